Source: an optimization exercise on an open RTL-to-GDS flow (aim: a short achievable clock period and few clock cycles). Production flows keep margins and buffers that such runs may drop. In this exercise RTL edits were held to simulation tests only and were not proved equivalent to the original. Runs are listed by start time; runs that overlapped did not see each other's results, and the first one shown may already differ from the original design. Not every run is shown, and edits may drop behaviour that the tests do not exercise. Power and IR drop assume default switching activity.

===== config.mk =====
export PLATFORM = sky130hd
export DESIGN_NAME = qcore_top
export DESIGN_NICKNAME = qcore_top
export VERILOG_FILES = /design/flow/design.v
export SDC_FILE = /design/flow/constraint.sdc
export NUM_CORES = 4
export LEC_CHECK = 0
export CAP_MARGIN = 20
export CORE_MARGIN = 2
export CORE_UTILIZATION = 40
export SLEW_MARGIN = 20

===== constraint.sdc =====
create_clock -name core_clock -period 6.5 [get_ports {clk_i}]
set_input_delay 1.3000 -clock core_clock [delete_from_list [all_inputs] [get_ports {clk_i}]]
set_output_delay 1.3000 -clock core_clock [all_outputs]
set_load 0.01 [all_outputs]

===== design.v =====
package qcore_pkg;
   typedef enum logic [2:0] {
      NOP    = 3'd0,
      REG_WR = 3'd1,
      MEM_WR = 3'd2,
      BRANCH = 3'd3
   } header_e;
   typedef enum logic [2:0] {
      ALWAYS = 3'd0,
      EQ     = 3'd1,  
      LT     = 3'd2,  
      NZ     = 3'd3,
      NS     = 3'd4,
      FLAG   = 3'd5,  
      NFLAG  = 3'd6,
      NEVER  = 3'd7
   } cond_e;
   typedef enum logic [3:0] {
      ADD    = 4'd0,
      SUB    = 4'd1,
      AND    = 4'd2,
      OR     = 4'd3,
      XOR    = 4'd4,
      SHL    = 4'd5,
      SHR    = 4'd6,
      PASS_B = 4'd7
   } alu_op_e;
   typedef enum logic [1:0] {
      ALU_RR = 2'd0,  
      ALU_RI = 2'd1,  
      IMM    = 2'd2,
      LOAD   = 2'd3   
   } reg_src_e;
   typedef struct packed {
      logic [6:0]               rsvd;
      header_e                  header;
      cond_e                    cond;
      alu_op_e                  alu_op;
      logic                     flag_we;
      reg_src_e                 src;
      logic [4-1:0] rd;
      logic [4-1:0] rs0;
      logic [4-1:0] rs1;
      logic [32-1:0]  imm;
   } instr_t;
   typedef struct packed {
      logic                     reg_we;
      logic                     dmem_we;
      logic                     dmem_re;
      logic                     flag_we;
      alu_op_e                  alu_op;
      reg_src_e                 src;
      logic [4-1:0] rd;
   } ctrl_t;
endpackage
module qcore_alu (
   input  logic [32-1:0] a_i,
   input  logic [32-1:0] b_i,
   input  qcore_pkg::alu_op_e       op_i,
   output logic [32-1:0] result_o,
   output logic                     z_o,
   output logic                     s_o
);
   always_comb begin
      case (op_i)
         qcore_pkg::ADD:    result_o = a_i + b_i;
         qcore_pkg::SUB:    result_o = a_i - b_i;
         qcore_pkg::AND:    result_o = a_i & b_i;
         qcore_pkg::OR:     result_o = a_i | b_i;
         qcore_pkg::XOR:    result_o = a_i ^ b_i;
         qcore_pkg::SHL:    result_o = a_i << b_i[4:0];   
         qcore_pkg::SHR:    result_o = a_i >> b_i[4:0];   
         qcore_pkg::PASS_B: result_o = b_i;
         default:           result_o = '0;
      endcase
   end
   assign z_o = (result_o == '0);
   assign s_o = result_o[32-1];
endmodule
module qcore_fetch (
   input  logic                      clk_i,
   input  logic                      rst_ni,
   input  logic                      en_i,
   input  logic                      stall_i,          
   input  logic                      branch_taken_i,
   input  logic [8-1:0] branch_target_i,
   input  logic [64-1:0] pmem_dt_i,
   output logic [8-1:0] pmem_addr_o,
   output logic                      pmem_en_o,
   output qcore_pkg::instr_t         instr_o,
   output logic                      valid_o
);
   logic [8-1:0] pc_q;
   logic                      flush_q;   
   logic                      valid_q;
   qcore_pkg::instr_t         instr_q;
   logic                      advance;
   assign advance = en_i & ~stall_i;  
   always_ff @(posedge clk_i) begin
      if (!rst_ni) begin
         pc_q    <= '0;
         flush_q <= 1'b1;   
         valid_q <= 1'b0;
      end else if (advance) begin
         pc_q    <= branch_taken_i ? branch_target_i : pc_q + 1'b1;
         flush_q <= branch_taken_i;   
         valid_q <= ~(branch_taken_i | flush_q);
      end
   end
   always_ff @(posedge clk_i) begin
      if (advance) instr_q <= pmem_dt_i;
   end
   assign pmem_addr_o = pc_q;
   assign pmem_en_o   = advance;   
   assign instr_o     = instr_q;
   assign valid_o     = valid_q;
endmodule
module qcore_decode (
   input  logic                      clk_i,
   input  logic                      rst_ni,
   input  logic                      en_i,
   input  qcore_pkg::instr_t         instr_i,
   input  logic                      valid_i,
   input  logic                      flag_i,      
   input  logic                      z_i,
   input  logic                      s_i,
   input  qcore_pkg::ctrl_t          x_ctrl_i,    
   input  logic [32-1:0]  rs0_dt_i,
   input  logic [32-1:0]  rs1_dt_i,
   output logic [4-1:0]  rs0_addr_o,
   output logic [4-1:0]  rs1_addr_o,
   output logic                      stall_o,
   output logic                      branch_taken_o,
   output logic [8-1:0] branch_target_o,
   output qcore_pkg::ctrl_t          ctrl_o,
   output logic [32-1:0]  op_a_o,
   output logic [32-1:0]  op_b_o,
   output logic [32-1:0]  imm_o
);
   logic             is_reg_wr, is_mem_wr, is_br;
   logic             cond_ok, exec_ok;
   logic             use_rs0, use_rs1;
   logic             tests_zs;
   logic             reg_hz, flag_hz, stall;
   qcore_pkg::ctrl_t ctrl_d;
   assign is_reg_wr = valid_i & (instr_i.header == qcore_pkg::REG_WR);
   assign is_mem_wr = valid_i & (instr_i.header == qcore_pkg::MEM_WR);
   assign is_br     = valid_i & (instr_i.header == qcore_pkg::BRANCH);
   always_comb begin
      case (instr_i.cond)
         qcore_pkg::ALWAYS: cond_ok = 1'b1;
         qcore_pkg::EQ:     cond_ok = z_i;
         qcore_pkg::LT:     cond_ok = s_i;
         qcore_pkg::NZ:     cond_ok = ~z_i;
         qcore_pkg::NS:     cond_ok = ~s_i;
         qcore_pkg::FLAG:   cond_ok = flag_i;
         qcore_pkg::NFLAG:  cond_ok = ~flag_i;
         default:           cond_ok = 1'b0;  
      endcase
   end
   assign use_rs0  = (is_reg_wr & (instr_i.src != qcore_pkg::IMM)) | is_mem_wr;  
   assign use_rs1  = (is_reg_wr & (instr_i.src == qcore_pkg::ALU_RR)) | is_mem_wr;
   assign tests_zs = (instr_i.cond == qcore_pkg::EQ) | (instr_i.cond == qcore_pkg::LT) |
                     (instr_i.cond == qcore_pkg::NZ) | (instr_i.cond == qcore_pkg::NS);
   assign reg_hz   = x_ctrl_i.reg_we &
                     ((use_rs0 & (x_ctrl_i.rd == instr_i.rs0)) |
                      (use_rs1 & (x_ctrl_i.rd == instr_i.rs1)));
   assign flag_hz  = x_ctrl_i.flag_we & tests_zs & (is_reg_wr | is_mem_wr | is_br);
   assign stall    = reg_hz | flag_hz;
   assign exec_ok  = cond_ok & ~stall;
   always_comb begin
      ctrl_d         = '0;
      ctrl_d.reg_we  = is_reg_wr & exec_ok;
      ctrl_d.dmem_we = is_mem_wr & exec_ok;
      ctrl_d.dmem_re = ctrl_d.reg_we & (instr_i.src == qcore_pkg::LOAD);
      ctrl_d.flag_we = ctrl_d.reg_we & instr_i.flag_we &
                       ((instr_i.src == qcore_pkg::ALU_RR) | (instr_i.src == qcore_pkg::ALU_RI));
      ctrl_d.alu_op  = instr_i.alu_op;
      ctrl_d.src     = instr_i.src;
      ctrl_d.rd      = instr_i.rd;
   end
   always_ff @(posedge clk_i) begin
      if (!rst_ni)   ctrl_o <= '0;
      else if (en_i) ctrl_o <= ctrl_d;   
   end
   always_ff @(posedge clk_i) begin
      if (en_i) begin
         op_a_o <= rs0_dt_i;
         op_b_o <= rs1_dt_i;    
         imm_o  <= instr_i.imm;
      end
   end
   assign rs0_addr_o      = instr_i.rs0;
   assign rs1_addr_o      = instr_i.rs1;
   assign stall_o         = stall;
   assign branch_taken_o  = is_br & exec_ok;
   assign branch_target_o = instr_i.imm[8-1:0];  
endmodule
module qcore_reg_bank (
   input  logic                     clk_i,
   input  logic                     rst_ni,
   input  logic                     en_i,
   input  logic                     we_i,
   input  logic [4-1:0] w_addr_i,
   input  logic [32-1:0] w_dt_i,
   input  logic [4-1:0] r0_addr_i,
   input  logic [4-1:0] r1_addr_i,
   output logic [32-1:0] r0_dt_o,
   output logic [32-1:0] r1_dt_o
);
   logic [32-1:0] regs_q [2**4];
   logic                     wr;
   assign wr = en_i & we_i;   
   always_ff @(posedge clk_i) begin
      for (int i = 0; i < 2**4; i++) begin
         if (!rst_ni)                                regs_q[i] <= '0;
         else if (wr && (w_addr_i == 4'(i))) regs_q[i] <= w_dt_i;  
      end
   end
   assign r0_dt_o = (wr && (w_addr_i == r0_addr_i)) ? w_dt_i : regs_q[r0_addr_i];
   assign r1_dt_o = (wr && (w_addr_i == r1_addr_i)) ? w_dt_i : regs_q[r1_addr_i];
endmodule
module qcore_execute (
   input  logic                      clk_i,
   input  logic                      rst_ni,
   input  logic                      en_i,
   input  qcore_pkg::ctrl_t          ctrl_i,
   input  logic [32-1:0]  op_a_i,
   input  logic [32-1:0]  op_b_i,
   input  logic [32-1:0]  imm_i,
   output logic                      z_o,
   output logic                      s_o,
   output qcore_pkg::ctrl_t          x_ctrl_o,
   output logic                      dmem_we_o,
   output logic [8-1:0] dmem_addr_o,
   output logic [32-1:0]  dmem_w_dt_o,
   output qcore_pkg::ctrl_t          r_ctrl_o,
   output logic [32-1:0]  r_alu_o,
   output logic [32-1:0]  r_imm_o
);
   logic [32-1:0]  alu_b, alu_res, addr_sum;
   logic                      alu_z, alu_s;
   logic [8-1:0] r_addr_q;   
   assign alu_b = (ctrl_i.src == qcore_pkg::ALU_RI) ? imm_i : op_b_i;
   qcore_alu alu_i (
      .a_i      (op_a_i),
      .b_i      (alu_b),
      .op_i     (ctrl_i.alu_op),
      .result_o (alu_res),
      .z_o      (alu_z),
      .s_o      (alu_s)
   );
   assign addr_sum    = op_a_i + imm_i;
   assign dmem_addr_o = en_i ? addr_sum[8-1:0] : r_addr_q;
   assign dmem_w_dt_o = op_b_i;
   assign dmem_we_o   = en_i & ctrl_i.dmem_we;
   always_ff @(posedge clk_i) begin
      if (!rst_ni) begin
         z_o      <= 1'b0;
         s_o      <= 1'b0;
         r_ctrl_o <= '0;
      end else if (en_i) begin
         if (ctrl_i.flag_we) begin
            z_o <= alu_z;
            s_o <= alu_s;
         end
         r_ctrl_o <= ctrl_i;
      end
   end
   always_ff @(posedge clk_i) begin
      if (en_i) begin
         r_alu_o  <= alu_res;
         r_imm_o  <= imm_i;
         r_addr_q <= addr_sum[8-1:0];
      end
   end
   assign x_ctrl_o = ctrl_i;   
endmodule
module qcore_result (
   input  qcore_pkg::ctrl_t         ctrl_i,
   input  logic [32-1:0] alu_i,
   input  logic [32-1:0] imm_i,
   input  logic [32-1:0] dmem_r_dt_i,   
   output logic                     we_o,
   output logic [4-1:0] addr_o,
   output logic [32-1:0] dt_o
);
   always_comb begin
      if (ctrl_i.dmem_re)                     dt_o = dmem_r_dt_i;
      else if (ctrl_i.src == qcore_pkg::IMM)  dt_o = imm_i;
      else                                    dt_o = alu_i;   
   end
   assign we_o   = ctrl_i.reg_we;   
   assign addr_o = ctrl_i.rd;
endmodule
module qcore_top (
   input  logic                      clk_i,
   input  logic                      rst_ni,
   input  logic                      en_i,
   input  logic                      flag_i,
   input  logic [64-1:0] pmem_dt_i,
   input  logic [32-1:0]  dmem_r_dt_i,
   output logic [8-1:0] pmem_addr_o,
   output logic                      pmem_en_o,
   output logic                      dmem_we_o,
   output logic [8-1:0] dmem_addr_o,
   output logic [32-1:0]  dmem_w_dt_o
);
   qcore_pkg::instr_t         f_instr;
   logic                      f_valid;
   logic                      d_stall, d_branch_taken;
   logic [8-1:0] d_branch_target;
   logic [4-1:0]  rs0_addr, rs1_addr;
   logic [32-1:0]  rs0_dt, rs1_dt;
   qcore_pkg::ctrl_t          d_ctrl;
   logic [32-1:0]  d_op_a, d_op_b, d_imm;
   logic                      x_z, x_s;
   qcore_pkg::ctrl_t          x_ctrl, r_ctrl;
   logic [32-1:0]  r_alu, r_imm;
   logic                      w_we;
   logic [4-1:0]  w_addr;
   logic [32-1:0]  w_dt;
   qcore_fetch fetch_i (
      .clk_i(clk_i), .rst_ni(rst_ni), .en_i(en_i),
      .stall_i(d_stall), .branch_taken_i(d_branch_taken),
      .branch_target_i(d_branch_target), .pmem_dt_i(pmem_dt_i),
      .pmem_addr_o(pmem_addr_o), .pmem_en_o(pmem_en_o),
      .instr_o(f_instr), .valid_o(f_valid)
   );
   qcore_decode decode_i (
      .clk_i(clk_i), .rst_ni(rst_ni), .en_i(en_i),
      .instr_i(f_instr), .valid_i(f_valid), .flag_i(flag_i),
      .z_i(x_z), .s_i(x_s), .x_ctrl_i(x_ctrl),
      .rs0_dt_i(rs0_dt), .rs1_dt_i(rs1_dt),
      .rs0_addr_o(rs0_addr), .rs1_addr_o(rs1_addr),
      .stall_o(d_stall), .branch_taken_o(d_branch_taken),
      .branch_target_o(d_branch_target), .ctrl_o(d_ctrl),
      .op_a_o(d_op_a), .op_b_o(d_op_b), .imm_o(d_imm)
   );
   qcore_reg_bank reg_bank_i (
      .clk_i(clk_i), .rst_ni(rst_ni), .en_i(en_i),
      .we_i(w_we), .w_addr_i(w_addr), .w_dt_i(w_dt),
      .r0_addr_i(rs0_addr), .r1_addr_i(rs1_addr),
      .r0_dt_o(rs0_dt), .r1_dt_o(rs1_dt)
   );
   qcore_execute execute_i (
      .clk_i(clk_i), .rst_ni(rst_ni), .en_i(en_i),
      .ctrl_i(d_ctrl), .op_a_i(d_op_a), .op_b_i(d_op_b), .imm_i(d_imm),
      .z_o(x_z), .s_o(x_s), .x_ctrl_o(x_ctrl),
      .dmem_we_o(dmem_we_o), .dmem_addr_o(dmem_addr_o), .dmem_w_dt_o(dmem_w_dt_o),
      .r_ctrl_o(r_ctrl), .r_alu_o(r_alu), .r_imm_o(r_imm)
   );
   qcore_result result_i (
      .ctrl_i(r_ctrl), .alu_i(r_alu), .imm_i(r_imm), .dmem_r_dt_i(dmem_r_dt_i),
      .we_o(w_we), .addr_o(w_addr), .dt_o(w_dt)
   );
endmodule

===== run.sh =====
#!/bin/bash
# synth_recipe.tcl (not shown) runs the flow's synth.tcl, then flattens the netlist and writes it again
# the make line also repeats each setting of config.mk as NAME=value (left out here)
make -C /OpenROAD-flow-scripts/flow DESIGN_CONFIG=/design/flow/config.mk WORK_HOME=/design/flow/orfs CLKGATE_MAP_FILE= SYNTH_SCRIPT=/design/flow/synth_recipe.tcl finish

==> impl_metrics.py, run 1 <==
metrics = {
    "outcome": {
        "run_status": "finished clean",
    },
    "pwr": {
        "p_seq_frac": 0.425,
        "clkPwrFrac": 0.401,
        "intPower_mw": 8.475,
        "p_sw_mw": 3.738,
        "p_sw_frac": 0.3061,
        "power_frac_comb": 0.174,
        "power_density_nw_per_um2": 255.5,
        "p_leak_nw": 16.30,
        "peakVddDrop_v": 0.0001754,
    },
    "floorplan": {
        "dieHeight_um": 326.2,
        "fp-row-count": 118,
        "initial_core_util": 0.4023,
        "core_um2": 103200,
        "die_area_um2": 106400,
        "ios": 150,
        "die_w_um": 326.2,
    },
    "yosys": {
        "ys_async_sr_fraction": 0,
        "synth.cell_area_um2": 41510,
        "synthTopCellsByArea": "dfxtp_1, edfxtp_1, nand2_1",
        "ys_seq_elements": 771,
        "syn_nets": 5268,
        "synth_edf_count": 217,
        "yosys_warnings": 7,
        "yosysMostFrequentCell": "nand2_1",
        "synth_xor_area_frac": 0.01688,
        "yosys.area_share.adder": 0.03171,
        "synth_top_area_share": 0.2672,
        "synth-compound-area-share": 0.2449,
        "synth_comb_area_leader": "compound AO/OA/AOI/OAI gates",
        "synth_top_area_cell": "dfxtp_1",
        "synth_cells": 5064,
        "ys_seq_area_frac": 0.4241,
        "synth-simple-area-share": 0.1809,
        "synthFlopType": "dfxtp_1",
        "synth.area.mux_share": 0.05428,
        "syn_area_per_cell_um2": 8.198,
        "synth_common_cells": "nand2_1, a21oi_1, dfxtp_1",
        "yosysUniqueCellTypes": 81,
    },
    "placement": {
        "detailed_place.area_um2": 44980,
        "hpwlAfterDp_um": 126300,
        "place_congestion": 1.106,
        "place_inst": 6361,
        "port_buffers": 142,
    },
    "worst_setup_path": {
        "critPathArrivalTime_ps": 6810,
        "reg2reg_from": "decode_i.ctrl_o[5]",
        "cpPeakStageDelay_ps": 580,
        "path_class": "reg -> reg",
        "rrSetupSlack_ps": 290,
        "path_cells": "nor2b_4 > buf_4 > or3_1 > a2111oi_2 > and2_1 > nand2_1 > or3_1 > o21ai_0 > xnor2_1 > ha_1 > nand2_1 > nor3_1 > o22a_1 > and2_1 > mux2i_1 > o221ai_1 > or3_1 > or4_1 > nor4_1 > nand4b_1 > o41ai_2",
        "worst_r2r_path_depth": 21,
        "critical_path.max_fanout": 8,
        "crit_start": "decode_i.ctrl_o[5]",
        "cp.required_ps": 7100,
        "crit_path_frequent_cell": "or3_1",
        "critical-path-top-delay-family": "simple AND/OR/NAND/NOR gates",
        "path_buf_inv": 1,
        "timing.rr.end": "execute_i.z_o",
        "start_kind": "flip-flop",
        "cp_slowest_cell": "or4_1",
        "setup.worst_path.end_class": "flip-flop",
    },
    "timing": {
        "setup_violations": 0,
        "slew_viol_final": 0,
        "finalSetupTns_ps": 0,
        "finalHoldViolCount": 0,
        "worstMarginPinSlew_ps": 1201,
        "skew_ps": 32.79,
        "grt_setup_unrepaired": "false",
        "final.period_utilization": 0.9555,
        "fin_crit_ps": 6211,
        "max_slew_margin": 0.1977,
        "fmax_ghz": 0.1610,
    },
    "global_route": {
        "grt_max_degree": 150,
        "grt-ovfl-total": 0,
        "grt_pass1_vias": 39559,
        "grt_use_total": 0.3743,
        "grt_pass1_wl_um": 290200,
        "antenna_found_initial": 9,
    },
    "job": {
        "maxCapViolCount": 0,
    },
    "clock_tree": {
        "clk_latency_ps": 690,
        "cts_max_path_buffers": 3,
        "cts_hold_buffers": 0,
        "clockRootBuffer": "clkbuf_16",
        "cts_buffers": 87,
        "clkTransAtPathRegs_ps": 80,
        "cts.sinks": 771,
        "htreeDepth": 3,
        "cts_tree": "built",
    },
    "finish": {
        "syn_to_final_growth_pct": 15.16,
        "drive_gt1_frac": 0.08870,
        "design_area_um2": 47810,
        "fin_cells": 6522,
        "final_nets": 5277,
    },
    "worst_hold_path": {
        "min_from": "fetch_i.instr_q[8]",
        "holdPathEnd": "decode_i.imm_o[8]",
        "whs_path_depth": 0,
        "hp-class": "reg -> reg",
    },
    "route": {
        "routed_wl_um": 207600,
        "ant_nets": 0,
        "via_per_inst": 6.570,
        "post-route-drc-count": 0,
        "drt_iter0_drc": 6893,
        "vias": 42847,
        "wire_per_inst_um": 31.83,
        "drtPass1Iterations": 8,
    },
}
[stage by stage]
step	util	power (mW)	setup WS, ps	hold WS (ps)
after floorplan	-	6.347	1263	400.3
after detailed placement	0.4358	7.304	180.9	408.0
after CTS	0.4627	12.14	177.0	417.7
after global routing	0.4632	12.49	105.9	420.8
after global placement	0.4358	7.309	245.0	401.7
final	0.4632	12.21	289.1	420.0
[power groups by stage]
stage / clock network, mW / registers [mW] / logic (mW)
after floorplan: 0 / 5.24 / 1.11
after global placement: 0 / 5.29 / 2.02
after detailed placement: 0 / 5.29 / 2.02
after CTS: 4.93 / 5.19 / 2.02
after global routing: 5.12 / 5.19 / 2.17
final: 4.90 / 5.19 / 2.13
[cell families (layout without fill, tap and decap cells)]
| kind of cell | Yosys count | after routing |
|---|---|---|
| multiplexers | 209 | 209 |
| flip-flops | 771 | 771 |
| XOR/XNOR | 80 | 80 |
| AND/OR/NAND/NOR | 1787 | 1787 |
| adder cells (fa/ha/maj) | 104 | 104 |
| buffers and inverters | 499 | 576 |
| other | 0 | 1 |
| AO/OA/AOI/OAI | 1614 | 1614 |
[worst reg2reg max path: stages (launching register included)]
cell	delay, ps
dfxtp_1	540
nor2b_4	100
buf_4	190
or3_1	330
a2111oi_2	450
and2_1	330
nand2_1	160
or3_1	470
o21ai_0	220
xnor2_1	90
ha_1	400
nand2_1	140
nor3_1	80
o22a_1	240
and2_1	150
mux2i_1	370
o221ai_1	230
or3_1	380
or4_1	580
nor4_1	330
nand4b_1	170
o41ai_2	210
[layout by cell type, fill, tap and decap left out, types with 11 or more instances in the layout]
| cell | n |
|---|---|
| a211oi_1 | 32 |
| a21o_1 | 18 |
| a21oi_1 | 726 |
| a221oi_1 | 66 |
| a22o_1 | 51 |
| a22oi_1 | 391 |
| a31oi_1 | 18 |
| and3_1 | 11 |
| buf_4 | 191 |
| clkbuf_1 | 19 |
| clkbuf_16 | 89 |
| clkbuf_8 | 17 |
| clkdlybuf4s50_1 | 141 |
| clkinv_2 | 12 |
| dfxtp_1 | 553 |
| edfxtp_1 | 217 |
| ha_1 | 102 |
| inv_1 | 77 |
| mux2i_1 | 187 |
| mux4_2 | 11 |
| nand2_1 | 1194 |
| nand2_2 | 12 |
| nand2b_1 | 34 |
| nand3_1 | 74 |
| nand4_1 | 99 |
| nor2_1 | 198 |
| nor2_4 | 30 |
| nor3_1 | 29 |
| nor3_2 | 17 |
| o211ai_1 | 16 |
| o21ai_0 | 82 |
| o21ai_1 | 26 |
| o221ai_1 | 26 |
| o22ai_1 | 83 |
| or3_1 | 20 |
| xnor2_1 | 66 |
| xor2_1 | 14 |
[state kept, by name, summed over array words and instances, names as in the netlist]
register / cells
execute_i.r_imm_o: 32
execute_i.s_o: 1
execute_i.r_ctrl_o: 8
execute_i.r_addr_q: 8
fetch_i.instr_q: 57
reg_bank_i.regs_q: 512
decode_i.ctrl_o: 14
fetch_i.flush_q: 1
fetch_i.pc_q: 8
fetch_i.valid_q: 1
decode_i.op_a_o: 32
decode_i.imm_o: 32
execute_i.z_o: 1
decode_i.op_b_o: 32
execute_i.r_alu_o: 32
[repair_timing]
item / CTS / global route
resized for setup: 0 / 2
endpoints found under the hold margin: 0 / 0
setup buffers: 0 / 1
setup endpoints to repair: 0 / 1
[final cells by class]
cell class                      count  area, µm²
Fill cell                        9984      55390
Sequential cell                   771      17610
Antenna cell                        1      2.502
Clock inverter                     32      247.7
Multi-Input combinational cell   3794      22420
Timing Repair Buffer              338       2952
Inverter                           81      314.1
Clock buffer                      125       2532
Tap cell                         1380       1727
[layer usage]
| metal | part of all wire | global-route usage | routed length, µm | vias up |
|---|---|---|---|---|
| met2 | 0.43 | 0.5647 | 88230 | 3309 |
| met1 | 0.36 | 0.4591 | 75020 | 20189 |
| met3 | 0.13 | 0.1130 | 27460 | 1009 |
| li1 | - | - | - | 18330 |
| met5 | 0.00032 | 0 | 66 | - |
| met4 | 0.081 | 0.2545 | 16810 | 10 |
[how the worst max path moves through the flow]
stage / end / slack (ps) / cells past startpoint
after CTS: execute_i.z_o / 180 / 22
after global placement: execute_i.z_o / 240 / 22
final: execute_i.z_o / 290 / 21
after floorplan: execute_i.z_o / 1260 / 21
after global routing: execute_i.z_o / 110 / 21
after detailed placement: execute_i.z_o / 180 / 22
Testbench counts, summed over its fixed seeds: cycles 100,675.
==> inputs of run 2 (changes only) <==
==> design.v (replaced) <==
package qcore_pkg;
   typedef enum logic [2:0] {
      NOP    = 3'd0,
      REG_WR = 3'd1,
      MEM_WR = 3'd2,
      BRANCH = 3'd3
   } header_e;
   typedef enum logic [2:0] {
      ALWAYS = 3'd0,
      EQ     = 3'd1,  
      LT     = 3'd2,  
      NZ     = 3'd3,
      NS     = 3'd4,
      FLAG   = 3'd5,  
      NFLAG  = 3'd6,
      NEVER  = 3'd7
   } cond_e;
   typedef enum logic [3:0] {
      ADD    = 4'd0,
      SUB    = 4'd1,
      AND    = 4'd2,
      OR     = 4'd3,
      XOR    = 4'd4,
      SHL    = 4'd5,
      SHR    = 4'd6,
      PASS_B = 4'd7
   } alu_op_e;
   typedef enum logic [1:0] {
      ALU_RR = 2'd0,  
      ALU_RI = 2'd1,  
      IMM    = 2'd2,
      LOAD   = 2'd3   
   } reg_src_e;
   typedef struct packed {
      logic [6:0]               rsvd;
      header_e                  header;
      cond_e                    cond;
      alu_op_e                  alu_op;
      logic                     flag_we;
      reg_src_e                 src;
      logic [4-1:0] rd;
      logic [4-1:0] rs0;
      logic [4-1:0] rs1;
      logic [32-1:0]  imm;
   } instr_t;
   typedef struct packed {
      logic                     reg_we;
      logic                     dmem_we;
      logic                     dmem_re;
      logic                     flag_we;
      alu_op_e                  alu_op;
      reg_src_e                 src;
      logic [4-1:0] rd;
   } ctrl_t;
endpackage
module qcore_top (
   input  logic                      clk_i,
   input  logic                      rst_ni,
   input  logic                      en_i,
   input  logic                      flag_i,
   input  logic [64-1:0] pmem_dt_i,
   input  logic [32-1:0]  dmem_r_dt_i,
   output logic [8-1:0] pmem_addr_o,
   output logic                      pmem_en_o,
   output logic                      dmem_we_o,
   output logic [8-1:0] dmem_addr_o,
   output logic [32-1:0]  dmem_w_dt_o
);
   logic [7:0]  fa_q;           
   logic        dv_q;           
   logic        fl_q;           
   logic        z_q, s_q;
   logic [31:0] rf_q [16];
   logic        x_v, x_rw, x_mw, x_br, x_fwe, x_pt, hz_q;
   logic [2:0]  x_cond;
   logic [3:0]  x_op, x_rd, x_rs0, x_rs1;
   logic [1:0]  x_src;
   logic [31:0] x_imm, x_a, x_b;
   logic        x_fa, x_fb;     
   logic [7:0]  x_pc1;
   logic        w_we, w_ld;
   logic [3:0]  w_rd;
   logic [31:0] w_val;
   logic [7:0]  w_ad;
   logic [31:0] w_dt;
   assign w_dt = w_ld ? dmem_r_dt_i : w_val;
   logic        cond_ok, x_exec, x_wr, x_st, x_redir, x_wfl;
   logic [7:0]  ctrue, x_raddr, x_dad;
   logic [31:0] a, bf, b, res;
   assign ctrue   = {1'b0, ~fl_q, fl_q, ~s_q, ~z_q, s_q, z_q, 1'b1};
   assign cond_ok = ctrue[x_cond];
   assign x_exec  = x_v & ~hz_q;
   assign x_wr    = x_exec & x_rw & cond_ok;
   assign x_st    = x_exec & x_mw & cond_ok;
   assign x_wfl   = x_wr & x_fwe & ~x_src[1];
   assign x_redir = x_exec & x_br & (cond_ok != x_pt);
   assign x_raddr = cond_ok ? x_imm[7:0] : x_pc1;
   assign a  = x_fa ? w_val : x_a;
   assign bf = x_fb ? w_val : x_b;
   assign b  = (x_src == 2'd1) ? x_imm : bf;
   always_comb begin
      case (x_op)
         4'd0:    res = a + b;
         4'd1:    res = a - b;
         4'd2:    res = a & b;
         4'd3:    res = a | b;
         4'd4:    res = a ^ b;
         4'd5:    res = a << b[4:0];
         4'd6:    res = a >> b[4:0];
         4'd7:    res = b;
         default: res = '0;
      endcase
   end
   assign x_dad       = a[7:0] + x_imm[7:0];
   assign dmem_addr_o = en_i ? x_dad : w_ad;   
   assign dmem_we_o   = en_i & x_st;
   assign dmem_w_dt_o = bf;
   logic        adv, d_live, d_rw, d_mw, d_br, d_use0, d_use1, pt, hz_d;
   logic [2:0]  d_hdr, d_cond;
   logic [1:0]  d_src;
   logic [3:0]  d_rs0, d_rs1;
   logic [31:0] ra, rb;
   logic [7:0]  ptrue, nfa;
   assign adv    = en_i & ~hz_q;
   assign d_live = dv_q & ~x_redir;
   assign d_hdr  = pmem_dt_i[56:54];
   assign d_cond = pmem_dt_i[53:51];
   assign d_src  = pmem_dt_i[45:44];
   assign d_rs0  = pmem_dt_i[39:36];
   assign d_rs1  = pmem_dt_i[35:32];
   assign d_rw   = (d_hdr == 3'd1);
   assign d_mw   = (d_hdr == 3'd2);
   assign d_br   = (d_hdr == 3'd3);
   assign d_use0 = (d_rw & (d_src != 2'd2)) | d_mw;
   assign d_use1 = (d_rw & (d_src == 2'd0)) | d_mw;
   assign ptrue = x_wfl ? {1'b0, ~fl_q, fl_q, 1'b1, 1'b1, 1'b0, 1'b0, 1'b1} : ctrue;
   assign pt    = d_br & ptrue[d_cond];
   assign nfa = x_redir          ? x_raddr :
                (d_live & pt)    ? pmem_dt_i[7:0] : fa_q + 8'd1;
   assign pmem_addr_o = nfa;
   assign pmem_en_o   = adv;
   assign ra = (w_we && (w_rd == d_rs0)) ? w_dt : rf_q[d_rs0];
   assign rb = (w_we && (w_rd == d_rs1)) ? w_dt : rf_q[d_rs1];
   assign hz_d = d_live & x_wr & (x_src == 2'd3) &
                 ((d_use0 & (x_rd == d_rs0)) | (d_use1 & (x_rd == d_rs1)));
   always_ff @(posedge clk_i) begin
      fl_q <= flag_i;
      if (!rst_ni) begin
         fa_q <= 8'hff;
         dv_q <= 1'b0;
         x_v  <= 1'b0;
         hz_q <= 1'b0;
         w_we <= 1'b0;
         z_q  <= 1'b0;
         s_q  <= 1'b0;
      end else if (en_i) begin
         if (adv) begin
            fa_q <= nfa;
            dv_q <= 1'b1;
            x_v  <= d_live;
            hz_q <= hz_d;
         end else begin
            hz_q <= 1'b0;
         end
         w_we <= x_wr;
         if (x_wfl) begin
            z_q <= (res == 32'd0);
            s_q <= res[31];
         end
      end
   end
   always_ff @(posedge clk_i) begin
      if (en_i) begin
         if (adv) begin
            x_rw   <= d_rw;
            x_mw   <= d_mw;
            x_br   <= d_br;
            x_cond <= d_cond;
            x_op   <= pmem_dt_i[50:47];
            x_fwe  <= pmem_dt_i[46];
            x_src  <= d_src;
            x_rd   <= pmem_dt_i[43:40];
            x_rs0  <= d_rs0;
            x_rs1  <= d_rs1;
            x_imm  <= pmem_dt_i[31:0];
            x_a    <= ra;
            x_b    <= rb;
            x_fa   <= x_wr & (x_src != 2'd3) & (x_rd == d_rs0);
            x_fb   <= x_wr & (x_src != 2'd3) & (x_rd == d_rs1);
            x_pc1  <= fa_q + 8'd1;
            x_pt   <= pt;
         end else begin
            if (w_we && (w_rd == x_rs0)) x_a <= w_dt;
            if (w_we && (w_rd == x_rs1)) x_b <= w_dt;
            x_fa <= 1'b0;
            x_fb <= 1'b0;
         end
         w_ld  <= x_src == 2'd3;
         w_rd  <= x_rd;
         w_val <= (x_src == 2'd2) ? x_imm : res;
         w_ad  <= x_dad;
      end
   end
   always_ff @(posedge clk_i) begin
      for (int i = 0; i < 16; i++) begin
         if (!rst_ni)                                   rf_q[i] <= '0;
         else if (en_i && w_we && (w_rd == 4'(i)))      rf_q[i] <= w_dt;
      end
   end
endmodule
==> run 2 against run 1 <==
  * Still clean
  * Final cell count down 5.8%
  * Clock power down 5.5%
  * Setup slack worse by 45 ps
  * Worst hold slack gained 68 ps
  * Critical path depth up 1
  * Die area shrank 0.47%
  * Via count fell by 2.9%
  * Flip-flop and latch count shrank 67
  * Cell area unchanged
  * Clock skew shrank 0.87 ps
  * Power is 3.1% higher
  * Largest cell class unchanged
  * Largest power group unchanged
  * Highest routed layer unchanged
==> impl_metrics.py, run 2 <==
metrics = {
    "clock_tree": {
        "cts_max_path_buffers": 3,
        "clockRootBuffer": "clkbuf_16",
        "cts_tree": "built",
        "cts_buffers": 81,
        "htreeDepth": 3,
        "clkTransAtPathRegs_ps": 60,
        "clk_latency_ps": 650,
        "cts.sinks": 704,
    },
    "global_route": {
        "grt_pass1_vias": 39413,
        "grt_pass1_wl_um": 290400,
        "grt_use_total": 0.3718,
        "antenna_found_initial": 5,
        "grt-ovfl-total": 0,
        "grt_max_degree": 142,
    },
    "worst_setup_path": {
        "cp.required_ps": 7100,
        "path_cells": "nand2b_4 > buf_4 > mux2i_2 > nand4_1 > nor4_1 > buf_4 > nand2_1 > nor2_1 > a21oi_1 > xnor2_1 > ha_1 > nand2_1 > nor3_1 > nand4_1 > nand3_1 > nor2_1 > o21ai_0 > nand3_1 > or4_1 > nor4_1 > and3_1 > a31o_1",
        "cp_slowest_cell": "or4_1",
        "start_kind": "flip-flop",
        "path_buf_inv": 2,
        "critPathArrivalTime_ps": 6860,
        "critical-path-top-delay-family": "simple AND/OR/NAND/NOR gates",
        "cpPeakStageDelay_ps": 620,
        "crit_start": "x_src[0]",
        "setup.worst_path.end_class": "flip-flop",
        "reg2reg_from": "x_src[0]",
        "path_class": "reg -> reg",
        "critical_path.max_fanout": 15,
    },
    "timing": {
        "fin_crit_ps": 6255,
        "skew_ps": 31.92,
        "setup_violations": 0,
        "finalSetupTns_ps": 0,
        "fmax_ghz": 0.1599,
        "finalHoldViolCount": 0,
        "grt_setup_unrepaired": "false",
        "final.period_utilization": 0.9624,
        "slew_viol_final": 0,
        "fin_ws_ps": 244.5,
        "worstMarginPinSlew_ps": 1244,
        "max_slew_margin": 0.1603,
    },
    "floorplan": {
        "fp-row-count": 117,
        "core_um2": 102200,
        "initial_core_util": 0.4044,
        "dieHeight_um": 325.4,
        "die_w_um": 325.4,
        "die_area_um2": 105900,
        "ios": 150,
    },
    "yosys": {
        "synth.cell_area_um2": 41320,
        "yosys_warnings": 2,
        "syn_nets": 4886,
        "synth_top_area_cell": "dfxtp_1",
        "yosysMostFrequentCell": "nor2_1",
        "ys_async_sr_fraction": 0,
        "synthTopCellsByArea": "dfxtp_1, edfxtp_1, a211oi_1",
        "yosysUniqueCellTypes": 104,
        "synthFlopType": "dfxtp_1",
        "ys_seq_elements": 704,
        "synth_common_cells": "nor2_1, a211oi_1, dfxtp_1",
        "synth_cells": 4679,
        "synth_top_area_share": 0.2592,
        "synth_edf_count": 169,
        "ys_seq_area_frac": 0.3820,
        "syn_area_per_cell_um2": 8.831,
    },
    "worst_hold_path": {
        "hp-class": "reg -> reg",
        "min_from": "w_ad[2]",
    },
    "route": {
        "post-route-drc-count": 0,
        "wire_per_inst_um": 33.37,
        "routed_wl_um": 205000,
        "drtPass1Iterations": 10,
        "drt_iter0_drc": 5548,
        "vias": 41619,
        "via_per_inst": 6.773,
        "ant_nets": 0,
    },
    "job": {
        "maxCapViolCount": 0,
    },
    "finish": {
        "final_common_cell": "nor2_1",
        "design_area_um2": 47810,
        "final_util": 0.4679,
        "final_nets": 4922,
        "syn_to_final_growth_pct": 15.70,
        "largest_reg_flops": 512,
        "fin_cells": 6145,
        "regMostFlops": "rf_q",
        "final_cell_mix": "nor2_1, a211oi_1, dfxtp_1, a22oi_1, buf_4",
        "drive_gt1_frac": 0.1303,
    },
    "pwr": {
        "peakVddDrop_v": 0.0001901,
        "power_density_nw_per_um2": 263.5,
        "p_leak_nw": 16.10,
    },
    "placement": {
        "port_buffers": 142,
        "hpwlAfterDp_um": 138600,
        "pre_cts_ws_ps": 208.0,
        "detailed_place.area_um2": 45060,
        "place_inst": 5990,
        "place_congestion": 1.054,
    },
    "outcome": {
        "run_status": "finished clean",
    },
}
[run 2: cell types whose count changed in the layout (fill, tap and decap cells not counted), sizes merged, moves of 34 or more]
cell and delta:
nand2 -1053, nor2 +482, a211oi +554, mux2 +44, a21oi -516, edfxtp -48
o211ai +34, buf +58
[run 2: kinds of logic after synthesis]
group,after synthesis,share of synthesized area
AND/OR/NAND/NOR,1258,0.1362
AO/OA/AOI/OAI,1735,0.3063
adder cells (fa/ha/maj),107,0.03277
buffers and inverters,542,0.05423
flip-flops,704,0.3820
XOR/XNOR,89,0.01887
multiplexers,244,0.06965
[run 2: cell type report]
type,count,area [µm²]
diodes,3,7.507
clock buffers,110,2257
clock inverters,32,372.9
fillers,9980,54370
inverters,99,387.9
multi-input cells,3433,23800
flip-flops and latches,704,15790
well taps,1368,1712
repair buffers,396,3486
[run 2: path summary, 6_finish.rpt]
path / slack [ps] / cells after the start / endpoint
max: 240 / 22 / z_q
min reg2reg: 490 / 1 / w_ad[2]
min: 490 / 1 / w_ad[2]
max reg2reg: 240 / 22 / z_q
[run 2: stage by stage]
step | power (mW) | hold WS, ps
after global routing | 12.93 | 497.8
final | 12.60 | 488.0
after CTS | 12.51 | 488.0
after detailed placement | 7.901 | 473.4
after global placement | 7.928 | 477.2
after floorplan | 6.501 | 454.4
[run 2: what timing repair did]
action | in CTS | in global routing
hold buffers | 0 | 0
setup buffers | 0 | 9
resized for setup | 0 | 7
endpoints found under the setup margin | 0 | 1
[run 2: power breakdown]
group / internal (mW) / switching [mW] / leakage (nW) / total (mW)
Sequential: 4.63 / 0.0924 / 6.00 / 4.72
Clock: 2.65 / 1.99 / 1.28 / 4.63
Combinational: 1.03 / 2.21 / 8.81 / 3.24
[run 2: metal layers]
layer  global-route usage  wire (µm)  part of all wire
met5                    0         25           0.00012
met4               0.2321      15180             0.074
met3              0.08708      20980              0.10
met2               0.5663      88270              0.43
met1               0.4744      80580              0.39
Testbench counts for the RTL of run 2, summed over its fixed seeds: cycles 73,502.
==> inputs of run 3 (changes only) <==
--- a/design.v
+++ b/design.v
@@ -68,2 +68,3 @@
 );
+   localparam int NF = 8;       
    logic [7:0]  fa_q;           
@@ -71,4 +72,10 @@
    logic        fl_q;           
+   logic [31:0] fz_q;           
    logic        z_q, s_q;
    logic [31:0] rf_q [16];
+   logic [NF-1:0] ft_v;
+   logic [7:0]    ft_tag  [NF];
+   logic [2:0]    ft_cond [NF];
+   logic [7:0]    ft_tgt  [NF];
+   logic [2:0]    ft_ptr;
    logic        x_v, x_rw, x_mw, x_br, x_fwe, x_pt, hz_q;
@@ -79,3 +86,7 @@
    logic        x_fa, x_fb;     
-   logic [7:0]  x_pc1;
+   logic        x_bimm;         
+   logic [7:0]  x_pc1, x_pc2;
+   logic        x_fe, x_fl, x_fpt;   
+   logic [2:0]  x_fcond;
+   logic [7:0]  x_ftgt;
    logic        w_we, w_ld;
@@ -84,10 +95,22 @@
    logic [7:0]  w_ad;
+   logic        w_fl, w_fpt;
+   logic [2:0]  w_fcond;
+   logic [7:0]  w_ftgt, w_pc2;
+   logic [7:0]  ctrue;
    logic [31:0] w_dt;
-   assign w_dt = w_ld ? dmem_r_dt_i : w_val;
-   logic        cond_ok, x_exec, x_wr, x_st, x_redir, x_wfl;
-   logic [7:0]  ctrue, x_raddr, x_dad;
-   logic [31:0] a, bf, b, res;
-   assign ctrue   = {1'b0, ~fl_q, fl_q, ~s_q, ~z_q, s_q, z_q, 1'b1};
+   logic        w_fok, w_redir;
+   logic [7:0]  w_raddr;
+   assign z_q   = (fz_q == 32'd0);
+   assign s_q   = fz_q[31];
+   assign ctrue = {1'b0, ~fl_q, fl_q, ~s_q, ~z_q, s_q, z_q, 1'b1};
+   assign w_dt    = w_ld ? dmem_r_dt_i : w_val;
+   assign w_fok   = ctrue[w_fcond];
+   assign w_redir = w_fl & (w_fok != w_fpt);
+   assign w_raddr = w_fok ? w_ftgt : w_pc2;
+   logic        cond_ok, x_fok, x_exec, x_wr, x_st, x_redir, x_wfl;
+   logic [7:0]  x_raddr, x_dad;
+   logic [31:0] a, b, res;
    assign cond_ok = ctrue[x_cond];
-   assign x_exec  = x_v & ~hz_q;
+   assign x_fok   = ctrue[x_fcond];
+   assign x_exec  = x_v & ~hz_q & ~w_redir;
    assign x_wr    = x_exec & x_rw & cond_ok;
@@ -95,7 +118,6 @@
    assign x_wfl   = x_wr & x_fwe & ~x_src[1];
-   assign x_redir = x_exec & x_br & (cond_ok != x_pt);
-   assign x_raddr = cond_ok ? x_imm[7:0] : x_pc1;
-   assign a  = x_fa ? w_val : x_a;
-   assign bf = x_fb ? w_val : x_b;
-   assign b  = (x_src == 2'd1) ? x_imm : bf;
+   assign x_redir = x_exec & ((x_br & (cond_ok != x_pt)) | (x_fe & (x_fok != x_fpt)));
+   assign x_raddr = x_br ? (cond_ok ? x_imm[7:0] : x_pc1) : (x_fok ? x_ftgt : x_pc2);
+   assign a = x_fa ? w_val : x_a;
+   assign b = x_fb ? w_val : x_b;    
    always_comb begin
@@ -116,4 +138,4 @@
    assign dmem_we_o   = en_i & x_st;
-   assign dmem_w_dt_o = bf;
-   logic        adv, d_live, d_rw, d_mw, d_br, d_use0, d_use1, pt, hz_d;
+   assign dmem_w_dt_o = b;
+   logic        adv, d_live, d_bimm, d_rw, d_mw, d_br, d_use0, d_use1, d_fwf, pt, hz_d;
    logic [2:0]  d_hdr, d_cond;
@@ -122,5 +144,8 @@
    logic [31:0] ra, rb;
-   logic [7:0]  ptrue, nfa;
-   assign adv    = en_i & ~hz_q;
-   assign d_live = dv_q & ~x_redir;
+   logic [7:0]  ptrue, nfa, fa_m1;
+   logic        f_hit, f_have, d_fold, f_zs, f_pt, f_late;
+   logic [2:0]  f_cond;
+   logic [7:0]  f_tgt;
+   assign adv    = en_i & (~hz_q | w_redir);
+   assign d_live = dv_q & ~x_redir & ~w_redir;
    assign d_hdr  = pmem_dt_i[56:54];
@@ -134,7 +159,31 @@
    assign d_use0 = (d_rw & (d_src != 2'd2)) | d_mw;
+   assign d_bimm = d_rw & (d_src[0] ^ d_src[1]);   
    assign d_use1 = (d_rw & (d_src == 2'd0)) | d_mw;
+   assign d_fwf  = d_rw & pmem_dt_i[46] & ~d_src[1];  
    assign ptrue = x_wfl ? {1'b0, ~fl_q, fl_q, 1'b1, 1'b1, 1'b0, 1'b0, 1'b1} : ctrue;
    assign pt    = d_br & ptrue[d_cond];
-   assign nfa = x_redir          ? x_raddr :
-                (d_live & pt)    ? pmem_dt_i[7:0] : fa_q + 8'd1;
+   always_comb begin
+      f_hit  = 1'b0;
+      f_have = 1'b0;
+      f_cond = '0;
+      f_tgt  = '0;
+      for (int i = 0; i < NF; i++) begin
+         if (ft_v[i] && (ft_tag[i] == fa_q)) begin
+            f_hit  = 1'b1;
+            f_cond = f_cond | ft_cond[i];   
+            f_tgt  = f_tgt | ft_tgt[i];
+         end
+         if (ft_v[i] && (ft_tag[i] == fa_m1)) f_have = 1'b1;
+      end
+   end
+   assign fa_m1  = fa_q - 8'd1;
+   assign d_fold = d_live & f_hit & ~d_br;
+   assign f_zs   = (f_cond != 3'd0) & (f_cond[2:1] != 2'b11) & (f_cond != 3'd5);  
+   assign f_late = f_zs & d_fwf;
+   assign f_pt   = (f_zs & (d_fwf | x_wfl)) ? ((f_cond == 3'd3) | (f_cond == 3'd4)) :
+                   ctrue[f_cond];
+   assign nfa = w_redir          ? w_raddr :
+                x_redir          ? x_raddr :
+                (d_live & pt)    ? pmem_dt_i[7:0] :
+                d_fold           ? (f_pt ? f_tgt : fa_q + 8'd2) : fa_q + 8'd1;
    assign pmem_addr_o = nfa;
@@ -148,9 +197,11 @@
       if (!rst_ni) begin
-         fa_q <= 8'hff;
-         dv_q <= 1'b0;
-         x_v  <= 1'b0;
-         hz_q <= 1'b0;
-         w_we <= 1'b0;
-         z_q  <= 1'b0;
-         s_q  <= 1'b0;
+         fa_q   <= 8'hff;
+         dv_q   <= 1'b0;
+         x_v    <= 1'b0;
+         hz_q   <= 1'b0;
+         w_we   <= 1'b0;
+         w_fl   <= 1'b0;
+         fz_q   <= 32'd1;
+         ft_v   <= '0;
+         ft_ptr <= '0;
       end else if (en_i) begin
@@ -165,6 +216,15 @@
          w_we <= x_wr;
-         if (x_wfl) begin
-            z_q <= (res == 32'd0);
-            s_q <= res[31];
-         end
+         w_fl <= x_exec & x_fl;
+         if (x_wfl) fz_q <= res;
+         if (adv && d_live && d_br && !f_have) begin
+            ft_v[ft_ptr] <= 1'b1;
+            ft_ptr       <= ft_ptr + 3'd1;
+         end
+      end
+   end
+   always_ff @(posedge clk_i) begin
+      if (en_i && adv && d_live && d_br && !f_have) begin
+         ft_tag[ft_ptr]  <= fa_m1;
+         ft_cond[ft_ptr] <= d_cond;
+         ft_tgt[ft_ptr]  <= pmem_dt_i[7:0];
       end
@@ -174,22 +234,29 @@
          if (adv) begin
-            x_rw   <= d_rw;
-            x_mw   <= d_mw;
-            x_br   <= d_br;
-            x_cond <= d_cond;
-            x_op   <= pmem_dt_i[50:47];
-            x_fwe  <= pmem_dt_i[46];
-            x_src  <= d_src;
-            x_rd   <= pmem_dt_i[43:40];
-            x_rs0  <= d_rs0;
-            x_rs1  <= d_rs1;
-            x_imm  <= pmem_dt_i[31:0];
-            x_a    <= ra;
-            x_b    <= rb;
-            x_fa   <= x_wr & (x_src != 2'd3) & (x_rd == d_rs0);
-            x_fb   <= x_wr & (x_src != 2'd3) & (x_rd == d_rs1);
-            x_pc1  <= fa_q + 8'd1;
-            x_pt   <= pt;
+            x_rw    <= d_rw;
+            x_mw    <= d_mw;
+            x_br    <= d_br;
+            x_cond  <= d_cond;
+            x_op    <= (d_src == 2'd2) ? 4'd7 : pmem_dt_i[50:47];   
+            x_fwe   <= pmem_dt_i[46];
+            x_src   <= d_src;
+            x_rd    <= pmem_dt_i[43:40];
+            x_rs0   <= d_rs0;
+            x_rs1   <= d_rs1;
+            x_imm   <= pmem_dt_i[31:0];
+            x_a     <= ra;
+            x_b     <= d_bimm ? pmem_dt_i[31:0] : rb;
+            x_bimm  <= d_bimm;
+            x_fa    <= x_wr & (x_src != 2'd3) & (x_rd == d_rs0);
+            x_fb    <= x_wr & (x_src != 2'd3) & (x_rd == d_rs1) & ~d_bimm;
+            x_pc1   <= fa_q + 8'd1;
+            x_pc2   <= fa_q + 8'd2;
+            x_pt    <= pt;
+            x_fe    <= d_fold & ~f_late;
+            x_fl    <= d_fold & f_late;
+            x_fpt   <= f_pt;
+            x_fcond <= f_cond;
+            x_ftgt  <= f_tgt;
          end else begin
             if (w_we && (w_rd == x_rs0)) x_a <= w_dt;
-            if (w_we && (w_rd == x_rs1)) x_b <= w_dt;
+            if (w_we && (w_rd == x_rs1) && !x_bimm) x_b <= w_dt;
             x_fa <= 1'b0;
@@ -197,6 +264,10 @@
          end
-         w_ld  <= x_src == 2'd3;
-         w_rd  <= x_rd;
-         w_val <= (x_src == 2'd2) ? x_imm : res;
-         w_ad  <= x_dad;
+         w_ld    <= x_src == 2'd3;
+         w_rd    <= x_rd;
+         w_val   <= res;
+         w_ad    <= x_dad;
+         w_fpt   <= x_fpt;
+         w_fcond <= x_fcond;
+         w_ftgt  <= x_ftgt;
+         w_pc2   <= x_pc2;
       end
--- a/config.mk
+++ b/config.mk
@@ -10,2 +10,3 @@
 export CORE_UTILIZATION = 40
+export SETUP_SLACK_MARGIN = 3.0
 export SLEW_MARGIN = 20
==> run 3 against run 2 <==
  * Still clean
  * Cell area grew 35%
  * Wire length rose by 8.8%
  * Worst hold slack got worse by 43 ps
  * Register-to-register slack improved by 1300 ps
  * Flip-flop and latch count rose by 213
  * Area after synthesis is 21% higher
  * Final cell count increased by 19%
  * Synthesized cell count is 13% higher
  * Clock-buffer cell count grew 24
  * Maximum frequency increased by 12%
  * First-iteration DRC count is 51% higher
  * Critical path type is now reg -> out
==> impl_metrics.py, run 3 <==
metrics = {
    "worst_setup_path": {
        "crit_path_frequent_cell": "o211ai_1",
        "path_class": "reg -> out",
        "timing.rr.end": "fz_q[31]",
        "cp_slowest_cell": "or4b_4",
        "path_buf_inv": 4,
        "path_cells": "nor4_4 > buf_4 > nand4_4 > buf_12 > o211a_4 > o211ai_1 > or4b_4 > buf_6 > o211ai_1 > or4_4 > nor2_2 > a21o_1 > a221o_1 > mux2i_2 > buf_2",
        "critical-path-top-delay-family": "simple AND/OR/NAND/NOR gates",
        "cp.required_ps": 5200,
        "start_kind": "flip-flop",
        "critical_path.max_fanout": 5,
        "rrSetupSlack_ps": 1580,
        "setup.worst_path.end_class": "output pin",
        "reg2reg_from": "x_fb",
        "worst_r2r_path_depth": 22,
        "cpPeakStageDelay_ps": 570,
        "critPathArrivalTime_ps": 4280,
    },
    "yosys": {
        "synth_edf_count": 340,
        "ys_seq_elements": 917,
        "yosysUniqueCellTypes": 94,
        "ys_seq_area_frac": 0.4342,
        "yosysMostFrequentCell": "nand2_1",
        "synthFlopType": "dfxtp_1",
        "ys_async_sr_fraction": 0,
        "synth.cell_area_um2": 50120,
        "synth_common_cells": "nand2_1, dfxtp_1, o211a_1",
        "synth_cells": 5267,
        "synthTopCellsByArea": "dfxtp_1, edfxtp_1, o211a_1",
        "synth_top_area_share": 0.2305,
        "yosys_warnings": 2,
        "synth_top_area_cell": "dfxtp_1",
        "syn_area_per_cell_um2": 9.516,
        "syn_nets": 5484,
    },
    "global_route": {
        "grt_use_total": 0.3139,
        "grt-ovfl-total": 0,
        "grt_pass1_vias": 43409,
        "grt_max_degree": 163,
        "antenna_found_initial": 8,
        "grt_pass1_wl_um": 298600,
    },
    "finish": {
        "drive_gt1_frac": 0.2269,
        "syn_to_final_growth_pct": 28.51,
        "regMostFlops": "rf_q",
        "reg_top3": "rf_q x512, ft_tag x64, ft_tgt x64",
        "largest_reg_flops": 512,
        "final_common_cell": "nand2_1",
        "final_nets": 5829,
        "final_cell_mix": "nand2_1, dfxtp_1, o211a_1, buf_4, edfxtp_1",
    },
    "route": {
        "met1Wirelength_um": 86160,
        "post-route-drc-count": 0,
        "drtPass1Iterations": 7,
        "ant_nets": 0,
        "wire_per_inst_um": 30.42,
        "via_per_inst": 6.674,
        "drt_iter0_drc": 8373,
        "dr_wl_met3_um": 29060,
        "top_layer_used": "met4",
        "vias": 48937,
        "wl_met2_um": 94550,
        "routed_wl_um": 223000,
    },
    "timing": {
        "slew_viol_final": 0,
        "finalSetupTns_ps": 0,
        "fmax_ghz": 0.1792,
        "max_slew_margin": 0.2292,
        "grt_setup_unrepaired": "true",
        "worstMarginPinSlew_ps": 1152,
        "fin_crit_ps": 5580,
        "setup_violations": 0,
        "final.period_utilization": 0.8584,
        "skew_ps": 43.71,
        "finalHoldViolCount": 0,
    },
    "pwr": {
        "power_mw": 15.95,
        "p_sw_frac": 0.3104,
        "power_frac_comb": 0.239,
        "p_sw_mw": 4.951,
        "clkPwrFrac": 0.366,
        "peakVddDrop_v": 0.0002015,
        "p_leak_nw": 29.55,
        "power_density_nw_per_um2": 247.7,
        "p_seq_frac": 0.395,
        "intPower_mw": 11.00,
    },
    "floorplan": {
        "core_um2": 124000,
        "ios": 150,
        "initial_core_util": 0.4043,
        "dieHeight_um": 358.0,
        "fp-row-count": 129,
        "die_area_um2": 128100,
        "die_w_um": 358.0,
    },
    "outcome": {
        "run_status": "finished clean",
    },
    "clock_tree": {
        "clk_latency_ps": 730,
        "clkTransAtPathRegs_ps": 60,
        "htreeDepth": 3,
        "cts_buffers": 99,
        "clockRootBuffer": "clkbuf_16",
        "cts_tree": "built",
        "cts_max_path_buffers": 3,
        "cts.sinks": 917,
    },
    "placement": {
        "hpwlAfterDp_um": 131600,
        "port_buffers": 142,
        "place_congestion": 1.010,
    },
    "worst_hold_path": {
        "whs_path_depth": 0,
        "holdPathEnd": "w_pc2[3]",
        "min_from": "x_pc2[3]",
        "hp-class": "reg -> reg",
    },
    "job": {
        "maxCapViolCount": 0,
    },
}
==> run 3: cell types whose count changed in the layout (fill, tap and decap cells not counted), moves of 49 or more <==
cell	change
clkdlybuf4s50_1	-59
o211a_1	+515
nor2_1	-480
edfxtp_1	+171
a221oi_1	+110
xnor2_1	+62
buf_6	+93
clkbuf_16	+49
a21oi_1	-61
nand2_1	+611
a22oi_1	-170
a211oi_1	-542
a22o_1	+92
buf_4	+139
==> run 3: worst max path at each step <==
stage              from        endpoint  cells past startpoint
6_report       fz_q[23]  pmem_addr_o[5]                     15
5_1_grt        fz_q[23]  pmem_addr_o[5]                     15
4_1_cts        fz_q[30]  pmem_addr_o[6]                     13
3_5_place_dp    fa_q[7]  pmem_addr_o[5]                     15
3_3_place_gp    fa_q[7]  pmem_addr_o[6]                     15
2_1_floorplan      x_fb       w_val[31]                     23
==> run 3: kinds of logic after synthesis <==
group	Yosys count	share of synthesized area
AOI/OAI and AO/OA	1758	0.2813
and+or+nand+nor	1496	0.1351
DFF	917	0.4342
buffers and inverters	582	0.04494
xor gates and xnor gates	216	0.03805
muxes	181	0.03692
adders and majority gates	117	0.02951
==> run 3: metal layers <==
metal  vias up  track usage
met5         -            0
met4         0       0.1282
met3       825      0.08031
met2      3567       0.4655
met1     23868       0.4341
li1      20677            -
==> run 3: worst reg2reg max path, cell delays in order, from the launching register on <==
cell	delay, ps
edfxtp_1	420
buf_6	150
buf_8	130
buf_6	110
mux2i_4	270
ha_4	200
nand4_1	180
nor2_2	230
nand3_4	140
o31ai_4	290
xnor2_2	160
ha_4	260
a21oi_4	190
a21boi_4	100
a211oi_4	380
a21oi_4	120
o41a_1	490
o211ai_1	310
a21oi_2	120
mux2i_1	150
nor3_1	170
buf_4	190
nor2_1	50
==> run 3: power groups by stage <==
| stage | combinational (mW) | clock, mW | sequential [mW] |
|---|---|---|---|
| detailed placement | 2.73 | 0 | 6.39 |
| floorplan | 1.72 | 0 | 6.30 |
| CTS | 2.93 | 5.86 | 6.28 |
| global route | 3.94 | 6.10 | 6.30 |
| global placement | 2.72 | 0 | 6.39 |
| finish | 3.81 | 5.84 | 6.29 |
==> run 3: repair_timing <==
item                                    CTS  global route
endpoints found under the hold margin     0             0
gates resized for setup                 269           654
gates cloned                              2            48
setup buffers                           103           210
pin swaps                                74           172
hold buffers                              0             0
endpoints found under the setup margin  498           521
==> run 3: area by class of cell <==
class	instances	area (µm²)
multi-input cells	3775	29350
repair buffers	696	7286
well taps	1637	2048
inverters	120	565.5
fillers	10946	59550
clock buffers	134	2781
repair inverters	3	33.78
flip-flops and latches	917	21790
clock inverters	49	541.8
diodes	2	5.005
==> run 3: metrics by stage <==
step / util / instances / hold slack [ps] / setup slack (ps) / instance area [µm²]
2_1_floorplan: - / 5267 / 420.4 / 1896 / 50820
3_3_place_gp: 0.4381 / 6783 / 426.9 / 537.0 / 54310
5_1_grt: 0.5195 / 7331 / 456.6 / 780.6 / 64400
6_report: 0.5196 / 7333 / 444.6 / 920.5 / 64410
4_1_cts: 0.4800 / 7073 / 444.3 / 1013 / 59500
3_5_place_dp: 0.4386 / 6785 / 430.4 / 476.8 / 54370
Testbench counts for the RTL of run 3, summed over its fixed seeds: cycles 66,148.
==> inputs of run 4 (changes only) <==
==> design.v (replaced) <==
package qcore_pkg;
   typedef enum logic [2:0] {
      NOP    = 3'd0,
      REG_WR = 3'd1,
      MEM_WR = 3'd2,
      BRANCH = 3'd3
   } header_e;
   typedef enum logic [2:0] {
      ALWAYS = 3'd0,
      EQ     = 3'd1,  
      LT     = 3'd2,  
      NZ     = 3'd3,
      NS     = 3'd4,
      FLAG   = 3'd5,  
      NFLAG  = 3'd6,
      NEVER  = 3'd7
   } cond_e;
   typedef enum logic [3:0] {
      ADD    = 4'd0,
      SUB    = 4'd1,
      AND    = 4'd2,
      OR     = 4'd3,
      XOR    = 4'd4,
      SHL    = 4'd5,
      SHR    = 4'd6,
      PASS_B = 4'd7
   } alu_op_e;
   typedef enum logic [1:0] {
      ALU_RR = 2'd0,  
      ALU_RI = 2'd1,  
      IMM    = 2'd2,
      LOAD   = 2'd3   
   } reg_src_e;
   typedef struct packed {
      logic [6:0]               rsvd;
      header_e                  header;
      cond_e                    cond;
      alu_op_e                  alu_op;
      logic                     flag_we;
      reg_src_e                 src;
      logic [4-1:0] rd;
      logic [4-1:0] rs0;
      logic [4-1:0] rs1;
      logic [32-1:0]  imm;
   } instr_t;
   typedef struct packed {
      logic                     reg_we;
      logic                     dmem_we;
      logic                     dmem_re;
      logic                     flag_we;
      alu_op_e                  alu_op;
      reg_src_e                 src;
      logic [4-1:0] rd;
   } ctrl_t;
endpackage
module qcore_top (
   input  logic                      clk_i,
   input  logic                      rst_ni,
   input  logic                      en_i,
   input  logic                      flag_i,
   input  logic [64-1:0] pmem_dt_i,
   input  logic [32-1:0]  dmem_r_dt_i,
   output logic [8-1:0] pmem_addr_o,
   output logic                      pmem_en_o,
   output logic                      dmem_we_o,
   output logic [8-1:0] dmem_addr_o,
   output logic [32-1:0]  dmem_w_dt_o
);
   localparam int NF = 8;       
   function automatic logic f_tests_zs(input logic [2:0] c);
      f_tests_zs = (c != 3'd0) && (c[2:1] != 2'b11) && (c != 3'd5);
   endfunction
   function automatic logic f_cond(input logic z, input logic s, input logic fl,
                                   input logic [2:0] c);
      case (c)
         3'd0:    f_cond = 1'b1;
         3'd1:    f_cond = z;
         3'd2:    f_cond = s;
         3'd3:    f_cond = ~z;
         3'd4:    f_cond = ~s;
         3'd5:    f_cond = fl;
         3'd6:    f_cond = ~fl;
         default: f_cond = 1'b0;
      endcase
   endfunction
   function automatic logic [3:0] f_tab(input logic fl, input logic [2:0] c);
      for (int k = 0; k < 4; k++) f_tab[k] = f_cond(k[1], k[0], fl, c);
   endfunction
   logic [7:0]  fa_q;           
   logic        dv_q;           
   logic        fl_q;           
   logic [3:0]  zo_q;           
   logic        z_f, s_f;
   logic [31:0] rf_q [16];
   logic [NF-1:0] ft_v;
   logic [7:0]    ft_tag  [NF];
   logic [2:0]    ft_cond [NF];
   logic [7:0]    ft_tgt  [NF];
   logic [NF-1:0] ft_pf;        
   logic [2:0]    ft_ptr;
   logic          pw_v, pw_br, pw_fwf;
   logic [7:0]    pw_a;
   logic          fh_q, fzs_q, fpu_q, fpf_q;
   logic [2:0]    fc_q;
   logic [3:0]    fct_q;        
   logic [7:0]    fg_q;
   logic        x_v, x_go, hz_q, x_rw, x_mw, x_fwe, x_ld, x_mwf;
   logic        x_pt, x_fl, x_fpt;
   logic [3:0]  x_ct, x_tk, x_rdt;   
   logic [2:0]  x_fcond;
   logic [7:0]  x_oh;           
   logic [3:0]  x_rd, x_rs0, x_rs1;
   logic [1:0]  x_src;
   logic [31:0] x_imm, x_a, x_b;
   logic        x_bimm;         
   logic [7:0]  x_dad;          
   logic [7:0]  x_tgt, x_fall, x_ftgt, x_pc2;
   logic        w_we, w_ld, w_held;
   logic [31:0] w_hold;         
   logic [3:0]  w_rd;
   logic [31:0] w_val;
   logic [3:0]  w_rt, w_tk;     
   logic [7:0]  w_ftgt, w_pc2;
   logic [7:0]  ctrue;
   logic [31:0] w_dt;
   logic        w_redir;
   logic [7:0]  w_raddr;
   assign z_f   = zo_q[2] | zo_q[3];
   assign s_f   = zo_q[1] | zo_q[3];
   assign ctrue = {1'b0, ~fl_q, fl_q, ~s_f, ~z_f, s_f, z_f, 1'b1};
   assign w_dt    = w_ld ? (w_held ? w_hold : dmem_r_dt_i) : w_val;
   assign w_redir = |(zo_q & w_rt);
   assign w_raddr = |(zo_q & w_tk) ? w_ftgt : w_pc2;
   logic        cond_ok, x_taken, x_exec, x_wr, x_st, x_redir0, x_wfl;
   logic [7:0]  x_raddr;
   logic [31:0] a, b, res;
   logic        res_z;
   assign cond_ok  = |(zo_q & x_ct);
   assign x_taken  = |(zo_q & x_tk);
   assign x_exec   = x_go & ~w_redir;
   assign x_wr     = x_exec & x_rw & cond_ok;
   assign x_st     = x_exec & x_mw & cond_ok;
   assign x_wfl    = x_wr & x_fwe & ~x_src[1];
   assign x_redir0 = x_go & |(zo_q & x_rdt);
   assign x_raddr  = x_taken ? x_tgt : x_fall;
   assign a = x_a;
   assign b = x_b;    
   assign res = ({32{x_oh[0]}} & (a + b)) |
                ({32{x_oh[1]}} & (a - b)) |
                ({32{x_oh[2]}} & (a & b)) |
                ({32{x_oh[3]}} & (a | b)) |
                ({32{x_oh[4]}} & (a ^ b)) |
                ({32{x_oh[5]}} & (a << b[4:0])) |
                ({32{x_oh[6]}} & (a >> b[4:0])) |
                ({32{x_oh[7]}} & b);
   assign res_z = ~(|(x_oh & {~(|b),
                                ~(|(a & (32'hffffffff << b[4:0]))),
                                ~(|(a & (32'hffffffff >> b[4:0]))),
                                ~(|(a ^ b)),
                                ~(|(a | b)),
                                ~(|(a & b)),
                                ~(|(a ^ b)),
                                ~(|((a ^ b) ^ {a[30:0] | b[30:0], 1'b0}))})) ? (x_oh == 8'd0) : 1'b1;
   assign dmem_addr_o = x_dad;
   assign dmem_we_o   = en_i & x_st;
   assign dmem_w_dt_o = b;
   logic        adv, d_live, d_bimm, d_rw, d_mw, d_br, d_use0, d_use1, d_fwf, pt, hz_d;
   logic [2:0]  d_hdr, d_cond;
   logic [1:0]  d_src;
   logic [3:0]  d_rs0, d_rs1;
   logic [31:0] ra, rb, fa_v;
   logic [7:0]  ptrue, nfa_r, fa_m1, fa_p1, fa_p2, d_op;
   logic        fwd_a, fwd_b, f_have, d_fold, d_fold0, f_pt, f_late, learn;
   logic        n_ok, n_w, n_x, n_b, n_ft, n_f2, n_s;
   logic [12:0] l_s1, l_s2, l_ft, l_br, l_x, l_w, l_r, l_n;   
   assign adv    = en_i & ~hz_q;   
   assign d_live = dv_q & ~x_redir0 & ~w_redir;
   assign d_hdr  = pmem_dt_i[56:54];
   assign d_cond = pmem_dt_i[53:51];
   assign d_src  = pmem_dt_i[45:44];
   assign d_rs0  = pmem_dt_i[39:36];
   assign d_rs1  = pmem_dt_i[35:32];
   assign d_rw   = (d_hdr == 3'd1);
   assign d_mw   = (d_hdr == 3'd2);
   assign d_br   = (d_hdr == 3'd3);
   assign d_use0 = (d_rw & (d_src != 2'd2)) | d_mw;
   assign d_bimm = d_rw & (d_src[0] ^ d_src[1]);   
   assign d_use1 = (d_rw & (d_src == 2'd0)) | d_mw;
   assign d_fwf  = d_rw & pmem_dt_i[46] & ~d_src[1];  
   assign ptrue = x_mwf ? {1'b0, ~fl_q, fl_q, 1'b1, 1'b1, 1'b0, 1'b0, 1'b1} : ctrue;
   assign pt    = d_br & ptrue[d_cond];
   assign fa_m1 = fa_q - 8'd1;
   assign fa_p1 = fa_q + 8'd1;
   assign fa_p2 = fa_q + 8'd2;
   always_comb begin
      f_have = 1'b0;
      l_s1   = '0;
      l_s2   = '0;
      l_ft   = '0;
      l_br   = '0;
      l_x    = '0;
      l_w    = '0;
      for (int i = 0; i < NF; i++) begin
         if (ft_v[i] && (ft_tag[i] == fa_m1))  f_have = 1'b1;
         if (ft_v[i] && (ft_tag[i] == fa_p1))  l_s1 = l_s1 | {1'b1, ft_pf[i], ft_cond[i], ft_tgt[i]};
         if (ft_v[i] && (ft_tag[i] == fa_p2))  l_s2 = l_s2 | {1'b1, ft_pf[i], ft_cond[i], ft_tgt[i]};
         if (ft_v[i] && (ft_tag[i] == fg_q))   l_ft = l_ft | {1'b1, ft_pf[i], ft_cond[i], ft_tgt[i]};
         if (ft_v[i] && (ft_tag[i] == pmem_dt_i[7:0]))
                                               l_br = l_br | {1'b1, ft_pf[i], ft_cond[i], ft_tgt[i]};
         if (ft_v[i] && (ft_tag[i] == x_raddr)) l_x = l_x | {1'b1, ft_pf[i], ft_cond[i], ft_tgt[i]};
         if (ft_v[i] && (ft_tag[i] == w_raddr)) l_w = l_w | {1'b1, ft_pf[i], ft_cond[i], ft_tgt[i]};
      end
   end
   assign d_fold0 = dv_q & fh_q;
   assign d_fold  = d_fold0 & ~x_redir0 & ~w_redir;
   assign f_late  = fzs_q & fpf_q;
   assign f_pt    = (fzs_q & (fpf_q | x_mwf)) ? fpu_q : |(zo_q & fct_q);
   assign learn = adv & d_live & d_br & ~f_have & pw_v & (pw_a == fa_m1) & ~pw_br;
   assign n_w  = w_redir;
   assign n_x  = ~w_redir & x_redir0;
   assign n_ok = ~w_redir & ~x_redir0;
   assign n_ft = n_ok & d_fold0 & f_pt;
   assign n_f2 = n_ok & d_fold0 & ~f_pt;
   assign n_s  = n_ok & ~d_fold0;
   assign n_b  = n_ok & dv_q & pt;
   assign nfa_r = ({8{n_w}} & w_raddr) | ({8{n_x}} & x_raddr) |
                  ({8{n_ft}} & fg_q) | ({8{n_f2}} & fa_p2) | ({8{n_s}} & fa_p1);
   assign l_r   = ({13{n_w}} & l_w) | ({13{n_x}} & l_x) |
                  ({13{n_ft}} & l_ft) | ({13{n_f2}} & l_s2) | ({13{n_s}} & l_s1);
   assign l_n   = n_b ? l_br : l_r;
   assign pmem_addr_o = n_b ? pmem_dt_i[7:0] : nfa_r;
   assign pmem_en_o   = adv;
   assign ra = (w_we && (w_rd == d_rs0)) ? w_dt : rf_q[d_rs0];
   assign rb = (w_we && (w_rd == d_rs1)) ? w_dt : rf_q[d_rs1];
   assign fwd_a = x_wr & ~x_ld & (x_rd == d_rs0);
   assign fwd_b = x_wr & ~x_ld & (x_rd == d_rs1);
   assign fa_v  = fwd_a ? res : ra;
   always_comb begin
      d_op = '0;
      if (d_src == 2'd2) d_op[7] = 1'b1;   
      else if (!pmem_dt_i[50]) d_op[pmem_dt_i[49:47]] = 1'b1;
   end
   assign hz_d = d_live & x_wr & x_ld &
                 ((d_use0 & (x_rd == d_rs0)) | (d_use1 & (x_rd == d_rs1)));
   always_ff @(posedge clk_i) begin
      fl_q <= flag_i;
      if (!rst_ni) begin
         fa_q   <= 8'hff;
         dv_q   <= 1'b0;
         x_v    <= 1'b0;
         x_go   <= 1'b0;
         hz_q   <= 1'b0;
         w_we   <= 1'b0;
         w_rt   <= '0;
         w_held <= 1'b0;
         zo_q   <= 4'b0001;
         ft_v   <= '0;
         ft_ptr <= '0;
         fh_q   <= 1'b0;
         pw_v   <= 1'b0;
      end else if (!en_i) begin
         if (w_we && w_ld && !w_held) w_held <= 1'b1;
      end else begin
         if (adv) begin
            fa_q <= n_b ? pmem_dt_i[7:0] : nfa_r;
            dv_q <= 1'b1;
            fh_q <= l_n[12];
            pw_v <= d_live;
            x_v  <= d_live;
            x_go <= d_live & ~hz_d;
            hz_q <= hz_d;
         end else begin
            x_go <= x_v;
            hz_q <= 1'b0;
         end
         w_we   <= x_wr;
         for (int k = 0; k < 4; k++)
            w_rt[k] <= x_exec & x_fl & (f_cond(k[1], k[0], fl_q, x_fcond) != x_fpt);
         w_held <= 1'b0;
         if (x_wfl) begin
            for (int k = 0; k < 4; k++) zo_q[k] <= ({res_z, res[31]} == 2'(k));
         end
         if (learn) begin
            ft_v[ft_ptr] <= 1'b1;
            ft_ptr       <= ft_ptr + 3'd1;
         end
      end
   end
   always_ff @(posedge clk_i) begin
      if (en_i && learn) begin
         ft_pf[ft_ptr]   <= pw_fwf;
         ft_tag[ft_ptr]  <= fa_m1;
         ft_cond[ft_ptr] <= d_cond;
         ft_tgt[ft_ptr]  <= pmem_dt_i[7:0];
      end
   end
   always_ff @(posedge clk_i) begin
      if (!en_i && w_we && w_ld && !w_held) w_hold <= dmem_r_dt_i;
   end
   always_ff @(posedge clk_i) begin
      if (en_i) begin
         if (adv) begin
            x_rw    <= d_rw;
            x_mw    <= d_mw;
            x_ld    <= d_src == 2'd3;
            x_mwf   <= d_live & d_fwf;
            x_ct    <= f_tab(fl_q, d_cond);
            x_tk    <= d_br ? f_tab(fl_q, d_cond) : fct_q;
            for (int k = 0; k < 4; k++)
               x_rdt[k] <= d_br ? (f_cond(k[1], k[0], fl_q, d_cond) != pt) :
                                  (d_fold & ~f_late & (fct_q[k] != f_pt));
            x_pt    <= d_br ? pt : f_pt;
            x_tgt   <= d_br ? pmem_dt_i[7:0] : fg_q;
            x_fall  <= d_br ? fa_p1 : fa_p2;
            x_fl    <= d_fold & f_late;
            x_fpt   <= f_pt;
            x_fcond <= fc_q;
            x_ftgt  <= fg_q;
            x_pc2   <= fa_p2;
            x_oh    <= d_op;
            x_fwe   <= pmem_dt_i[46];
            x_src   <= d_src;
            x_rd    <= pmem_dt_i[43:40];
            x_rs0   <= d_rs0;
            x_rs1   <= d_rs1;
            x_imm   <= pmem_dt_i[31:0];
            x_a     <= fa_v;
            x_dad   <= fa_v[7:0] + pmem_dt_i[7:0];
            x_b     <= d_bimm ? pmem_dt_i[31:0] : fwd_b ? res : rb;
            x_bimm  <= d_bimm;
            pw_a    <= fa_q;
            pw_br   <= d_br;
            pw_fwf  <= d_fwf;
            fpf_q   <= l_n[11];
            fc_q    <= l_n[10:8];
            fct_q   <= f_tab(fl_q, l_n[10:8]);
            fg_q    <= l_n[7:0];
            fzs_q   <= f_tests_zs(l_n[10:8]);
            fpu_q   <= (l_n[10:8] == 3'd3) | (l_n[10:8] == 3'd4);
         end else begin
            if (w_we && (w_rd == x_rs0)) begin
               x_a   <= w_dt;
               x_dad <= w_dt[7:0] + x_imm[7:0];
            end
            if (w_we && (w_rd == x_rs1) && !x_bimm) x_b <= w_dt;
         end
         w_ld    <= x_ld;
         w_rd    <= x_rd;
         w_val   <= res;
         w_tk    <= f_tab(fl_q, x_fcond);
         w_ftgt  <= x_ftgt;
         w_pc2   <= x_pc2;
      end
   end
   always_ff @(posedge clk_i) begin
      for (int i = 0; i < 16; i++) begin
         if (!rst_ni)                                   rf_q[i] <= '0;
         else if (en_i && w_we && (w_rd == 4'(i)))      rf_q[i] <= w_dt;
      end
   end
endmodule
==> run 4 against run 3 <==
  * Still clean
  * Combinational power up 17%
  * Final cell count up 42%
  * Wire length up 62%
  * Register-to-register slack better by 600 ps
  * Setup slack better by 1300 ps
  * Maximum frequency up 29%
  * Sequential power up 8.3%
  * Area after synthesis up 29%
  * Via count up 47%
  * Critical path type is now in -> reg
  * Largest cell class unchanged
  * Largest power group unchanged
==> impl_metrics.py, run 4 <==
metrics = {
    "route": {
        "wire_per_inst_um": 34.68,
        "post-route-drc-count": 0,
        "drt_iter0_drc": 13415,
        "ant_nets": 0,
        "vias": 71948,
        "routed_wl_um": 360400,
        "drtPass1Iterations": 11,
        "via_per_inst": 6.922,
    },
    "finish": {
        "final_nets": 8354,
        "reg_top3": "rf_q x512, ft_tag x64, ft_tgt x64",
        "regMostFlops": "rf_q",
        "largest_reg_flops": 512,
        "syn_to_final_growth_pct": 27.24,
        "final_cell_mix": "nand2_1, a21oi_1, buf_4, dfxtp_1, a22oi_1",
        "final_common_cell": "nand2_1",
        "drive_gt1_frac": 0.2164,
    },
    "global_route": {
        "grt_pass1_vias": 65720,
        "grt_max_degree": 158,
        "grt_use_total": 0.4165,
        "grt-ovfl-total": 0,
        "antenna_found_initial": 18,
        "grt_pass1_wl_um": 493000,
    },
    "placement": {
        "port_buffers": 142,
        "hpwlAfterDp_um": 225400,
        "place_congestion": 1.052,
        "pre_cts_ws_ps": 690.0,
    },
    "yosys": {
        "synth_comb_area_leader": "compound AO/OA/AOI/OAI gates",
        "ys_seq_elements": 979,
        "synth_xor_area_frac": 0.09051,
        "synthTopCellsByArea": "edfxtp_1, dfxtp_1, nand2_1",
        "yosys_warnings": 2,
        "synthFlopType": "dfxtp_1",
        "ys_async_sr_fraction": 0,
        "yosysUniqueCellTypes": 117,
        "synth.cell_area_um2": 64620,
        "synth.area.mux_share": 0.03441,
        "synth-simple-area-share": 0.1801,
        "yosysMostFrequentCell": "nand2_1",
        "synth_common_cells": "nand2_1, a21oi_1, dfxtp_1",
        "synth_edf_count": 432,
        "syn_area_per_cell_um2": 8.388,
        "ys_seq_area_frac": 0.3702,
        "synth_cells": 7703,
        "syn_nets": 7932,
        "synth_top_area_cell": "edfxtp_1",
        "synth_top_area_share": 0.2008,
        "yosys.area_share.adder": 0.02544,
        "synth-compound-area-share": 0.2438,
    },
    "pwr": {
        "power_density_nw_per_um2": 215.6,
        "peakVddDrop_v": 0.0002370,
        "p_leak_nw": 28.18,
    },
    "clock_tree": {
        "cts_max_path_buffers": 3,
        "htreeDepth": 3,
        "cts_buffers": 108,
        "cts_tree": "built",
        "clockRootBuffer": "clkbuf_16",
        "cts_hold_buffers": 0,
        "cts.sinks": 979,
        "clk_latency_ps": 830,
        "clkTransAtPathRegs_ps": 60,
    },
    "worst_setup_path": {
        "worst_r2r_path_depth": 16,
        "rrSetupSlack_ps": 2180,
        "reg2reg_from": "x_b[0]",
        "timing.rr.end": "x_dad[7]",
        "path_class": "in -> reg",
        "cp-endpoint": "x_dad[7]",
        "critical_path.max_fanout": 18,
        "crit_start": "pmem_dt_i[37]",
        "start_kind": "input port",
        "setup.worst_path.end_class": "flip-flop",
        "cp.required_ps": 6920,
        "critPathArrivalTime_ps": 4750,
    },
    "outcome": {
        "run_status": "finished clean",
    },
    "timing": {
        "worstMarginPinSlew_ps": 1144,
        "final.period_utilization": 0.6655,
        "setup_violations": 0,
        "slew_viol_final": 0,
        "fin_ws_ps": 2174,
        "max_slew_margin": 0.2158,
        "grt_setup_unrepaired": "true",
        "fmax_ghz": 0.2312,
        "finalSetupTns_ps": 0,
        "finalHoldViolCount": 0,
        "fin_crit_ps": 4326,
        "skew_ps": 153.8,
    },
    "floorplan": {
        "initial_core_util": 0.4024,
        "dieHeight_um": 405.9,
        "fp-row-count": 147,
        "ios": 150,
        "die_area_um2": 164800,
        "core_um2": 160600,
        "die_w_um": 405.9,
    },
    "job": {
        "maxCapViolCount": 0,
    },
    "worst_hold_path": {
        "hp-class": "reg -> reg",
    },
}
-- run 4: cell count changes after synthesis, moves of 70 or more --
cell and change:
clkbuf_1 +131, xor2_1 +107, mux2i_1 -74, a22oi_1 +242, o211a_1 -509, a21oi_1 +671
nor2_1 +70, nor4_1 +77, xnor2_1 +274, nand4_1 +83, edfxtp_1 +92, nand2_1 +643
-- run 4: worst min path at each step --
stage,depth (start not counted),slack [ps],startpoint,to
final,0,420,x_ftgt[5],w_ftgt[5]
after global routing,0,420,x_ftgt[7],w_ftgt[7]
after CTS,0,420,x_ftgt[7],w_ftgt[7]
after detailed placement,0,400,x_ftgt[7],w_ftgt[7]
after global placement,0,400,x_pc2[4],w_pc2[4]
after floorplan,0,400,x_ftgt[0],w_ftgt[0]
-- run 4: layout make-up --
| cell class | count | area, µm² |
|---|---|---|
| repair inverters | 3 | 26.28 |
| diodes | 13 | 32.53 |
| flip-flops and latches | 979 | 23950 |
| repair buffers | 1018 | 9991 |
| clock buffers | 143 | 2987 |
| multi-input cells | 5829 | 40970 |
| inverters | 186 | 855.8 |
| fillers | 14702 | 78350 |
| clock inverters | 63 | 700.7 |
| well taps | 2160 | 2703 |
-- run 4: cell families after synthesis --
family / count (synthesis)
adders and majority gates: 129
DFF: 979
AOI/OAI and AO/OA: 2364
buffers and inverters: 898
and+or+nand+nor: 2560
xor gates and xnor gates: 624
muxes: 149
-- run 4: critical path, cell delays in order --
cell and delay [ps]:
clkdlybuf4s15_2 330, buf_4 250, nand2b_4 120, nor3_4 240, buf_12 150, buf_8 270, a22oi_1 150, nand4_1 110
o22ai_1 110, nor2_1 250, a21oi_1 90, a21oi_1 280, ha_1 330, nor2b_1 150, o21ai_1 130, nand2b_1 80
xnor2_1 160, xnor2_1 140, a21oi_1 80
-- run 4: what timing repair did --
item,4_1_cts,5_1_grt
gates cloned,21,12
endpoints found under the setup margin,330,293
gates resized for setup,589,309
pin swaps,133,131
setup buffers,382,143
-- run 4: power breakdown --
group / switching, mW / internal (mW)
Combinational: 2.77 / 1.71
Sequential: 0.205 / 6.60
Clock: 2.85 / 3.59
Total: 5.83 / 11.9
-- run 4: metal layers --
| layer | track usage | vias up | wire length, µm |
|---|---|---|---|
| li1 | - | 29180 | - |
| met1 | 0.5400 | 34230 | 131000 |
| met2 | 0.5788 | 6659 | 142000 |
| met3 | 0.1622 | 1855 | 58210 |
| met4 | 0.2518 | 24 | 28820 |
| met5 | 0.004758 | - | 434 |
-- run 4: stage by stage --
stage | power, mW | utilization | std cells | area (µm²) | hold WS, ps
4_1_cts | 17.27 | 0.4947 | 10226 | 79430 | 418.1
6_report | 17.72 | 0.5120 | 10394 | 82220 | 417.8
2_1_floorplan | 9.028 | - | 7703 | 65790 | 400.3
3_3_place_gp | 10.33 | 0.4344 | 9614 | 69750 | 401.5
5_1_grt | 18.10 | 0.5119 | 10382 | 82190 | 420.5
3_5_place_dp | 10.34 | 0.4346 | 9617 | 69790 | 404.5
Testbench counts for the RTL of run 4, summed over its fixed seeds: cycles 66,156.
==> inputs of run 5 (changes only) <==
--- a/design.v
+++ b/design.v
@@ -102,3 +102,3 @@
    logic [7:0]    pw_a;
-   logic          fh_q, fzs_q, fpu_q, fpf_q;
+   logic          fh_q, fzs_q, fzo_q, fpu_q, fpf_q;
    logic [2:0]    fc_q;
@@ -172,2 +172,4 @@
    logic [7:0]  ptrue, nfa_r, fa_m1, fa_p1, fa_p2, d_op;
+   logic        d_zeq, zfold;
+   logic [3:0]  zf_z, zf_tk;
    logic        fwd_a, fwd_b, f_have, d_fold, d_fold0, f_pt, f_late, learn;
@@ -175,3 +177,3 @@
    logic [12:0] l_s1, l_s2, l_ft, l_br, l_x, l_w, l_r, l_n;   
-   assign adv    = en_i & ~hz_q;   
+   assign adv    = en_i & (~hz_q | w_redir);
    assign d_live = dv_q & ~x_redir0 & ~w_redir;
@@ -217,2 +219,11 @@
    assign f_pt    = (fzs_q & (fpf_q | x_mwf)) ? fpu_q : |(zo_q & fct_q);
+   assign d_zeq  = (ra == (d_src[0] ? pmem_dt_i[31:0] : rb));
+   assign zfold  = d_fold & f_late & fzo_q & d_rw & (pmem_dt_i[50:47] == 4'd1) &
+                   ~(x_wr & (x_rd == d_rs0)) & (d_src[0] | ~(x_wr & (x_rd == d_rs1)));
+   always_comb begin
+      for (int k = 0; k < 4; k++) begin
+         zf_z[k]  = f_cond(k[1], k[0], fl_q, d_cond) ? d_zeq : k[1];
+         zf_tk[k] = (fc_q == 3'd1) ? zf_z[k] : ~zf_z[k];
+      end
+   end
    assign learn = adv & d_live & d_br & ~f_have & pw_v & (pw_a == fa_m1) & ~pw_br;
@@ -242,4 +253,5 @@
    end
-   assign hz_d = d_live & x_wr & x_ld &
-                 ((d_use0 & (x_rd == d_rs0)) | (d_use1 & (x_rd == d_rs1)));
+   assign hz_d = d_live & x_wr &
+                 ((x_ld & ((d_use0 & (x_rd == d_rs0)) | (d_use1 & (x_rd == d_rs1)))) |
+                  ((d_mw | (d_rw & (d_src == 2'd3))) & (x_rd == d_rs0)));
    always_ff @(posedge clk_i) begin
@@ -307,6 +319,8 @@
             x_ct    <= f_tab(fl_q, d_cond);
-            x_tk    <= d_br ? f_tab(fl_q, d_cond) : fct_q;
-            for (int k = 0; k < 4; k++)
+            for (int k = 0; k < 4; k++) begin
+               x_tk[k]  <= d_br ? f_cond(k[1], k[0], fl_q, d_cond) : zfold ? zf_tk[k] : fct_q[k];
                x_rdt[k] <= d_br ? (f_cond(k[1], k[0], fl_q, d_cond) != pt) :
+                           zfold ? (zf_tk[k] != f_pt) :
                                   (d_fold & ~f_late & (fct_q[k] != f_pt));
+            end
             x_pt    <= d_br ? pt : f_pt;
@@ -314,3 +328,3 @@
             x_fall  <= d_br ? fa_p1 : fa_p2;
-            x_fl    <= d_fold & f_late;
+            x_fl    <= d_fold & f_late & ~zfold;
             x_fpt   <= f_pt;
@@ -327,3 +341,3 @@
             x_a     <= fa_v;
-            x_dad   <= fa_v[7:0] + pmem_dt_i[7:0];
+            x_dad   <= ra[7:0] + pmem_dt_i[7:0];
             x_b     <= d_bimm ? pmem_dt_i[31:0] : fwd_b ? res : rb;
@@ -338,2 +352,3 @@
             fzs_q   <= f_tests_zs(l_n[10:8]);
+            fzo_q   <= (l_n[10:8] == 3'd1) | (l_n[10:8] == 3'd3);   
             fpu_q   <= (l_n[10:8] == 3'd3) | (l_n[10:8] == 3'd4);
--- a/config.mk
+++ b/config.mk
@@ -9,3 +9,3 @@
 export CORE_MARGIN = 2
-export CORE_UTILIZATION = 40
+export CORE_UTILIZATION = 30
 export SETUP_SLACK_MARGIN = 3.0
==> run 5 against run 4 <==
  * Clock-buffer cell count grew 9
  * Non-clock buffer count increased by 216
  * Flip-flop and latch count rose by 1
  * Power increased by 8.0%
  * Critical path type is now in -> out
  * First-iteration DRC count rose by 17%
  * Largest power group is now clock
  * Setup slack worse by 130 ps
  * Still clean
  * Highest routed layer unchanged
  * Register-to-register slack gained 60 ps
  * Die area increased by 44%
  * Clock power rose by 8.1%
==> impl_metrics.py, run 5 <==
metrics = {
    "outcome": {
        "run_status": "finished clean",
    },
    "route": {
        "wire_per_inst_um": 35.08,
        "ant_nets": 0,
        "via_per_inst": 6.655,
        "routed_wl_um": 428400,
        "drt_iter0_drc": 15698,
        "post-route-drc-count": 0,
        "vias": 81287,
        "drtPass1Iterations": 13,
    },
    "floorplan": {
        "initial_core_util": 0.3011,
        "fp-row-count": 177,
        "ios": 150,
        "die_w_um": 486.9,
        "die_area_um2": 237000,
        "core_um2": 232300,
        "dieHeight_um": 486.9,
    },
    "yosys": {
        "ys_async_sr_fraction": 0,
        "ys_seq_area_frac": 0.3425,
        "synth_cells": 8515,
        "syn_area_per_cell_um2": 8.214,
        "ys_seq_elements": 980,
        "synth_common_cells": "nand2_1, a21oi_1, clkbuf_1, dfxtp_1, nor2_1",
        "yosysMostFrequentCell": "nand2_1",
        "syn_nets": 8744,
        "synthTopCellsByArea": "edfxtp_1, dfxtp_1, nand2_1",
        "yosysUniqueCellTypes": 122,
        "synthFlopType": "dfxtp_1",
        "synth_top_area_share": 0.1859,
        "synth.cell_area_um2": 69950,
        "synth_edf_count": 433,
        "yosys_warnings": 2,
        "synth_top_area_cell": "edfxtp_1",
    },
    "pwr": {
        "peakVddDrop_v": 0.0002627,
        "p_leak_nw": 32.36,
        "power_density_nw_per_um2": 207.4,
        "power_mw": 19.13,
    },
    "finish": {
        "largest_reg_flops": 512,
        "design_area_um2": 92260,
        "syn_to_final_growth_pct": 31.91,
        "final_nets": 9278,
        "final_util": 0.3972,
        "final_common_cell": "nand2_1",
        "fin_cells": 12214,
        "final_cell_mix": "nand2_1, a21oi_1, buf_4, dfxtp_1, edfxtp_1",
        "drive_gt1_frac": 0.2433,
        "regMostFlops": "rf_q",
        "reg_top3": "rf_q x512, ft_tag x64, ft_tgt x64",
    },
    "placement": {
        "port_buffers": 142,
        "detailed_place.area_um2": 76540,
        "place_congestion": 1.064,
        "place_inst": 11334,
        "hpwlAfterDp_um": 273400,
    },
    "worst_setup_path": {
        "path_buf_inv": 6,
        "setup.worst_path.end_class": "output pin",
        "critPathArrivalTime_ps": 3150,
        "critical_path.max_fanout": 7,
        "cp_slowest_cell": "clkdlybuf4s50_1",
        "path_cells": "clkdlybuf4s50_1 > nand3b_1 > clkinvlp_4 > nand3_4 > buf_12 > buf_12 > buf_4 > nor2_4 > a31oi_4 > buf_6",
        "start_kind": "input port",
        "path_class": "in -> out",
        "crit_path_frequent_cell": "buf_12",
        "critical-path-top-delay-family": "buffers and inverters",
        "cpPeakStageDelay_ps": 430,
        "cp.required_ps": 5200,
    },
    "timing": {
        "fmax_ghz": 0.2245,
        "fin_crit_ps": 4454,
        "skew_ps": 124.1,
        "finalSetupTns_ps": 0,
        "finalHoldViolCount": 0,
        "max_slew_margin": 0.1530,
        "final.period_utilization": 0.6852,
        "worstMarginPinSlew_ps": 1267,
        "grt_setup_unrepaired": "true",
        "slew_viol_final": 0,
        "setup_violations": 0,
    },
    "global_route": {
        "grt_use_total": 0.3409,
        "antenna_found_initial": 29,
        "grt_max_degree": 130,
        "grt-ovfl-total": 0,
        "grt_pass1_wl_um": 582700,
        "grt_pass1_vias": 74440,
    },
    "clock_tree": {
        "clk_latency_ps": 880,
        "cts_max_path_buffers": 3,
        "htreeDepth": 3,
        "clkTransAtPathRegs_ps": 70,
        "cts_hold_buffers": 0,
        "cts.sinks": 980,
        "cts_tree": "built",
        "clockRootBuffer": "clkbuf_16",
        "cts_buffers": 113,
    },
    "job": {
        "maxCapViolCount": 0,
    },
    "worst_hold_path": {
        "hp-class": "reg -> reg",
    },
}
-- run 5: path summary, 6_finish.rpt --
path	from	end	slack, ps	depth (start not counted)
max	pmem_dt_i[55]	pmem_addr_o[7]	2050	10
min	x_pc2[5]	w_pc2[5]	410	0
max reg2reg	fa_q[1]	ft_tgt[0][1]	2240	21
min reg2reg	x_pc2[5]	w_pc2[5]	410	0
-- run 5: layer usage --
metal,track usage,up-vias,wire length (µm)
li1,-,32469,-
met4,0.2388,28,39570
met2,0.4721,7519,167400
met1,0.4223,39012,153100
met5,0.006736,-,476
met3,0.1443,2259,67820
-- run 5: logic make-up (layout without fill, tap and decap cells) --
kind of cell,after synthesis,count (layout),synth area share
and+or+nand+nor,2789,2791,0.1805
AOI/OAI and AO/OA,2690,2690,0.2572
buffers and inverters,1079,1712,0.06399
DFF,980,980,0.3425
xor gates and xnor gates,528,528,0.07424
muxes,320,320,0.05806
adders and majority gates,129,129,0.02351
other,0,21,0
-- run 5: what timing repair did --
item | in CTS | in global routing
endpoints found under the setup margin | 367 | 325
resized for setup | 923 | 309
pin swaps | 198 | 176
setup buffers | 421 | 162
cloned | 43 | 17
-- run 5: per-stage QoR --
stage                     hold slack (ps)  setup slack, ps
after floorplan                     400.3             2166
after global placement              401.6            528.8
after detailed placement            405.2            596.0
after CTS                           406.5             2008
after global routing                409.4             2012
final                               409.4             2046
-- run 5: layout make-up --
type                            instances  area (µm²)
Timing Repair Buffer                 1234       13030
Multi-Input combinational cell       6458       46280
Timing Repair inverter                  2       17.52
Clock buffer                          152        3126
Fill cell                           22743      140100
Antenna cell                           21       52.55
Sequential cell                       980       23980
Tap cell                             3043        3807
Inverter                              260        1107
Clock inverter                         64       862.1
-- run 5: report_power, final --
part / switching (mW) / leakage (nW) / internal [mW] / total [mW]
clock network: 3.03 / 1.92 / 3.93 / 6.96
logic: 3.28 / 21.9 / 2.06 / 5.34
registers: 0.229 / 8.49 / 6.61 / 6.84
total: 6.54 / 32.4 / 12.6 / 19.1
Testbench counts for the RTL of run 5, summed over its fixed seeds: cycles 64,005.
==> inputs of run 6 (changes only) <==
--- a/design.v
+++ b/design.v
@@ -99,6 +99,20 @@
    logic [NF-1:0] ft_pf;        
+   logic [NF-1:0] ft_sub;
+   logic [3:0]    ft_rs   [NF];
+   logic [7:0]    ft_imm  [NF];
+   logic          pz_v;
+   logic [3:0]    pz_rs;
+   logic [7:0]    pz_imm;
+   logic [7:0]    pz_a;
    logic [2:0]    ft_ptr;
-   logic          pw_v, pw_br, pw_fwf;
+   logic          lq_v, lq_pf, lq_sub;
+   logic [3:0]    lq_rs;
+   logic [7:0]    lq_imm;
+   logic [7:0]    lq_tag, lq_tgt;
+   logic [2:0]    lq_cond;
+   logic          pw_v, pw_br, pw_fwf, pw_sub;
+   logic [3:0]    pw_rs;
+   logic [7:0]    pw_imm;
    logic [7:0]    pw_a;
-   logic          fh_q, fzs_q, fzo_q, fpu_q, fpf_q;
+   logic          fh_q, fzs_q, fzo_q, fpf_q;
    logic [2:0]    fc_q;
@@ -137,2 +151,23 @@
    logic        res_z;
+   logic [31:0] sum_ab, dif_ab;
+   function automatic logic [31:0] f_ks(input logic [31:0] x, input logic [31:0] y,
+                                        input logic ci);
+      logic [31:0] g, p, gn, pn;
+      g    = x & y;
+      p    = x ^ y;
+      g[0] = g[0] | (p[0] & ci);
+      for (int d = 1; d < 32; d = d * 2) begin
+         gn = g;
+         pn = p;
+         for (int i = d; i < 32; i++) begin
+            gn[i] = g[i] | (p[i] & g[i - d]);
+            pn[i] = p[i] & p[i - d];
+         end
+         g = gn;
+         p = pn;
+      end
+      f_ks = (x ^ y) ^ {g[30:0], ci};
+   endfunction
+   assign sum_ab = f_ks(a, b, 1'b0);
+   assign dif_ab = f_ks(a, ~b, 1'b1);
    assign cond_ok  = |(zo_q & x_ct);
@@ -147,4 +182,4 @@
    assign b = x_b;    
-   assign res = ({32{x_oh[0]}} & (a + b)) |
-                ({32{x_oh[1]}} & (a - b)) |
+   assign res = ({32{x_oh[0]}} & sum_ab) |
+                ({32{x_oh[1]}} & dif_ab) |
                 ({32{x_oh[2]}} & (a & b)) |
@@ -176,2 +211,6 @@
    logic        n_ok, n_w, n_x, n_b, n_ft, n_f2, n_s;
+   logic [12:0] l_s2x;          
+   logic [31:0] pz_rd;
+   logic        pz_ok;
+   logic        fu_q, fx_q;
    logic [12:0] l_s1, l_s2, l_ft, l_br, l_x, l_w, l_r, l_n;   
@@ -200,2 +239,3 @@
       l_s2   = '0;
+      l_s2x  = '0;
       l_ft   = '0;
@@ -207,3 +247,6 @@
          if (ft_v[i] && (ft_tag[i] == fa_p1))  l_s1 = l_s1 | {1'b1, ft_pf[i], ft_cond[i], ft_tgt[i]};
-         if (ft_v[i] && (ft_tag[i] == fa_p2))  l_s2 = l_s2 | {1'b1, ft_pf[i], ft_cond[i], ft_tgt[i]};
+         if (ft_v[i] && (ft_tag[i] == fa_p2)) begin
+            l_s2  = l_s2 | {1'b1, ft_pf[i], ft_cond[i], ft_tgt[i]};
+            l_s2x = l_s2x | {ft_sub[i], ft_rs[i], ft_imm[i]};
+         end
          if (ft_v[i] && (ft_tag[i] == fg_q))   l_ft = l_ft | {1'b1, ft_pf[i], ft_cond[i], ft_tgt[i]};
@@ -218,3 +261,6 @@
    assign f_late  = fzs_q & fpf_q;
-   assign f_pt    = (fzs_q & (fpf_q | x_mwf)) ? fpu_q : |(zo_q & fct_q);
+   assign f_pt    = fu_q ? fx_q : |(zo_q & fct_q);
+   assign pz_rd  = (w_we && (w_rd == pz_rs)) ? w_dt : rf_q[pz_rs];
+   assign pz_ok  = pz_v & (fa_p1 == pz_a) & dv_q &
+                   ~(x_v & x_rw & (x_rd == pz_rs)) & ~(d_rw & (pmem_dt_i[43:40] == pz_rs));
    assign d_zeq  = (ra == (d_src[0] ? pmem_dt_i[31:0] : rb));
@@ -270,4 +316,6 @@
          ft_ptr <= '0;
+         lq_v   <= 1'b0;
          fh_q   <= 1'b0;
          pw_v   <= 1'b0;
+         pz_v   <= 1'b0;
       end else if (!en_i) begin
@@ -280,2 +328,3 @@
             pw_v <= d_live;
+            pz_v <= l_s2x[12];
             x_v  <= d_live;
@@ -294,3 +343,4 @@
          end
-         if (learn) begin
+         lq_v <= learn;
+         if (lq_v) begin
             ft_v[ft_ptr] <= 1'b1;
@@ -302,6 +352,18 @@
       if (en_i && learn) begin
-         ft_pf[ft_ptr]   <= pw_fwf;
-         ft_tag[ft_ptr]  <= fa_m1;
-         ft_cond[ft_ptr] <= d_cond;
-         ft_tgt[ft_ptr]  <= pmem_dt_i[7:0];
+         lq_pf   <= pw_fwf;
+         lq_sub  <= pw_sub;
+         lq_rs   <= pw_rs;
+         lq_imm  <= pw_imm;
+         lq_tag  <= fa_m1;
+         lq_cond <= d_cond;
+         lq_tgt  <= pmem_dt_i[7:0];
+      end
+      if (en_i && lq_v) begin
+         ft_pf[ft_ptr]   <= lq_pf;
+         ft_sub[ft_ptr]  <= lq_sub;
+         ft_rs[ft_ptr]   <= lq_rs;
+         ft_imm[ft_ptr]  <= lq_imm;
+         ft_tag[ft_ptr]  <= lq_tag;
+         ft_cond[ft_ptr] <= lq_cond;
+         ft_tgt[ft_ptr]  <= lq_tgt;
       end
@@ -347,2 +409,9 @@
             pw_fwf  <= d_fwf;
+            pw_sub  <= d_rw & (d_cond == 3'd0) & (pmem_dt_i[50:46] == 5'b00011) & (d_src == 2'd1) &
+                       (pmem_dt_i[31:8] == 24'd0);
+            pw_rs   <= d_rs0;
+            pw_imm  <= pmem_dt_i[7:0];
+            pz_rs   <= l_s2x[11:8];
+            pz_imm  <= l_s2x[7:0];
+            pz_a    <= fa_p2;
             fpf_q   <= l_n[11];
@@ -353,3 +422,6 @@
             fzo_q   <= (l_n[10:8] == 3'd1) | (l_n[10:8] == 3'd3);   
-            fpu_q   <= (l_n[10:8] == 3'd3) | (l_n[10:8] == 3'd4);
+            fu_q    <= f_tests_zs(l_n[10:8]) & (l_n[11] | (d_live & d_fwf));
+            fx_q    <= (pz_ok & n_s & ((l_n[10:8] == 3'd1) | (l_n[10:8] == 3'd3))) ?
+                       ((l_n[10:8] == 3'd1) == (pz_rd == {24'd0, pz_imm})) :
+                       ((l_n[10:8] == 3'd3) | (l_n[10:8] == 3'd4));
          end else begin
==> run 6 against run 5 <==
  * Still clean on timing, DRC and antenna
  * Final cell count increased by 7.5%
  * Die area increased by 8.2%
  * Sequential share of layout area increased by 2.0 points
  * Wire length increased by 28%
  * Sequential power increased by 15%
  * Global-route usage increased by 6.2 points
  * Flip-flop and latch count increased by 153
  * Maximum frequency decreased by 0.61%
  * Clock power increased by about 20%
  * Critical endpoint is now fx_q
==> impl_metrics.py, run 6 <==
metrics = {
    "worst_hold_path": {
        "whs_path_depth": 0,
        "holdPathEnd": "w_ftgt[7]",
        "hp-class": "reg -> reg",
        "min_from": "x_ftgt[7]",
    },
    "yosys": {
        "synth_top_area_share": 0.2316,
        "yosysMostFrequentCell": "nand2_1",
        "syn_area_per_cell_um2": 8.542,
        "yosys_warnings": 2,
        "synth_common_cells": "nand2_1, a21oi_1, clkbuf_1",
        "synthTopCellsByArea": "edfxtp_1, dfxtp_1, nand2_1",
        "yosysUniqueCellTypes": 116,
        "syn_nets": 9096,
        "synth.cell_area_um2": 75740,
        "synth_top_area_cell": "edfxtp_1",
        "synthFlopType": "edfxtp_1",
        "synth_cells": 8866,
        "ys_seq_area_frac": 0.3767,
        "synth_edf_count": 584,
        "ys_async_sr_fraction": 0,
        "ys_seq_elements": 1133,
    },
    "clock_tree": {
        "cts.sinks": 1133,
        "clk_latency_ps": 860,
        "clkTransAtPathRegs_ps": 60,
        "cts_max_path_buffers": 3,
        "cts_buffers": 141,
        "htreeDepth": 4,
        "cts_tree": "built",
        "clockRootBuffer": "clkbuf_16",
        "cts_hold_buffers": 0,
    },
    "outcome": {
        "run_status": "finished clean",
    },
    "floorplan": {
        "dieHeight_um": 506.5,
        "initial_core_util": 0.3015,
        "ios": 150,
        "die_w_um": 506.5,
        "core_um2": 251200,
        "die_area_um2": 256500,
        "fp-row-count": 184,
    },
    "placement": {
        "pre_cts_ws_ps": 427.5,
        "port_buffers": 142,
        "hpwlAfterDp_um": 363500,
        "place_congestion": 1.108,
    },
    "global_route": {
        "grt_use_total": 0.4034,
        "antenna_found_initial": 59,
        "grt-ovfl-total": 0,
        "grt_pass1_wl_um": 715300,
        "grt_pass1_vias": 79893,
        "grt_max_degree": 146,
    },
    "worst_setup_path": {
        "start_kind": "flip-flop",
        "critPathArrivalTime_ps": 5210,
        "reg2reg_from": "pz_rs[1]",
        "cp.required_ps": 7230,
        "path_class": "reg -> reg",
        "setup.worst_path.end_class": "flip-flop",
        "worst_r2r_path_depth": 16,
        "rrSetupSlack_ps": 2020,
        "timing.rr.end": "fx_q",
        "critical_path.max_fanout": 18,
    },
    "timing": {
        "final.period_utilization": 0.6894,
        "fmax_ghz": 0.2232,
        "finalHoldViolCount": 0,
        "max_slew_margin": 0.1902,
        "setup_violations": 0,
        "hold_ws_ps": 424.5,
        "finalSetupTns_ps": 0,
        "skew_ps": 61.36,
        "grt_setup_unrepaired": "true",
        "worstMarginPinSlew_ps": 1213,
        "slew_viol_final": 0,
        "fin_ws_ps": 2019,
        "fin_crit_ps": 4481,
    },
    "route": {
        "drtPass1Iterations": 13,
        "via_per_inst": 6.735,
        "drt_iter0_drc": 15533,
        "vias": 88423,
        "routed_wl_um": 546400,
        "wire_per_inst_um": 41.62,
        "ant_nets": 0,
        "post-route-drc-count": 0,
    },
    "pwr": {
        "power_mw": 22.21,
        "peakVddDrop_v": 0.0002642,
        "power_density_nw_per_um2": 217.4,
        "p_leak_nw": 35.89,
    },
    "job": {
        "maxCapViolCount": 0,
    },
    "finish": {
        "nFillCells": 24517,
        "seq_area_um2": 28570,
        "final_cell_mix": "nand2_1, buf_4, a21oi_1, edfxtp_1, dfxtp_1",
        "multiInputGateArea_um2": 48910,
        "largest_reg_flops": 512,
        "regMostFlops": "rf_q",
        "drive_gt1_frac": 0.2672,
        "final_nets": 9851,
        "syn_to_final_growth_pct": 34.92,
        "final_common_cell": "nand2_1",
    },
}
## run 6: per-layer routing
metal / vias up / track usage / wire length, µm
met5: - / 0 / 198
met4: 26 / 0.2874 / 50340
met3: 2249 / 0.1423 / 73140
met2: 7863 / 0.5649 / 217300
met1: 43704 / 0.5117 / 205500
li1: 34581 / - / -
## run 6: cell families after synthesis
logic type                 share of synthesized area
and+or+nand+nor                               0.1843
AOI/OAI and AO/OA                             0.2374
DFF                                           0.3767
buffers and inverters                        0.05326
xor gates and xnor gates                     0.07180
muxes                                        0.05429
adders and majority gates                    0.02227
## run 6: final cells by class
cell class | count | area share
multi-input cells | 6720 | 0.4787
flip-flops and latches | 1133 | 0.2796
repair buffers | 1423 | 0.1442
well taps | 3348 | 0.04099
clock buffers | 188 | 0.03786
inverters | 196 | 0.008669
clock inverters | 69 | 0.008436
diodes | 45 | 0.001102
repair inverters | 6 | 0.0005020
## run 6: through the flow
stage | utilization | area, µm² | cells
3_5_place_dp | 0.3359 | 84380 | 12150
3_3_place_gp | 0.3359 | 84360 | 12149
2_1_floorplan | - | 76820 | 8866
4_1_cts | 0.3948 | 99150 | 12923
6_report | 0.4068 | 102200 | 13128
5_1_grt | 0.4064 | 102100 | 13087
## run 6: how the worst max path moves through the flow
stage | depth (start not counted) | from | end | slack [ps]
finish | 16 | pz_rs[1] | fx_q | 2020
floorplan | 14 | pmem_dt_i[38] | x_tk[0] | 2180
detailed placement | 16 | pmem_dt_i[32] | x_tk[0] | 430
global route | 11 | zo_q[2] | pmem_addr_o[0] | 2110
CTS | 15 | rf_q[5][31] | fx_q | 2150
global placement | 16 | pmem_dt_i[32] | x_tk[0] | 430
## run 6: worst max-delay path, cell delays in order, from the launching register on
cell and delay [ps]:
edfxtp_1 380, buf_12 140, buf_12 220, nand2_2 150, nor2_2 570, buf_4 450, a22oi_1 110, nand4_1 140
o32ai_1 110, buf_4 240, o21ai_1 290, xnor2_1 190, nand4_1 140, or4_4 570, or3b_4 390, a21oi_2 120
a31o_1 100
## run 6: repair_timing
action                                  in CTS  in global routing
cloned                                      54                  7
resized for setup                         1178                344
setup buffers                              462                153
pin swaps                                  308                219
endpoints found under the setup margin     226                263
## run 6: power breakdown
part	internal [mW]	total (mW)	leakage (nW)	switching (mW)
combinational	2.30	6.02	23.8	3.72
sequential	7.66	7.85	9.82	0.185
clock	4.78	8.34	2.30	3.56
Testbench counts for the RTL of run 6, summed over its fixed seeds: cycles 62,124.
==> inputs of run 7 (changes only) <==
--- a/config.mk
+++ b/config.mk
@@ -9,3 +9,3 @@
 export CORE_MARGIN = 2
-export CORE_UTILIZATION = 30
+export CORE_UTILIZATION = 40
 export SETUP_SLACK_MARGIN = 3.0
==> run 7 against run 6 <==
  * Flip-flop and latch count stayed put
  * Worst hold slack worse by 9.8 ps
  * Final cell count is 6.9% lower
  * Cell area is 1.4% lower
  * Highest routed layer unchanged
  * Largest cell class unchanged
  * Still clean
  * Sequential share of layout area is 0.38 points higher
  * Setup slack better by 81 ps
  * Power is 1.2% lower
==> impl_metrics.py, run 7 <==
metrics = {
    "finish": {
        "final_cell_mix": "nand2_1, buf_4, a21oi_1, edfxtp_1, dfxtp_1",
        "final_common_cell": "nand2_1",
        "nFillCells": 16872,
        "multiInputGateArea_um2": 48910,
        "final_nets": 9820,
        "drive_gt1_frac": 0.2658,
        "largest_reg_flops": 512,
        "seq_area_um2": 28560,
        "final_util": 0.5362,
        "regMostFlops": "rf_q",
        "syn_to_final_growth_pct": 33.09,
    },
    "yosys": {
        "synth_common_cells": "nand2_1, a21oi_1, clkbuf_1",
        "synth.cell_area_um2": 75740,
        "synthTopCellsByArea": "edfxtp_1, dfxtp_1, nand2_1",
        "yosysMostFrequentCell": "nand2_1",
        "ys_async_sr_fraction": 0,
        "yosys_warnings": 2,
        "ys_seq_area_frac": 0.3767,
        "synth_cells": 8866,
        "ys_seq_elements": 1133,
        "syn_area_per_cell_um2": 8.542,
        "synthFlopType": "edfxtp_1",
        "yosysUniqueCellTypes": 116,
        "synth_top_area_share": 0.2316,
        "syn_nets": 9096,
        "synth_top_area_cell": "edfxtp_1",
        "synth_edf_count": 584,
    },
    "timing": {
        "grt_setup_unrepaired": "true",
        "fin_crit_ps": 4400,
        "setup_violations": 0,
        "skew_ps": 49.20,
        "worstMarginPinSlew_ps": 1173,
        "finalHoldViolCount": 0,
        "finalSetupTns_ps": 0,
        "fmax_ghz": 0.2273,
        "hold_ws_ps": 414.7,
        "final.period_utilization": 0.6769,
        "max_slew_margin": 0.2078,
        "slew_viol_final": 0,
    },
    "pwr": {
        "power_mw": 21.96,
        "p_sw_frac": 0.3346,
        "peakVddDrop_v": 0.0002940,
        "power_frac_comb": 0.275,
        "power_density_nw_per_um2": 217.8,
        "p_sw_mw": 7.347,
        "clkPwrFrac": 0.369,
        "p_seq_frac": 0.356,
        "p_leak_nw": 35.53,
        "intPower_mw": 14.61,
    },
    "global_route": {
        "grt_max_degree": 128,
        "grt_use_total": 0.4984,
        "grt-ovfl-total": 0,
        "grt_pass1_vias": 79249,
        "antenna_found_initial": 54,
        "grt_pass1_wl_um": 670200,
    },
    "worst_setup_path": {
        "path_class": "in -> reg",
        "cp.required_ps": 7070,
        "start_kind": "input port",
        "critPathArrivalTime_ps": 4970,
        "crit_start": "pmem_dt_i[34]",
        "reg2reg_from": "pz_rs[3]",
        "setup.worst_path.end_class": "flip-flop",
        "critical_path.max_fanout": 8,
    },
    "route": {
        "vias": 88274,
        "drt_iter0_drc": 16735,
        "routed_wl_um": 503500,
        "drtPass1Iterations": 17,
        "wire_per_inst_um": 41.18,
        "via_per_inst": 7.219,
        "post-route-drc-count": 0,
        "ant_nets": 0,
    },
    "clock_tree": {
        "clockRootBuffer": "clkbuf_16",
        "cts_buffers": 135,
        "cts_hold_buffers": 0,
        "clkTransAtPathRegs_ps": 60,
        "htreeDepth": 4,
        "clk_latency_ps": 850,
        "cts_tree": "built",
        "cts.sinks": 1133,
        "cts_max_path_buffers": 3,
    },
    "floorplan": {
        "initial_core_util": 0.4029,
        "dieHeight_um": 439.1,
        "fp-row-count": 159,
        "die_area_um2": 192800,
        "die_w_um": 439.1,
        "core_um2": 188000,
        "ios": 150,
    },
    "placement": {
        "hpwlAfterDp_um": 335200,
        "port_buffers": 142,
        "place_congestion": 1.116,
    },
    "worst_hold_path": {
        "hp-class": "reg -> reg",
        "min_from": "x_ftgt[2]",
    },
    "job": {
        "maxCapViolCount": 0,
    },
    "outcome": {
        "run_status": "finished clean",
    },
}
## run 7: cell counts after synthesis
No cell type changed its count.
## run 7: worst paths after layout
path	slack, ps	to	cells past startpoint
setup / recovery	2100	x_tk[3]	17
hold / removal	410	w_ftgt[2]	0
setup reg to reg	2220	fx_q	15
hold reg to reg	410	w_ftgt[2]	0
## run 7: timing repair
action,4_1_cts,5_1_grt
pin swaps,260,248
gates resized for setup,1060,424
endpoints found under the setup margin,349,233
setup buffers,461,195
gates cloned,42,12
## run 7: cell type report
cell class	count	share of cell area
diodes	32	0.0007944
clock buffers	176	0.03768
clock inverters	72	0.008664
inverters	196	0.008950
multi-input cells	6719	0.4852
flip-flops and latches	1133	0.2834
well taps	2495	0.03097
repair buffers	1403	0.1442
repair inverters	2	0.0001738
## run 7: layer usage
metal,GRT usage,part of all wire,vias up
li1,-,-,34457
met2,0.6670,0.38,8611
met3,0.1972,0.16,2418
met5,0,0.00058,-
met1,0.6400,0.36,42746
met4,0.3704,0.097,42
## run 7: through the flow
step / cell area, µm² / cells / setup slack (ps)
2_1_floorplan: 76820 / 8866 / 2178
3_3_place_gp: 82750 / 11235 / -74.39
3_5_place_dp: 82820 / 11238 / 2.253
4_1_cts: 97000 / 11989 / 2211
5_1_grt: 100700 / 12203 / 2123
6_report: 100800 / 12228 / 2100
## run 7: power groups by stage
stage | sequential (mW) | clock [mW] | combinational (mW)
6_report | 7.81 | 8.11 | 6.03
2_1_floorplan | 7.90 | 0 | 2.42
3_3_place_gp | 7.99 | 0 | 4.22
3_5_place_dp | 7.99 | 0 | 4.24
4_1_cts | 7.80 | 8.11 | 5.29
5_1_grt | 7.81 | 8.40 | 6.06
## run 7: logic make-up (layout without fill, tap and decap cells)
kind of cell / Yosys count / count (layout) / share of synthesized area
DFF: 1133 / 1133 / 0.3767
and+or+nand+nor: 2981 / 2985 / 0.1843
muxes: 326 / 326 / 0.05429
AOI/OAI and AO/OA: 2696 / 2697 / 0.2374
buffers and inverters: 1019 / 1849 / 0.05326
other: 0 / 32 / 0
xor gates and xnor gates: 578 / 578 / 0.07180
adders and majority gates: 133 / 133 / 0.02227
## run 7: critical path, cell delays in order
cell and delay [ps]:
buf_16 150, buf_12 160, nor2_4 70, buf_6 200, a22oi_2 280, o22ai_2 150, a2111oi_4 510, buf_4 220
o31ai_4 80, xor2_2 360, nand4_1 220, nor4_4 340, buf_4 210, nand3_4 120, nor2_4 150, a211oi_1 80
o32a_1 330

port drivers added, routing unchanged:
The results above use ideal ports. As a check the final layouts listed here were re-extracted and re-timed, cells and wires unchanged.
Step 1: set_driving_cell puts a clkbuf_16 on clk_i and a buf_2 on each other input, an assumption about the parent block.
Step 2, shift: input delay + t, output delay - t, t = (earliest + latest rising clock arrival at the registers) / 2. This alone moves slack from input paths to output paths.
Slacks: no drivers / after step 1 / after step 2; pairs: no drivers / after step 1.
| run | shift t [ns] | setup slack, ns | worst setup path after step 2 | cell pins on the clock port's net |
|---|---|---|---|---|
| run 1 | 0.746 | 0.289 / 0.289 / 0.289 | register to register | 1 |
| run 2 | 0.719 | 0.245 / 0.202 / 0.245 | register to register | 1 |
| run 3 | 0.784 | 0.920 / 0.846 / 0.977 | input to output | 1 |
| run 4 | 0.852 | 2.174 / 2.184 / 1.390 | input to register | 1 |
| run 5 | 0.900 | 2.046 / 1.897 / 0.997 | input to register | 1 |
| run 6 | 0.942 | 2.019 / 1.926 / 0.985 | input to register | 1 |
| run 7 | 0.919 | 2.100 / 1.860 / 0.941 | input to register | 1 |
After both steps setup and hold are still met in every run listed. For run 7, which loses most, drivers alone change the setup slack by -0.240 ns; drivers and shift together by -1.159 ns.
